This design comes from an exercise in tuning for small area and a short achievable clock period on the open sky130 flow, not from production work. Only simulation tests tie the RTL to the original design; equivalence was not proved. The runs stand in the order in which they began. Some may have run side by side, so a run need not build on the results above it, and the first need not be the original design. Not every run is shown, and edits may drop behaviour that the tests do not exercise. No activity file was given, so power comes from the tool's default toggle rates.

<file path="design/flow/run.sh">
#!/bin/bash
# synth_recipe.tcl (not shown) runs the flow's synth.tcl, then flattens the netlist and writes it again
# the make line also repeats each setting of config.mk as NAME=value (left out here)
make -C /OpenROAD-flow-scripts/flow DESIGN_CONFIG=/design/flow/config.mk WORK_HOME=/design/flow/orfs CLKGATE_MAP_FILE= SYNTH_SCRIPT=/design/flow/synth_recipe.tcl finish
</file>
<file path="design/flow/config.mk">
export PLATFORM = sky130hd
export DESIGN_NAME = cpu_top
export DESIGN_NICKNAME = cpu_top
export VERILOG_FILES = /design/flow/design.v
export SDC_FILE = /design/flow/constraint.sdc
export NUM_CORES = 4
export LEC_CHECK = 0
export CAP_MARGIN = 20
export CORE_MARGIN = 2
export CORE_UTILIZATION = 40
export SLEW_MARGIN = 20
</file>
<file path="design/flow/constraint.sdc">
create_clock -name core_clock -period 5.5 [get_ports {clk}]
set_input_delay 1.1000 -clock core_clock [delete_from_list [all_inputs] [get_ports {clk}]]
set_output_delay 1.1000 -clock core_clock [all_outputs]
set_load 0.01 [all_outputs]
</file>
<file path="design/flow/design.v">
`default_nettype none
package cpu_pkg;
   localparam int XLEN       = 32;
   localparam int REG_COUNT  = 32;
   localparam int REG_ADDR_W = 5;
   localparam int IMM_W      = 16;
   typedef logic [REG_ADDR_W-1:0] reg_addr_t;
   typedef logic [XLEN-1:0]       word_t;
   localparam logic [5:0] OP_RTYPE = 6'h00;
   localparam logic [5:0] OP_XORI  = 6'h01;
   localparam logic [5:0] OP_SUBI  = 6'h02;
   localparam logic [5:0] OP_ADDI  = 6'h03;
   localparam logic [5:0] OP_ORI   = 6'h0C;
   localparam logic [5:0] OP_ANDI  = 6'h0F;
   localparam logic [5:0] OP_LW    = 6'h1E;
   localparam logic [5:0] OP_SW    = 6'h1F;
   localparam logic [5:0] OP_BEQ   = 6'h30;
   localparam logic [5:0] OP_BNE   = 6'h31;
   localparam logic [5:0] FN_XOR = 6'h01;
   localparam logic [5:0] FN_SUB = 6'h02;
   localparam logic [5:0] FN_ADD = 6'h03;
   localparam logic [5:0] FN_OR  = 6'h04;
   localparam logic [5:0] FN_AND = 6'h07;
   localparam logic [5:0] FN_SLT = 6'h36;
   localparam logic [5:0] FN_SLE = 6'h37;
   typedef enum logic [2:0] {
      ALU_XOR = 3'd0,
      ALU_SUB = 3'd1,
      ALU_ADD = 3'd2,
      ALU_OR  = 3'd3,
      ALU_AND = 3'd4
   } alu_op_e;
   typedef enum logic [1:0] {
      SET_NONE = 2'd0,
      SET_LT   = 2'd1,
      SET_LE   = 2'd2
   } set_mode_e;
   typedef struct packed {
      logic [5:0] opcode;
      reg_addr_t  rs;
      reg_addr_t  rt;
      reg_addr_t  rd;
      logic [4:0] shamt;
      logic [5:0] funct;
   } r_fields_t;
   typedef struct packed {
      logic [5:0]       opcode;
      reg_addr_t        rs;
      reg_addr_t        rt;
      logic [IMM_W-1:0] imm;
   } i_fields_t;
   typedef union packed {
      r_fields_t r;
      i_fields_t i;
   } instr_u;
   typedef struct packed {
      word_t     a;
      word_t     b;
      word_t     imm;
      logic      use_imm;
      alu_op_e   alu_op;
      set_mode_e set_mode;
      reg_addr_t dest;
      logic      reg_write;
      logic      mem_read;
      logic      mem_write;
   } id_ex_t;
   typedef struct packed {
      word_t     result;
      word_t     store_data;
      reg_addr_t dest;
      logic      reg_write;
      logic      mem_read;
      logic      mem_write;
   } ex_mem_t;
   typedef struct packed {
      logic      we;
      reg_addr_t dest;
      word_t     data;
   } wb_t;
endpackage
`default_nettype wire
`timescale 1ns/100ps
`default_nettype none
module fetch_unit (
   input  logic            clk,
   input  logic            reset,
   input  logic            branch_taken,
   input  cpu_pkg::word_t  branch_target,
   output cpu_pkg::word_t  imem_addr,
   input  cpu_pkg::word_t  imem_data,
   output cpu_pkg::instr_u instr,
   output cpu_pkg::word_t  pc_next_seq
);
   cpu_pkg::word_t pc_plus4;
   assign pc_plus4 = imem_addr + 32'd4;
   always_ff @(posedge clk) begin
      if (reset) begin
         imem_addr <= '0;
      end else if (branch_taken) begin
         imem_addr <= branch_target;
      end else begin
         imem_addr <= pc_plus4;
      end
   end
   always_ff @(posedge clk) begin
      pc_next_seq <= pc_plus4;
      if (reset) begin
         instr <= '0;
      end else begin
         instr <= imem_data;
      end
   end
endmodule
`default_nettype wire
`timescale 1ns/100ps
`default_nettype none
module register_file (
   input  logic              clk,
   input  cpu_pkg::reg_addr_t rs_addr,
   input  cpu_pkg::reg_addr_t rt_addr,
   output cpu_pkg::word_t    rs_data,
   output cpu_pkg::word_t    rt_data,
   input  cpu_pkg::wb_t      wb
);
   cpu_pkg::word_t regs [cpu_pkg::REG_COUNT];
   always_ff @(posedge clk) begin
      if (wb.we) begin
         regs[wb.dest] <= wb.data;
      end
   end
   always_comb begin
      if (rs_addr == '0) begin
         rs_data = '0;
      end else if (wb.we && (wb.dest == rs_addr)) begin
         rs_data = wb.data;
      end else begin
         rs_data = regs[rs_addr];
      end
   end
   always_comb begin
      if (rt_addr == '0) begin
         rt_data = '0;
      end else if (wb.we && (wb.dest == rt_addr)) begin
         rt_data = wb.data;
      end else begin
         rt_data = regs[rt_addr];
      end
   end
endmodule
`default_nettype wire
`timescale 1ns/100ps
`default_nettype none
module decode_stage (
   input  logic            clk,
   input  logic            reset,
   input  cpu_pkg::instr_u instr,
   input  cpu_pkg::word_t  pc_next_seq,
   input  cpu_pkg::wb_t    wb,
   output logic            branch_taken,
   output cpu_pkg::word_t  branch_target,
   output cpu_pkg::id_ex_t id_ex
);
   cpu_pkg::word_t  rs_data;
   cpu_pkg::word_t  rt_data;
   cpu_pkg::word_t  imm_ext;
   logic   is_beq;
   logic   is_bne;
   cpu_pkg::id_ex_t id_ex_next;
   register_file u_regs (
      .clk     (clk),
      .rs_addr (instr.r.rs),
      .rt_addr (instr.r.rt),
      .rs_data (rs_data),
      .rt_data (rt_data),
      .wb      (wb)
   );
   assign imm_ext = {{(cpu_pkg::XLEN-cpu_pkg::IMM_W){instr.i.imm[cpu_pkg::IMM_W-1]}}, instr.i.imm};
   always_comb begin
      id_ex_next           = '0;
      id_ex_next.a         = rs_data;
      id_ex_next.b         = rt_data;
      id_ex_next.imm       = imm_ext;
      id_ex_next.alu_op    = cpu_pkg::ALU_ADD;
      id_ex_next.set_mode  = cpu_pkg::SET_NONE;
      id_ex_next.dest      = instr.i.rt;
      is_beq               = 1'b0;
      is_bne               = 1'b0;
      case (instr.r.opcode)
         cpu_pkg::OP_RTYPE: begin
            id_ex_next.dest      = instr.r.rd;
            id_ex_next.reg_write = 1'b1;
            case (instr.r.funct)
               cpu_pkg::FN_XOR: id_ex_next.alu_op = cpu_pkg::ALU_XOR;
               cpu_pkg::FN_SUB: id_ex_next.alu_op = cpu_pkg::ALU_SUB;
               cpu_pkg::FN_ADD: id_ex_next.alu_op = cpu_pkg::ALU_ADD;
               cpu_pkg::FN_OR:  id_ex_next.alu_op = cpu_pkg::ALU_OR;
               cpu_pkg::FN_AND: id_ex_next.alu_op = cpu_pkg::ALU_AND;
               cpu_pkg::FN_SLT: begin
                  id_ex_next.alu_op   = cpu_pkg::ALU_SUB;
                  id_ex_next.set_mode = cpu_pkg::SET_LT;
               end
               cpu_pkg::FN_SLE: begin
                  id_ex_next.alu_op   = cpu_pkg::ALU_SUB;
                  id_ex_next.set_mode = cpu_pkg::SET_LE;
               end
               default: id_ex_next.reg_write = 1'b0;
            endcase
         end
         cpu_pkg::OP_XORI, cpu_pkg::OP_SUBI, cpu_pkg::OP_ADDI, cpu_pkg::OP_ORI, cpu_pkg::OP_ANDI: begin
            id_ex_next.use_imm   = 1'b1;
            id_ex_next.reg_write = 1'b1;
            case (instr.i.opcode)
               cpu_pkg::OP_XORI: id_ex_next.alu_op = cpu_pkg::ALU_XOR;
               cpu_pkg::OP_SUBI: id_ex_next.alu_op = cpu_pkg::ALU_SUB;
               cpu_pkg::OP_ORI:  id_ex_next.alu_op = cpu_pkg::ALU_OR;
               cpu_pkg::OP_ANDI: id_ex_next.alu_op = cpu_pkg::ALU_AND;
               default: id_ex_next.alu_op = cpu_pkg::ALU_ADD;
            endcase
         end
         cpu_pkg::OP_LW: begin
            id_ex_next.use_imm   = 1'b1;
            id_ex_next.reg_write = 1'b1;
            id_ex_next.mem_read  = 1'b1;
         end
         cpu_pkg::OP_SW: begin
            id_ex_next.use_imm   = 1'b1;
            id_ex_next.mem_write = 1'b1;
         end
         cpu_pkg::OP_BEQ: is_beq = 1'b1;
         cpu_pkg::OP_BNE: is_bne = 1'b1;
         default: ;
      endcase
   end
   assign branch_taken  = (is_beq && (rs_data == rt_data)) ||
                          (is_bne && (rs_data != rt_data));
   assign branch_target = pc_next_seq + {imm_ext[cpu_pkg::XLEN-3:0], 2'b00};
   always_ff @(posedge clk) begin
      id_ex <= id_ex_next;
      if (reset) begin
         id_ex.reg_write <= 1'b0;
         id_ex.mem_read  <= 1'b0;
         id_ex.mem_write <= 1'b0;
      end
   end
endmodule
`default_nettype wire
`timescale 1ns/100ps
`default_nettype none
module execute_stage (
   input  logic             clk,
   input  logic             reset,
   input  cpu_pkg::id_ex_t  id_ex,
   output cpu_pkg::ex_mem_t ex_mem
);
   cpu_pkg::word_t       op_b;
   logic [cpu_pkg::XLEN:0] sub_full;
   cpu_pkg::word_t       diff;
   logic        no_borrow;
   cpu_pkg::word_t       alu_out;
   cpu_pkg::ex_mem_t     ex_mem_next;
   assign op_b = id_ex.use_imm ? id_ex.imm : id_ex.b;
   assign sub_full  = {1'b0, id_ex.a} + {1'b0, ~op_b} + {{cpu_pkg::XLEN{1'b0}}, 1'b1};
   assign diff      = sub_full[cpu_pkg::XLEN-1:0];
   assign no_borrow = sub_full[cpu_pkg::XLEN];
   always_comb begin
      case (id_ex.alu_op)
         cpu_pkg::ALU_XOR: alu_out = id_ex.a ^ op_b;
         cpu_pkg::ALU_SUB: alu_out = diff;
         cpu_pkg::ALU_ADD: alu_out = id_ex.a + op_b;
         cpu_pkg::ALU_OR:  alu_out = id_ex.a | op_b;
         cpu_pkg::ALU_AND: alu_out = id_ex.a & op_b;
         default: alu_out = id_ex.a + op_b;
      endcase
   end
   always_comb begin
      ex_mem_next            = '0;
      ex_mem_next.store_data = id_ex.b;
      ex_mem_next.dest       = id_ex.dest;
      ex_mem_next.reg_write  = id_ex.reg_write;
      ex_mem_next.mem_read   = id_ex.mem_read;
      ex_mem_next.mem_write  = id_ex.mem_write;
      case (id_ex.set_mode)
         cpu_pkg::SET_LT:  ex_mem_next.result = {{(cpu_pkg::XLEN-1){1'b0}}, ~no_borrow};
         cpu_pkg::SET_LE:  ex_mem_next.result = {{(cpu_pkg::XLEN-1){1'b0}}, ~no_borrow | (diff == '0)};
         default: ex_mem_next.result = alu_out;
      endcase
   end
   always_ff @(posedge clk) begin
      ex_mem <= ex_mem_next;
      if (reset) begin
         ex_mem.reg_write <= 1'b0;
         ex_mem.mem_read  <= 1'b0;
         ex_mem.mem_write <= 1'b0;
      end
   end
endmodule
`default_nettype wire
`timescale 1ns/100ps
`default_nettype none
module result_stage (
   input  logic             clk,
   input  logic             reset,
   input  cpu_pkg::ex_mem_t ex_mem,
   output cpu_pkg::word_t   mem_addr,
   output cpu_pkg::word_t   mem_wdata,
   output logic             mem_write,
   output logic             mem_read,
   input  cpu_pkg::word_t   mem_rdata,
   output cpu_pkg::wb_t     wb
);
   assign mem_addr  = ex_mem.result;
   assign mem_wdata = ex_mem.store_data;
   assign mem_write = ex_mem.mem_write;
   assign mem_read  = ex_mem.mem_read;
   always_ff @(posedge clk) begin
      wb.dest <= ex_mem.dest;
      if (ex_mem.mem_read) begin
         wb.data <= mem_rdata;
      end else begin
         wb.data <= ex_mem.result;
      end
      if (reset) begin
         wb.we <= 1'b0;
      end else begin
         wb.we <= ex_mem.reg_write;
      end
   end
endmodule
`default_nettype wire
`timescale 1ns/100ps
`default_nettype none
module cpu_top (
   input  logic           clk,
   input  logic           reset,
   output cpu_pkg::word_t imem_addr,
   input  cpu_pkg::word_t imem_data,
   output cpu_pkg::word_t mem_addr,
   output cpu_pkg::word_t mem_wdata,
   output logic           mem_write,
   output logic           mem_read,
   input  cpu_pkg::word_t mem_rdata
);
   cpu_pkg::instr_u  instr;
   cpu_pkg::word_t   pc_next_seq;
   cpu_pkg::word_t   branch_target;
   logic    branch_taken;
   cpu_pkg::id_ex_t  id_ex;
   cpu_pkg::ex_mem_t ex_mem;
   cpu_pkg::wb_t     wb;
   fetch_unit u_fetch (
      .clk           (clk),
      .reset         (reset),
      .branch_taken  (branch_taken),
      .branch_target (branch_target),
      .imem_addr     (imem_addr),
      .imem_data     (imem_data),
      .instr         (instr),
      .pc_next_seq   (pc_next_seq)
   );
   decode_stage u_decode (
      .clk           (clk),
      .reset         (reset),
      .instr         (instr),
      .pc_next_seq   (pc_next_seq),
      .wb            (wb),
      .branch_taken  (branch_taken),
      .branch_target (branch_target),
      .id_ex         (id_ex)
   );
   execute_stage u_execute (
      .clk    (clk),
      .reset  (reset),
      .id_ex  (id_ex),
      .ex_mem (ex_mem)
   );
   result_stage u_result (
      .clk       (clk),
      .reset     (reset),
      .ex_mem    (ex_mem),
      .mem_addr  (mem_addr),
      .mem_wdata (mem_wdata),
      .mem_write (mem_write),
      .mem_read  (mem_read),
      .mem_rdata (mem_rdata),
      .wb        (wb)
   );
endmodule
`default_nettype wire
</file>
==> results.ini, run 1 <==
[cts]
clockBufferDepth = 3
htree_levels = 4
cts_hold_buffers = 0
cts-buffers-inserted = 140
clkLatencyLatePin_ns = 0.79
cts.sinks = 1324
cts.clk_slew.worst_paths_ns = 0.06
cts_root_buffer = clkbuf_16
cts_resized = 0
cts_tree = done
post-cts-setup-buffers = 0

[critical_path]
cp-start-kind = flip-flop
critPathArrivalTime_ns = 5.97
r2r-end = u_execute.ex_mem[40]
ff2ff_path_depth = 15
r2r_slack_ns = 0.21
cp-end-kind = flip-flop
cp.required_ns = 6.18
path_class = flip-flop to flip-flop
r2r_start = u_decode.id_ex[13]
worstPathMaxFanout = 15

[min_path]
holdCritPathClass = flip-flop to flip-flop
min_to = u_execute.ex_mem[7]
min_path_cells = 0
hp-start = u_decode.id_ex[7]

[power]
p_int_mw = 19.5
pwr-share-comb_pct = 17.6
p_seq_share_pct = 47.6
p_leak_nw = 24.7
powerDensity_nw_per_um2 = 372
p_switching_mw = 7.94
vdd_drop_max_mv = 0.362
p_clk_share_pct = 34.9
power_mw = 27.5
switching_share_pct = 28.9

[yosys]
ys_ff_latch = 1324
synth_area_per_cell_sq_um = 15.4
syn-cell-area_sq_um = 64200
ys_async_sr_fraction_pct = 0
synth.yosys.seq_area_share_pct = 57.2
yosys_most_used_dff = edfxtp_1
syn_inst = 4166
yosys_warnings = 5
synth_edf_count = 1024
synth_cell_types = 86

[place]
port_buffers = 163
gp_congestion = 0.924
place_area_sq_um = 69100
dp_hpwl_mm = 142
place_ws_ns = 0.413
post-place-cells = 6329

[global_routing]
antenna_found_initial = 8
grt_pass1_wl_mm = 302
grt.total_usage_pct = 25.9
grt_max_degree = 53
grt_pass1_vias = 40364
overflow = 0

[timing]
tightestPinTransition_ns = 1.22
timing.fmax_mhz = 189
min_period_ns = 5.29
slew_violations = 0
hold_viol_final = 0
timing.final.ws_setup_ns = 0.211
slew_headroom_pct = 18.5
post-route-period-util_pct = 96.2
tns_ns = 0
skew_ns = 0.0271
setup_viol = 0
rsz0062_at_grt = no

[outcome]
status = finished clean

[layout]
nNetsFinal = 4613
drive_above_1_share_pct = 24.9
fin_area_sq_um = 73700
final_cells = 6592
syn_to_final_growth_pct = 14.8

[route]
wl_per_cell_microns = 32.5
wl_mm = 214
viasPerCell = 6.25
antenna_left = 0
initialDrtViolationCount = 5489
vias = 41229
dr.pass1.iters = 6
drc = 0

[floorplan]
die_h_microns = 405
fp.dieArea_sq_um = 164000
core_area_sq_um = 160000
die_w_microns = 405
rows = 147
ios = 164
start_util_pct = 40.1

[run]
maxCapViolCount = 0

==> area by class of cell <==
type | count | area [sq um]
Multi-Input combinational cell | 2378 | 25400
Inverter | 143 | 537
Tap cell | 2086 | 2610
Clock buffer | 177 | 3810
Sequential cell | 1324 | 36800
Timing Repair Buffer | 399 | 3780
Clock inverter | 81 | 815
Antenna cell | 4 | 10.0
Fill cell | 13759 | 86300
==> through the flow <==
stage,hold WS (ns),utilization [%]
detailed placement,0.312,43.2
finish,0.327,46.1
global placement,0.311,43.2
floorplan,0.310,-
CTS,0.325,46.1
global route,0.324,46.1
==> power groups by stage <==
stage	Combinational (mW)	Clock, mW	Sequential, mW
6_report	4.82	9.58	13.1
2_1_floorplan	2.60	0	13.2
3_3_place_gp	4.68	0	13.3
3_5_place_dp	4.70	0	13.3
5_1_grt	5.11	10.1	13.1
4_1_cts	4.72	9.71	13.1
==> cells in the mapped netlist (54+ instances only) <==
cell type	n	area share (%)
inv_1	135	0.79
nor3_1	54	0.42
ha_1	158	3.1
o22ai_1	59	0.57
mux2i_1	138	2.2
clkbuf_1	119	0.70
nor2_1	140	0.82
buf_2	68	0.53
nor2b_1	82	0.80
nand3_1	64	0.50
xnor2_1	93	1.3
dfxtp_1	300	9.3
edfxtp_1	1024	48
nand2_1	146	0.85
o21ai_0	112	0.87
mux4_2	522	18
mux2_2	54	0.95
buf_4	88	1.0
a21oi_1	194	1.5
==> logic make-up after synthesis <==
kind of cell	count (synthesis)	synth area share, %
simple gates	649	5.09
fa+ha+maj	161	3.17
xor+xnor	140	1.91
flops	1324	57.2
buf+inv	464	3.69
compound gates	709	7.32
mux	719	21.6
==> layout by cell type (no fill, tap or decap), drive strengths merged, types with 59 or more instances in the layout <==
master	Yosys	final
clkdlybuf4s50	0	162
nand2	147	147
nand3	64	64
edfxtp	1024	1024
o22ai	59	59
ha	158	158
nor2	141	141
buf	202	237
mux4	527	527
dfxtp	300	300
o21ai	131	131
a21oi	194	194
clkbuf	119	177
xnor2	93	93
nor2b	82	82
inv	137	154
mux2i	138	138
==> per-layer routing <==
metal | part of all wire, % | global-route usage (%) | wire (microns)
met5 | 0.0061 | 0 | 13
met2 | 47 | 41.6 | 101000
met3 | 9.9 | 5.18 | 21200
met1 | 38 | 34.4 | 82500
met4 | 4.5 | 11.0 | 9580
==> critical path, stage by stage (launching register included) <==
cell       delay [ns]
dfxtp_1          0.39
buf_4            0.34
mux2i_1          0.40
ha_1             0.35
o21bai_1         0.18
a21oi_1          0.15
o21ai_0          0.57
a2111oi_0        0.24
buf_4            0.22
o211ai_1         0.31
nand3_1          0.12
o311ai_0         0.82
a2111oi_0        0.25
a211oi_1         0.46
nand3_1          0.11
o21ai_0          0.26
==> worst max-delay path by stage <==
stage	startpoint	slack [ns]	end	cells after the start
CTS	u_decode.id_ex[13]	0.36	u_execute.ex_mem[40]	15
global placement	u_decode.id_ex[13]	0.39	u_execute.ex_mem[40]	15
detailed placement	u_decode.id_ex[13]	0.41	u_execute.ex_mem[40]	15
finish	u_decode.id_ex[13]	0.21	u_execute.ex_mem[40]	15
floorplan	u_decode.id_ex[13]	0.65	u_execute.ex_mem[70]	17
global route	u_decode.id_ex[13]	0.02	u_execute.ex_mem[40]	15
==> flip-flops by register name, summed over array words and instances (netlist names) <==
signal and count:
u_fetch.imem_addr 32, u_result.wb 38, u_fetch.instr 32, u_fetch.pc_next_seq 32, u_decode.id_ex 94, u_execute.ex_mem 72, u_decode.u_regs.regs 1024
==> run 2, diff against run 1 <==
==> design/flow/design.v (replaced) <==
`default_nettype none
package cpu_pkg;
   localparam int XLEN       = 32;
   localparam int REG_COUNT  = 32;
   localparam int REG_ADDR_W = 5;
   localparam int IMM_W      = 16;
   localparam logic [5:0] OP_RTYPE = 6'h00;
   localparam logic [5:0] OP_XORI  = 6'h01;
   localparam logic [5:0] OP_SUBI  = 6'h02;
   localparam logic [5:0] OP_ADDI  = 6'h03;
   localparam logic [5:0] OP_ORI   = 6'h0C;
   localparam logic [5:0] OP_ANDI  = 6'h0F;
   localparam logic [5:0] OP_LW    = 6'h1E;
   localparam logic [5:0] OP_SW    = 6'h1F;
   localparam logic [5:0] OP_BEQ   = 6'h30;
   localparam logic [5:0] OP_BNE   = 6'h31;
   localparam logic [5:0] FN_XOR = 6'h01;
   localparam logic [5:0] FN_SUB = 6'h02;
   localparam logic [5:0] FN_ADD = 6'h03;
   localparam logic [5:0] FN_OR  = 6'h04;
   localparam logic [5:0] FN_AND = 6'h07;
   localparam logic [5:0] FN_SLT = 6'h36;
   localparam logic [5:0] FN_SLE = 6'h37;
endpackage
`default_nettype wire
`timescale 1ns/100ps
`default_nettype none
module fetch_unit (
   input  logic        clk,
   input  logic        reset,
   input  logic        branch_taken,
   input  logic [29:0] branch_target,    
   output logic [31:0] imem_addr,
   input  logic [31:0] imem_data,
   output logic [31:1] rs_sel,
   output logic [31:1] rt_sel,
   output logic [15:0] imm,
   output logic [4:0]  dest,
   output logic        is_beq,
   output logic        is_bne,
   output logic        reg_write,
   output logic        mem_read,
   output logic        mem_write,
   output logic        use_imm,
   output logic        inv_b,        
   output logic        cin,          
   output logic        op_set,       
   output logic        op_xor,
   output logic        op_or,
   output logic        op_and,
   output logic [29:0] pc_next_seq   
);
   logic [29:0] pc;
   logic [29:0] pc_plus1;
   assign imem_addr = {pc, 2'b00};
   assign pc_plus1  = pc + 30'd1;
   always_ff @(posedge clk) begin
      if (reset)             pc <= '0;
      else if (branch_taken) pc <= branch_target;
      else                   pc <= pc_plus1;
   end
   logic [5:0] op, fn;
   logic       n_beq, n_bne, n_wr, n_lw, n_sw, n_imm, n_inv, n_cin, n_set;
   logic       n_xor, n_or, n_and;
   logic [4:0] n_dest;
   assign op = imem_data[31:26];
   assign fn = imem_data[5:0];
   always_comb begin
      n_beq  = 1'b0;
      n_bne  = 1'b0;
      n_wr   = 1'b0;
      n_lw   = 1'b0;
      n_sw   = 1'b0;
      n_imm  = 1'b0;
      n_inv  = 1'b0;
      n_cin  = 1'b0;
      n_set  = 1'b0;
      n_xor  = 1'b0;
      n_or   = 1'b0;
      n_and  = 1'b0;
      n_dest = imem_data[20:16];
      case (op)
         cpu_pkg::OP_RTYPE: begin
            n_dest = imem_data[15:11];
            n_wr   = 1'b1;
            case (fn)
               cpu_pkg::FN_XOR: n_xor = 1'b1;
               cpu_pkg::FN_SUB: begin n_inv = 1'b1; n_cin = 1'b1; end
               cpu_pkg::FN_ADD: ;
               cpu_pkg::FN_OR:  n_or  = 1'b1;
               cpu_pkg::FN_AND: n_and = 1'b1;
               cpu_pkg::FN_SLT: begin n_inv = 1'b1; n_cin = 1'b1; n_set = 1'b1; end
               cpu_pkg::FN_SLE: begin n_inv = 1'b1; n_set = 1'b1; end
               default: n_wr = 1'b0;
            endcase
         end
         cpu_pkg::OP_XORI: begin n_wr = 1'b1; n_imm = 1'b1; n_xor = 1'b1; end
         cpu_pkg::OP_SUBI: begin n_wr = 1'b1; n_imm = 1'b1; n_inv = 1'b1; n_cin = 1'b1; end
         cpu_pkg::OP_ADDI: begin n_wr = 1'b1; n_imm = 1'b1; end
         cpu_pkg::OP_ORI:  begin n_wr = 1'b1; n_imm = 1'b1; n_or  = 1'b1; end
         cpu_pkg::OP_ANDI: begin n_wr = 1'b1; n_imm = 1'b1; n_and = 1'b1; end
         cpu_pkg::OP_LW:   begin n_wr = 1'b1; n_imm = 1'b1; n_lw = 1'b1; end
         cpu_pkg::OP_SW:   begin n_imm = 1'b1; n_sw = 1'b1; end
         cpu_pkg::OP_BEQ:  n_beq = 1'b1;
         cpu_pkg::OP_BNE:  n_bne = 1'b1;
         default: ;
      endcase
   end
   always_ff @(posedge clk) begin
      pc_next_seq <= pc_plus1;
      imm         <= imem_data[15:0];
      dest        <= n_dest;
      use_imm     <= n_imm;
      inv_b       <= n_inv;
      cin         <= n_cin;
      op_set      <= n_set;
      op_xor      <= n_xor;
      op_or       <= n_or;
      op_and      <= n_and;
      for (int i = 1; i < 32; i++) begin
         rs_sel[i] <= (imem_data[25:21] == 5'(i));
         rt_sel[i] <= (imem_data[20:16] == 5'(i));
      end
      if (reset) begin
         is_beq    <= 1'b0;
         is_bne    <= 1'b0;
         reg_write <= 1'b0;
         mem_read  <= 1'b0;
         mem_write <= 1'b0;
      end else begin
         is_beq    <= n_beq;
         is_bne    <= n_bne;
         reg_write <= n_wr;
         mem_read  <= n_lw;
         mem_write <= n_sw;
      end
   end
endmodule
`default_nettype wire
`timescale 1ns/100ps
`default_nettype none
module register_file (
   input  logic        clk,
   input  logic [31:1] rs_sel,
   input  logic [31:1] rt_sel,
   output logic [31:0] rs_data,
   output logic [31:0] rt_data,
   input  logic        we,
   input  logic [4:0]  waddr,
   input  logic [31:0] wdata
);
   logic [31:0] regs [1:31];
   always_ff @(posedge clk) begin
      for (int i = 1; i < 32; i++) begin
         if (we && waddr == 5'(i)) regs[i] <= wdata;
      end
   end
   always_comb begin
      rs_data = '0;
      rt_data = '0;
      for (int i = 1; i < 32; i++) begin
         rs_data = rs_data | (regs[i] & {32{rs_sel[i]}});
         rt_data = rt_data | (regs[i] & {32{rt_sel[i]}});
      end
   end
endmodule
`default_nettype wire
`timescale 1ns/100ps
`default_nettype none
module decode_stage (
   input  logic        clk,
   input  logic        reset,
   input  logic [31:1] rs_sel,
   input  logic [31:1] rt_sel,
   input  logic [15:0] imm,
   input  logic [4:0]  dest,
   input  logic        is_beq,
   input  logic        is_bne,
   input  logic        reg_write,
   input  logic        mem_read,
   input  logic        mem_write,
   input  logic        use_imm,
   input  logic        inv_b,
   input  logic        cin,
   input  logic        op_set,
   input  logic        op_xor,
   input  logic        op_or,
   input  logic        op_and,
   input  logic [29:0] pc_next_seq,
   input  logic        we,
   input  logic [4:0]  waddr,
   input  logic [31:0] wdata,
   output logic        branch_taken,
   output logic [29:0] branch_target,
   output logic [31:0] ex_a,
   output logic [31:0] ex_b,       
   output logic [15:0] ex_imm,     
   output logic        ex_use_imm,
   output logic        ex_cin,
   output logic        ex_set,
   output logic        ex_xor,
   output logic        ex_or,
   output logic        ex_and,
   output logic [4:0]  ex_dest,
   output logic        ex_reg_write,
   output logic        ex_mem_read,
   output logic        ex_mem_write
);
   logic [31:0] rs_data, rt_data;
   register_file u_regs (
      .clk     (clk),
      .rs_sel  (rs_sel),
      .rt_sel  (rt_sel),
      .rs_data (rs_data),
      .rt_data (rt_data),
      .we      (we),
      .waddr   (waddr),
      .wdata   (wdata)
   );
   logic eq;
   assign eq            = (rs_data == rt_data);
   assign branch_taken  = (is_beq & eq) | (is_bne & ~eq);
   assign branch_target = pc_next_seq + {{14{imm[15]}}, imm};
   always_ff @(posedge clk) begin
      ex_a       <= rs_data;
      ex_b       <= rt_data ^ {32{inv_b}};
      ex_imm     <= imm ^ {16{inv_b}};
      ex_use_imm <= use_imm;
      ex_cin     <= cin;
      ex_set     <= op_set;
      ex_xor     <= op_xor;
      ex_or      <= op_or;
      ex_and     <= op_and;
      ex_dest    <= dest;
      if (reset) begin
         ex_reg_write <= 1'b0;
         ex_mem_read  <= 1'b0;
         ex_mem_write <= 1'b0;
      end else begin
         ex_reg_write <= reg_write;
         ex_mem_read  <= mem_read;
         ex_mem_write <= mem_write;
      end
   end
endmodule
`default_nettype wire
`timescale 1ns/100ps
`default_nettype none
module execute_stage (
   input  logic        clk,
   input  logic        reset,
   input  logic [31:0] a,
   input  logic [31:0] b,
   input  logic [15:0] imm,
   input  logic        use_imm,
   input  logic        cin,
   input  logic        op_set,
   input  logic        op_xor,
   input  logic        op_or,
   input  logic        op_and,
   input  logic [4:0]  dest,
   input  logic        reg_write,
   input  logic        mem_read,
   input  logic        mem_write,
   output logic [31:0] m_result,
   output logic [31:0] m_store,
   output logic [4:0]  m_dest,
   output logic        m_reg_write,
   output logic        m_mem_read,
   output logic        m_mem_write
);
   logic [31:0] op_b;
   logic [32:0] sum;
   logic [31:0] result;
   assign op_b = use_imm ? {{16{imm[15]}}, imm} : b;
   assign sum  = {1'b0, a} + {1'b0, op_b} + {32'd0, cin};
   always_comb begin
      if (op_xor)      result = a ^ op_b;
      else if (op_or)  result = a | op_b;
      else if (op_and) result = a & op_b;
      else if (op_set) result = {31'd0, ~sum[32]};
      else             result = sum[31:0];
   end
   always_ff @(posedge clk) begin
      m_result <= result;
      m_store  <= b;
      m_dest   <= dest;
      if (reset) begin
         m_reg_write <= 1'b0;
         m_mem_read  <= 1'b0;
         m_mem_write <= 1'b0;
      end else begin
         m_reg_write <= reg_write;
         m_mem_read  <= mem_read;
         m_mem_write <= mem_write;
      end
   end
endmodule
`default_nettype wire
`timescale 1ns/100ps
`default_nettype none
module result_stage (
   input  logic        reset,
   input  logic [31:0] m_result,
   input  logic [31:0] m_store,
   input  logic        m_reg_write,
   input  logic        m_mem_read,
   input  logic        m_mem_write,
   output logic [31:0] mem_addr,
   output logic [31:0] mem_wdata,
   output logic        mem_write,
   output logic        mem_read,
   input  logic [31:0] mem_rdata,
   output logic        we,
   output logic [31:0] wdata
);
   assign mem_addr  = m_result;
   assign mem_wdata = m_store;
   assign mem_write = m_mem_write;
   assign mem_read  = m_mem_read;
   assign we    = m_reg_write & ~reset;
   assign wdata = m_mem_read ? mem_rdata : m_result;
endmodule
`default_nettype wire
`timescale 1ns/100ps
`default_nettype none
module cpu_top (
   input  logic        clk,
   input  logic        reset,
   output logic [31:0] imem_addr,
   input  logic [31:0] imem_data,
   output logic [31:0] mem_addr,
   output logic [31:0] mem_wdata,
   output logic        mem_write,
   output logic        mem_read,
   input  logic [31:0] mem_rdata
);
   logic [31:1] rs_sel, rt_sel;
   logic [15:0] d_imm;
   logic [4:0]  d_dest;
   logic        d_beq, d_bne, d_wr, d_lw, d_sw, d_use_imm, d_inv, d_cin;
   logic        d_set, d_xor, d_or, d_and;
   logic [29:0] pc_next_seq, branch_target;
   logic        branch_taken;
   logic [31:0] e_a, e_b;
   logic [15:0] e_imm;
   logic        e_use_imm, e_cin, e_set, e_xor, e_or, e_and;
   logic [4:0]  e_dest;
   logic        e_wr, e_lw, e_sw;
   logic [31:0] m_result, m_store;
   logic [4:0]  m_dest;
   logic        m_wr, m_lw, m_sw;
   logic        we;
   logic [31:0] wdata;
   fetch_unit u_fetch (
      .clk           (clk),
      .reset         (reset),
      .branch_taken  (branch_taken),
      .branch_target (branch_target),
      .imem_addr     (imem_addr),
      .imem_data     (imem_data),
      .rs_sel        (rs_sel),
      .rt_sel        (rt_sel),
      .imm           (d_imm),
      .dest          (d_dest),
      .is_beq        (d_beq),
      .is_bne        (d_bne),
      .reg_write     (d_wr),
      .mem_read      (d_lw),
      .mem_write     (d_sw),
      .use_imm       (d_use_imm),
      .inv_b         (d_inv),
      .cin           (d_cin),
      .op_set        (d_set),
      .op_xor        (d_xor),
      .op_or         (d_or),
      .op_and        (d_and),
      .pc_next_seq   (pc_next_seq)
   );
   decode_stage u_decode (
      .clk           (clk),
      .reset         (reset),
      .rs_sel        (rs_sel),
      .rt_sel        (rt_sel),
      .imm           (d_imm),
      .dest          (d_dest),
      .is_beq        (d_beq),
      .is_bne        (d_bne),
      .reg_write     (d_wr),
      .mem_read      (d_lw),
      .mem_write     (d_sw),
      .use_imm       (d_use_imm),
      .inv_b         (d_inv),
      .cin           (d_cin),
      .op_set        (d_set),
      .op_xor        (d_xor),
      .op_or         (d_or),
      .op_and        (d_and),
      .pc_next_seq   (pc_next_seq),
      .we            (we),
      .waddr         (m_dest),
      .wdata         (wdata),
      .branch_taken  (branch_taken),
      .branch_target (branch_target),
      .ex_a          (e_a),
      .ex_b          (e_b),
      .ex_imm        (e_imm),
      .ex_use_imm    (e_use_imm),
      .ex_cin        (e_cin),
      .ex_set        (e_set),
      .ex_xor        (e_xor),
      .ex_or         (e_or),
      .ex_and        (e_and),
      .ex_dest       (e_dest),
      .ex_reg_write  (e_wr),
      .ex_mem_read   (e_lw),
      .ex_mem_write  (e_sw)
   );
   execute_stage u_execute (
      .clk         (clk),
      .reset       (reset),
      .a           (e_a),
      .b           (e_b),
      .imm         (e_imm),
      .use_imm     (e_use_imm),
      .cin         (e_cin),
      .op_set      (e_set),
      .op_xor      (e_xor),
      .op_or       (e_or),
      .op_and      (e_and),
      .dest        (e_dest),
      .reg_write   (e_wr),
      .mem_read    (e_lw),
      .mem_write   (e_sw),
      .m_result    (m_result),
      .m_store     (m_store),
      .m_dest      (m_dest),
      .m_reg_write (m_wr),
      .m_mem_read  (m_lw),
      .m_mem_write (m_sw)
   );
   result_stage u_result (
      .reset       (reset),
      .m_result    (m_result),
      .m_store     (m_store),
      .m_reg_write (m_wr),
      .m_mem_read  (m_lw),
      .m_mem_write (m_sw),
      .mem_addr    (mem_addr),
      .mem_wdata   (mem_wdata),
      .mem_write   (mem_write),
      .mem_read    (mem_read),
      .mem_rdata   (mem_rdata),
      .we          (we),
      .wdata       (wdata)
   );
endmodule
`default_nettype wire
==> results.ini, run 2 <==
[cts]
post-cts-setup-buffers = 0
clkLatencyLatePin_ns = 0.80
htree_levels = 4
cts.clk_slew.worst_paths_ns = 0.06
cts_root_buffer = clkbuf_16
cts-buffers-inserted = 140
cts.sinks = 1313
cts_resized = 0
cts_tree = done
clockBufferDepth = 3
cts_hold_buffers = 0

[critical_path]
cp_top_family = simple AND/OR/NAND/NOR gates
slowest_delay_ns = 0.87
crit_path_start = u_fetch.rt_sel[15]
cp_slowest_cell = nor4_1
r2r_start = u_fetch.rt_sel[15]
crit_chain = buf_4, a22o_1, a221oi_1, nand3_1, or4_1, xor2_1, nor4_1, nand4_1, buf_4, or4_4, buf_4, nand3_1, a21oi_1
path_buf_inv = 3
critPathArrivalTime_ns = 5.81
path_common_cell = buf_4
cp-end-kind = flip-flop
path_class = flip-flop to flip-flop
worstPathMaxFanout = 21
cp-start-kind = flip-flop
cp.required_ns = 6.14

[outcome]
status = finished clean

[timing]
timing.fmax_mhz = 194
hold_viol_final = 0
holdWs_ns = 0.325
tns_ns = 0
tightestPinTransition_ns = 1.34
rsz0062_at_grt = no
slew_violations = 0
min_period_ns = 5.17
slew_headroom_pct = 10.7
post-route-period-util_pct = 94.0
skew_ns = 0.0449
setup_viol = 0

[floorplan]
die_w_microns = 374
core_area_sq_um = 136000
rows = 135
fp.dieArea_sq_um = 140000
die_h_microns = 374
ios = 164
start_util_pct = 40.4

[yosys]
synth_area_per_cell_sq_um = 13.5
yosys_most_used_dff = edfxtp_1
ys_ff_latch = 1313
ys_async_sr_fraction_pct = 0
synth.area.top_cells = edfxtp_1 (54%), dfxtp_1 (12%), a22oi_1 (8.7%)
synth_common_cells = edfxtp_1 (992), a22oi_1 (636), dfxtp_1 (321)
synth_cell_types = 73
yosys_warnings = 5
yosysTopAreaCell = edfxtp_1
synth_edf_count = 992
yosysMostFrequentCell = edfxtp_1
syn-cell-area_sq_um = 54800
synth.yosys.seq_area_share_pct = 66.1
syn_inst = 4045
synth_top_area_share_pct = 54.4

[layout]
top_register = u_decode.u_regs.regs
utilization_pct = 47.3
layout_common_cells = edfxtp_1 (992), a22oi_1 (636), dfxtp_1 (255), nand3_1 (252), clkdlybuf4s50_1 (161)
regArea_sq_um = 36300
drive_above_1_share_pct = 12.7
multi_input_area_sq_um = 17400
largest_register_ffs = 992
fillCellCount = 11875
nNetsFinal = 4418
syn_to_final_growth_pct = 17.1
final_cells = 6155
layout_commonest_cell = edfxtp_1

[route]
initialDrtViolationCount = 10835
drc = 0
wl_per_cell_microns = 42.1
dr.pass1.iters = 13
wl_mm = 259
viasPerCell = 7.30
antenna_left = 0
vias = 44956

[global_routing]
overflow = 0
antenna_found_initial = 9
grt_pass1_vias = 41797
grt_pass1_wl_mm = 346
grt.total_usage_pct = 35.9
grt_max_degree = 60

[power]
power_mw = 26.0
powerDensity_nw_per_um2 = 405
p_leak_nw = 22.0
vdd_drop_max_mv = 0.262

[min_path]
holdCritPathClass = flip-flop to flip-flop
hp-start = u_decode.ex_dest[0]

[place]
port_buffers = 161
gp_congestion = 0.989
post-place-cells = 5894
dp_hpwl_mm = 155

[run]
maxCapViolCount = 0

## run 2: area by class of cell
type,instances,area share (%)
timing repair buffer,328,4.82
clock buffer,173,5.95
sequential,1313,56.6
inverter,95,0.556
clock inverter,81,1.50
multi-input combinational,2377,27.1
tap,1781,3.47
antenna,7,0.0273
## run 2: cells by family after synthesis
kind of cell,after synthesis,share of synthesized area [%]
adders and majority gates,97,2.26
other,1,0.00684
buffers and inverters,356,2.67
xor gates and xnor gates,144,2.30
AOI/OAI and AO/OA,1308,18.3
muxes,54,1.07
DFF,1313,66.1
and+or+nand+nor,772,7.34
## run 2: routing by layer
layer	vias up	track usage (%)	share of wire, %
li1	16879	-	-
met1	21919	45.4	35
met2	4753	50.9	41
met3	1389	15.3	17
met4	16	21.1	7.7
met5	-	0.617	0.091
## run 2: worst reg2reg max path, cell delays in order, from the launching register on
cell and delay [ns]:
dfxtp_2 0.69, buf_4 0.48, a22o_1 0.27, a221oi_1 0.22, nand3_1 0.13, or4_1 0.68, xor2_1 0.20, nor4_1 0.88
nand4_1 0.36, buf_4 0.29, or4_4 0.48, buf_4 0.21, nand3_1 0.11, a21oi_1 0.07
## run 2: final timing paths
check	end	slack (ns)	depth (start not counted)
worst min-delay path	u_execute.m_dest[0]	0.32	0
worst max-delay path	u_fetch.pc[17]	0.33	13
worst max register to register	u_fetch.pc[17]	0.33	13
worst min register to register	u_execute.m_dest[0]	0.32	0
## run 2: report_power, final
part / total (mW) / switching (mW) / internal, mW
logic: 3.61 / 2.55 / 1.06
clock network: 9.91 / 4.06 / 5.85
registers: 12.5 / 0.414 / 12.1
## run 2: through the flow
| stage | setup WS, ns | cell area [sq um] |
|---|---|---|
| after detailed placement | 0.532 | 59400 |
| after global routing | 0.421 | 64100 |
| after floorplan | 1.46 | 54800 |
| after CTS | 0.526 | 64100 |
| after global placement | 0.581 | 59400 |
| final | 0.333 | 64200 |
==> run 3, diff against run 2 <==
--- a/design/flow/config.mk
+++ b/design/flow/config.mk
@@ -5,7 +5,9 @@
 export SDC_FILE = /design/flow/constraint.sdc
 export NUM_CORES = 4
 export LEC_CHECK = 0
+export ABC_CLOCK_PERIOD_IN_PS = 3000
 export CAP_MARGIN = 20
 export CORE_MARGIN = 2
 export CORE_UTILIZATION = 40
+export SETUP_SLACK_MARGIN = 2.0
 export SLEW_MARGIN = 20
==> results.ini, run 3 <==
[timing]
hold_viol_final = 0
setup_viol = 0
rsz0062_at_grt = yes
timing.final.ws_setup_ns = 1.61
timing.fmax_mhz = 257
slew_headroom_pct = 17.6
slew_violations = 0
tightestPinTransition_ns = 1.23
tns_ns = 0
skew_ns = 0.0341
post-route-period-util_pct = 70.7
min_period_ns = 3.89

[global_routing]
overflow = 0
antenna_found_initial = 15
grt.met3_usage_pct = 18.8
grt_util_met2_pct = 51.6
grt_pass1_wl_mm = 358
met1_usage_pct = 45.2
grt_busiest_layer = met2
grt_pass1_vias = 42975
grt.total_usage_pct = 37.3
grt_max_degree = 52

[route]
initialDrtViolationCount = 10997
antenna_left = 0
viasPerCell = 7.34
wl_mm = 271
wl_per_cell_microns = 42.4
vias = 46993
drc = 0
dr.pass1.iters = 22

[yosys]
syn-cell-area_sq_um = 54800
synth_common_cells = edfxtp_1 (992), a22oi_1 (636), dfxtp_1 (321)
synth_top_area_share_pct = 54.4
synth.area.top_cells = edfxtp_1 (54%), dfxtp_1 (12%), a22oi_1 (8.7%)
yosys_most_used_dff = edfxtp_1
synth_edf_count = 992
ys_async_sr_fraction_pct = 0
synth_cell_types = 73
syn_inst = 4045
synth_area_per_cell_sq_um = 13.5
synth.yosys.seq_area_share_pct = 66.1
yosysMostFrequentCell = edfxtp_1
yosysTopAreaCell = edfxtp_1
yosys_warnings = 5
ys_ff_latch = 1313

[critical_path]
cp-start-kind = flip-flop
slowest_delay_ns = 0.62
r2r-end = u_fetch.pc[16]
crit_path_start = u_fetch.rt_sel[17]
path_class = flip-flop to flip-flop
cp_slowest_cell = or4_4
cp-end-kind = flip-flop
cp.required_ns = 6.15
crit_chain = buf_4, a22oi_1, nand4_1, or4_4, xor2_1, nor4_4, buf_6, nand4_1, buf_6, buf_12, o31ai_4, buf_6, buf_12, a211o_1, a21oi_2
endpoint = u_fetch.pc[16]
path_common_cell = buf_6
r2r_slack_ns = 1.61
ff2ff_path_depth = 15
r2r_start = u_fetch.rt_sel[17]
worstPathMaxFanout = 14
critPathArrivalTime_ns = 4.54

[floorplan]
rows = 135
fp.dieArea_sq_um = 140000
die_h_microns = 374
core_area_sq_um = 136000
die_w_microns = 374
ios = 164
start_util_pct = 40.4

[run]
maxCapViolCount = 0

[power]
vdd_drop_max_mv = 0.336
powerDensity_nw_per_um2 = 385
power_mw = 26.2
p_leak_nw = 23.7

[cts]
clkLatencyLatePin_ns = 0.81
cts_root_buffer = clkbuf_16
cts-buffers-inserted = 136
cts.sinks = 1313
cts_hold_buffers = 0
cts.clk_slew.worst_paths_ns = 0.06
htree_levels = 4
cts_tree = done
clockBufferDepth = 3

[layout]
final_cells = 6398
drive_above_1_share_pct = 21.2
layout_commonest_cell = edfxtp_1
syn_to_final_growth_pct = 24.2
largest_register_ffs = 992
utilization_pct = 50.2
layout_common_cells = edfxtp_1 (992), a22oi_1 (636), buf_4 (275), dfxtp_1 (251), nand3_1 (245)
top_register = u_decode.u_regs.regs
nNetsFinal = 4656
fillCellCount = 11459

[place]
place_ws_ns = 0.892
gp_congestion = 1.01
post-place-cells = 5893
port_buffers = 161
dp_hpwl_mm = 155

[outcome]
status = finished clean

[min_path]
holdCritPathClass = flip-flop to flip-flop

==> run 3: metrics by stage <==
step	cell area, sq um	hold WS (ns)
floorplan	54800	0.310
global placement	59300	0.312
detailed placement	59300	0.312
CTS	66600	0.324
global route	68000	0.333
finish	68100	0.326
==> run 3: timing repair <==
item                                    4_1_cts  5_1_grt
resized for setup                           236      149
cloned                                        2        5
endpoints found under the setup margin       52       47
pin swaps                                    38       81
setup buffers                               174       62
==> run 3: worst min-delay path by stage <==
stage,from,to,slack [ns],cells after the start
4_1_cts,u_decode.ex_dest[0],u_execute.m_dest[0],0.32,0
3_3_place_gp,u_fetch.cin,u_decode.ex_cin,0.31,0
6_report,u_decode.ex_dest[0],u_execute.m_dest[0],0.33,0
5_1_grt,u_decode.ex_dest[2],u_execute.m_dest[2],0.33,0
3_5_place_dp,u_fetch.dest[4],u_decode.ex_dest[4],0.31,0
2_1_floorplan,u_fetch.op_and,u_decode.ex_and,0.31,0
==> run 3: area by class of cell <==
cell class / count / area (sq um) / share of cell area, %
Timing Repair Buffer: 568 / 5880 / 8.64
Clock inverter: 81 / 945 / 1.39
Sequential cell: 1313 / 36500 / 53.6
Antenna cell: 14 / 35.0 / 0.0515
Inverter: 95 / 357 / 0.524
Clock buffer: 167 / 3680 / 5.41
Multi-Input combinational cell: 2379 / 18500 / 27.1
Tap cell: 1781 / 2230 / 3.27
==> run 3: cell families after synthesis <==
group / share of synthesized area (%)
xor+xnor: 2.30
flops: 66.1
mux: 1.07
compound gates: 18.3
fa+ha+maj: 2.26
other cells: 0.00684
buf+inv: 2.67
simple gates: 7.34
==> run 3: power breakdown <==
part | switching (mW) | total [mW] | leakage, nW | internal, mW
registers | 0.371 | 12.4 | 11.6 | 12.0
clock network | 4.16 | 9.70 | 2.26 | 5.54
logic | 2.77 | 4.07 | 9.79 | 1.30
==> run 3: metal layers <==
| metal | vias up | routed length [microns] |
|---|---|---|
| met5 | - | 160 |
| met4 | 14 | 23700 |
| met3 | 1580 | 48900 |
| met2 | 5396 | 108000 |
| met1 | 22612 | 90500 |
| li1 | 17391 | - |
==> run 3: critical path, delay by kind of cell, from the launching register on <==
| family | cells | cell delay [ns] |
|---|---|---|
| simple gates | 4 | 1.19 |
| flops | 1 | 0.51 |
| buf+inv | 6 | 1.09 |
| xor+xnor | 1 | 0.20 |
| compound gates | 4 | 0.71 |
==> run 4, diff against run 3 <==
==> design/flow/config.mk (replaced) <==
export PLATFORM = sky130hd
export DESIGN_NAME = cpu_top
export DESIGN_NICKNAME = cpu_top
export VERILOG_FILES = /design/flow/design.v
export SDC_FILE = /design/flow/constraint.sdc
export NUM_CORES = 4
export LEC_CHECK = 0
export ABC_CLOCK_PERIOD_IN_PS = 2500
export CAP_MARGIN = 20
export CORE_MARGIN = 2
export CORE_UTILIZATION = 40
export SETUP_SLACK_MARGIN = 3.0
export SLEW_MARGIN = 20
==> results.ini, run 4 <==
[outcome]
status = finished clean

[layout]
multi_input_area_sq_um = 19200
layout_common_cells = edfxtp_1 (992), a22oi_1 (635), buf_4 (272), nand3_1 (227), dfxtp_1 (203)
syn_to_final_growth_pct = 26.7
final_cells = 6433
largest_register_ffs = 992
fin_area_sq_um = 69400
layout_commonest_cell = edfxtp_1
utilization_pct = 51.2
fillCellCount = 11344
nNetsFinal = 4693
top_register = u_decode.u_regs.regs
regArea_sq_um = 36600
drive_above_1_share_pct = 26.4

[global_routing]
grt.total_usage_pct = 39.8
antenna_found_initial = 18
grt_pass1_wl_mm = 380
grt_pass1_vias = 44237
grt_max_degree = 61
overflow = 0

[place]
port_buffers = 161
gp_congestion = 1.03
place_ws_ns = 0.632
post-place-cells = 5896
dp_hpwl_mm = 167
place_area_sq_um = 59900

[floorplan]
fp.dieArea_sq_um = 140000
start_util_pct = 40.4
core_area_sq_um = 136000
die_h_microns = 374
rows = 135
ios = 164
die_w_microns = 374

[route]
wl_per_cell_microns = 44.7
vias = 47426
antenna_left = 0
wl_mm = 288
initialDrtViolationCount = 11021
dr.pass1.iters = 13
viasPerCell = 7.37
drc = 0

[timing]
setup_viol = 0
skew_ns = 0.0481
timing.fmax_mhz = 243
timing.final.ws_setup_ns = 1.39
hold_viol_final = 0
slew_headroom_pct = 25.1
min_period_ns = 4.11
rsz0062_at_grt = yes
holdWs_ns = 0.326
tns_ns = 0
slew_violations = 0
tightestPinTransition_ns = 1.12
post-route-period-util_pct = 74.7

[yosys]
synth.area.top_cells = edfxtp_1 (54%), dfxtp_1 (12%), a22oi_1 (8.7%)
synth_edf_count = 992
ys_ff_latch = 1313
synth.yosys.seq_area_share_pct = 66.1
synth_common_cells = edfxtp_1 (992), a22oi_1 (636), dfxtp_1 (321)
syn-cell-area_sq_um = 54800
yosys_warnings = 5
yosysMostFrequentCell = edfxtp_1
ys_async_sr_fraction_pct = 0
synth_top_area_share_pct = 54.4
synth_cell_types = 73
synth_area_per_cell_sq_um = 13.5
syn_inst = 4045
yosysTopAreaCell = edfxtp_1
yosys_most_used_dff = edfxtp_1

[critical_path]
crit_chain = buf_12, a22o_1, a221oi_1, nand3_1, or4_4, xor2_4, nor4_4, buf_4, nand4_1, buf_6, o31a_2, buf_12, o211ai_1, a21oi_1
cp_slowest_cell = or4_4
critPathArrivalTime_ns = 4.76
cp-start-kind = flip-flop
path_common_cell = buf_12
worstPathMaxFanout = 15
cp-end-kind = flip-flop
cp.required_ns = 6.15
slowest_delay_ns = 0.61
path_class = flip-flop to flip-flop

[power]
powerDensity_nw_per_um2 = 382
pwr-share-comb_pct = 16.5
power_mw = 26.5
p_leak_nw = 24.2
p_seq_share_pct = 46.7
p_switching_mw = 7.42
p_int_mw = 19.1
p_clk_share_pct = 36.7
vdd_drop_max_mv = 0.308
switching_share_pct = 27.9

[cts]
htree_levels = 4
cts_tree = done
cts-buffers-inserted = 142
cts.sinks = 1313
clkLatencyLatePin_ns = 0.81
cts_root_buffer = clkbuf_16
clockBufferDepth = 3
cts_hold_buffers = 0
cts.clk_slew.worst_paths_ns = 0.06

[run]
maxCapViolCount = 0

[min_path]
holdCritPathClass = flip-flop to flip-flop

## run 4: cell type report
type,instances,share of cell area [%]
tap,1781,3.21
antenna,12,0.0433
multi-input combinational,2377,27.6
clock inverter,62,0.934
clock buffer,192,5.79
timing repair buffer,601,9.22
sequential,1313,52.7
inverter,95,0.514
## run 4: critical path, delay by kind of cell, from the launching register on
kind / cells / cell delay, ns
buf+inv: 4 / 0.81
xor+xnor: 1 / 0.20
compound gates: 5 / 1.14
simple gates: 4 / 1.35
flops: 1 / 0.46
## run 4: per-layer routing
layer / share of wire, % / wire length (microns) / track usage [%] / vias up
li1: - / - / - / 17438
met5: 0.21 / 597 / 2.09 / -
met2: 40 / 115000 / 55.6 / 5293
met1: 34 / 99200 / 49.6 / 23027
met3: 17 / 48200 / 18.1 / 1642
met4: 8.6 / 24800 / 25.1 / 26
## run 4: path summary, 6_finish.rpt
| path | start | to | slack (ns) | cells after the start |
|---|---|---|---|---|
| max | u_fetch.rt_sel[16] | u_fetch.pc[11] | 1.39 | 14 |
| min | u_fetch.dest[4] | u_decode.ex_dest[4] | 0.33 | 0 |
| max reg2reg | u_fetch.rt_sel[16] | u_fetch.pc[11] | 1.39 | 14 |
| min reg2reg | u_fetch.dest[4] | u_decode.ex_dest[4] | 0.33 | 0 |
## run 4: cells by family (layout without fill, tap and decap cells)
kind of cell / after synthesis / after routing / share of synthesized area (%)
DFF: 1313 / 1313 / 66.1
AOI/OAI and AO/OA: 1308 / 1308 / 18.3
and+or+nand+nor: 772 / 772 / 7.34
buffers and inverters: 356 / 950 / 2.67
xor gates and xnor gates: 144 / 144 / 2.30
adders and majority gates: 97 / 97 / 2.26
muxes: 54 / 54 / 1.07
other: 1 / 14 / 0.00684
## run 4: timing repair
action	CTS	global route
setup endpoints to repair	356	274
gates resized for setup	680	133
setup buffers	221	40
gates cloned	4	6
pin swaps	84	88
## run 4: power by group through the flow
stage / clock [mW] / sequential [mW] / combinational, mW
after floorplan: 0 / 12.4 / 1.91
after global placement: 0 / 12.6 / 3.56
after detailed placement: 0 / 12.7 / 3.59
after CTS: 9.74 / 12.4 / 3.95
after global routing: 10.2 / 12.4 / 4.55
final: 9.75 / 12.4 / 4.39
==> run 5, diff against run 4 <==
--- a/design/flow/design.v
+++ b/design/flow/design.v
@@ -32,8 +32,11 @@
    input  logic [29:0] branch_target,    
    output logic [31:0] imem_addr,
    input  logic [31:0] imem_data,
-   output logic [31:1] rs_sel,
-   output logic [31:1] rt_sel,
+   input  logic        we,
+   input  logic [4:0]  waddr,
+   input  logic [31:0] wdata,
+   output logic [31:0] rs_val,
+   output logic [31:0] rt_val,
    output logic [15:0] imm,
    output logic [4:0]  dest,
    output logic        is_beq,
@@ -59,6 +62,30 @@
       else if (branch_taken) pc <= branch_target;
       else                   pc <= pc_plus1;
    end
+   logic [4:0]  rs, rt;
+   logic [31:1] rs_sel, rt_sel;
+   logic [31:0] rs_rd, rt_rd;
+   logic        rs_hit, rt_hit;
+   assign rs = imem_data[25:21];
+   assign rt = imem_data[20:16];
+   always_comb begin
+      for (int i = 1; i < 32; i++) begin
+         rs_sel[i] = (rs == 5'(i));
+         rt_sel[i] = (rt == 5'(i));
+      end
+   end
+   register_file u_regs (
+      .clk     (clk),
+      .rs_sel  (rs_sel),
+      .rt_sel  (rt_sel),
+      .rs_data (rs_rd),
+      .rt_data (rt_rd),
+      .we      (we),
+      .waddr   (waddr),
+      .wdata   (wdata)
+   );
+   assign rs_hit = we && (waddr == rs) && (rs != 5'd0);
+   assign rt_hit = we && (waddr == rt) && (rt != 5'd0);
    logic [5:0] op, fn;
    logic       n_beq, n_bne, n_wr, n_lw, n_sw, n_imm, n_inv, n_cin, n_set;
    logic       n_xor, n_or, n_and;
@@ -108,6 +135,8 @@
    end
    always_ff @(posedge clk) begin
       pc_next_seq <= pc_plus1;
+      rs_val      <= rs_hit ? wdata : rs_rd;
+      rt_val      <= rt_hit ? wdata : rt_rd;
       imm         <= imem_data[15:0];
       dest        <= n_dest;
       use_imm     <= n_imm;
@@ -117,10 +146,6 @@
       op_xor      <= n_xor;
       op_or       <= n_or;
       op_and      <= n_and;
-      for (int i = 1; i < 32; i++) begin
-         rs_sel[i] <= (imem_data[25:21] == 5'(i));
-         rt_sel[i] <= (imem_data[20:16] == 5'(i));
-      end
       if (reset) begin
          is_beq    <= 1'b0;
          is_bne    <= 1'b0;
@@ -170,8 +195,8 @@
 module decode_stage (
    input  logic        clk,
    input  logic        reset,
-   input  logic [31:1] rs_sel,
-   input  logic [31:1] rt_sel,
+   input  logic [31:0] rs_data,
+   input  logic [31:0] rt_data,
    input  logic [15:0] imm,
    input  logic [4:0]  dest,
    input  logic        is_beq,
@@ -187,9 +212,6 @@
    input  logic        op_or,
    input  logic        op_and,
    input  logic [29:0] pc_next_seq,
-   input  logic        we,
-   input  logic [4:0]  waddr,
-   input  logic [31:0] wdata,
    output logic        branch_taken,
    output logic [29:0] branch_target,
    output logic [31:0] ex_a,
@@ -206,17 +228,6 @@
    output logic        ex_mem_read,
    output logic        ex_mem_write
 );
-   logic [31:0] rs_data, rt_data;
-   register_file u_regs (
-      .clk     (clk),
-      .rs_sel  (rs_sel),
-      .rt_sel  (rt_sel),
-      .rs_data (rs_data),
-      .rt_data (rt_data),
-      .we      (we),
-      .waddr   (waddr),
-      .wdata   (wdata)
-   );
    logic eq;
    assign eq            = (rs_data == rt_data);
    assign branch_taken  = (is_beq & eq) | (is_bne & ~eq);
@@ -267,7 +278,8 @@
    output logic [4:0]  m_dest,
    output logic        m_reg_write,
    output logic        m_mem_read,
-   output logic        m_mem_write
+   output logic        m_mem_write,
+   output logic        m_load_sel     
 );
    logic [31:0] op_b;
    logic [32:0] sum;
@@ -285,6 +297,7 @@
       m_result <= result;
       m_store  <= b;
       m_dest   <= dest;
+      m_load_sel <= mem_read;
       if (reset) begin
          m_reg_write <= 1'b0;
          m_mem_read  <= 1'b0;
@@ -306,6 +319,7 @@
    input  logic        m_reg_write,
    input  logic        m_mem_read,
    input  logic        m_mem_write,
+   input  logic        m_load_sel,
    output logic [31:0] mem_addr,
    output logic [31:0] mem_wdata,
    output logic        mem_write,
@@ -319,7 +333,7 @@
    assign mem_write = m_mem_write;
    assign mem_read  = m_mem_read;
    assign we    = m_reg_write & ~reset;
-   assign wdata = m_mem_read ? mem_rdata : m_result;
+   assign wdata = m_load_sel ? mem_rdata : m_result;
 endmodule
 `default_nettype wire
 `timescale 1ns/100ps
@@ -335,7 +349,7 @@
    output logic        mem_read,
    input  logic [31:0] mem_rdata
 );
-   logic [31:1] rs_sel, rt_sel;
+   logic [31:0] rs_val, rt_val;
    logic [15:0] d_imm;
    logic [4:0]  d_dest;
    logic        d_beq, d_bne, d_wr, d_lw, d_sw, d_use_imm, d_inv, d_cin;
@@ -349,7 +363,7 @@
    logic        e_wr, e_lw, e_sw;
    logic [31:0] m_result, m_store;
    logic [4:0]  m_dest;
-   logic        m_wr, m_lw, m_sw;
+   logic        m_wr, m_lw, m_sw, m_load_sel;
    logic        we;
    logic [31:0] wdata;
    fetch_unit u_fetch (
@@ -359,8 +373,11 @@
       .branch_target (branch_target),
       .imem_addr     (imem_addr),
       .imem_data     (imem_data),
-      .rs_sel        (rs_sel),
-      .rt_sel        (rt_sel),
+      .we            (we),
+      .waddr         (m_dest),
+      .wdata         (wdata),
+      .rs_val        (rs_val),
+      .rt_val        (rt_val),
       .imm           (d_imm),
       .dest          (d_dest),
       .is_beq        (d_beq),
@@ -380,8 +397,8 @@
    decode_stage u_decode (
       .clk           (clk),
       .reset         (reset),
-      .rs_sel        (rs_sel),
-      .rt_sel        (rt_sel),
+      .rs_data       (rs_val),
+      .rt_data       (rt_val),
       .imm           (d_imm),
       .dest          (d_dest),
       .is_beq        (d_beq),
@@ -397,9 +414,6 @@
       .op_or         (d_or),
       .op_and        (d_and),
       .pc_next_seq   (pc_next_seq),
-      .we            (we),
-      .waddr         (m_dest),
-      .wdata         (wdata),
       .branch_taken  (branch_taken),
       .branch_target (branch_target),
       .ex_a          (e_a),
@@ -437,7 +451,8 @@
       .m_dest      (m_dest),
       .m_reg_write (m_wr),
       .m_mem_read  (m_lw),
-      .m_mem_write (m_sw)
+      .m_mem_write (m_sw),
+      .m_load_sel  (m_load_sel)
    );
    result_stage u_result (
       .reset       (reset),
@@ -446,6 +461,7 @@
       .m_reg_write (m_wr),
       .m_mem_read  (m_lw),
       .m_mem_write (m_sw),
+      .m_load_sel  (m_load_sel),
       .mem_addr    (mem_addr),
       .mem_wdata   (mem_wdata),
       .mem_write   (mem_write),
--- a/design/flow/config.mk
+++ b/design/flow/config.mk
@@ -5,7 +5,6 @@
 export SDC_FILE = /design/flow/constraint.sdc
 export NUM_CORES = 4
 export LEC_CHECK = 0
-export ABC_CLOCK_PERIOD_IN_PS = 2500
 export CAP_MARGIN = 20
 export CORE_MARGIN = 2
 export CORE_UTILIZATION = 40
==> results.ini, run 5 <==
[outcome]
status = finished clean

[floorplan]
die_w_microns = 375
rows = 136
core_area_sq_um = 137000
fp.dieArea_sq_um = 141000
ios = 164
die_h_microns = 375
start_util_pct = 40.2

[layout]
layout_common_cells = edfxtp_1 (992), buf_4 (389), a22o_1 (371), a221oi_1 (248), dfxtp_1 (235)
nNetsFinal = 4786
drive_above_1_share_pct = 29.0
layout_commonest_cell = edfxtp_1
multi_input_area_sq_um = 20500
syn_to_final_growth_pct = 29.5
top_register = u_fetch.u_regs.regs
fillCellCount = 11317
regArea_sq_um = 36500
largest_register_ffs = 992

[critical_path]
critPathArrivalTime_ns = 4.05
cp-start-kind = flip-flop
cp.required_ns = 6.15
path_class = flip-flop to flip-flop
r2r_slack_ns = 2.09
cp-end-kind = flip-flop
worstPathMaxFanout = 3

[timing]
holdWs_ns = 0.319
slew_violations = 0
tightestPinTransition_ns = 1.03
hold_viol_final = 0
min_period_ns = 3.41
setup_viol = 0
timing.fmax_mhz = 294
post-route-period-util_pct = 61.9
tns_ns = 0
rsz0062_at_grt = yes
slew_headroom_pct = 31.6
skew_ns = 0.0393

[min_path]
holdCritPathClass = flip-flop to flip-flop

[place]
port_buffers = 161
dp_hpwl_mm = 160
gp_congestion = 1.00

[global_routing]
grt_max_degree = 65
grt_pass1_wl_mm = 368
overflow = 0
antenna_found_initial = 13
grt_pass1_vias = 44552
grt.total_usage_pct = 37.9

[yosys]
yosys_warnings = 5
syn-cell-area_sq_um = 55200
yosysMostFrequentCell = edfxtp_1
synth_cell_types = 76
synth.area.top_cells = edfxtp_1 (54%), dfxtp_1 (12%), a221oi_1 (5.9%)
synth_top_area_share_pct = 54.0
synth_edf_count = 992
yosysTopAreaCell = edfxtp_1
ys_async_sr_fraction_pct = 0
synth_common_cells = edfxtp_1 (992), a221oi_1 (373), a22o_1 (371)
synth_area_per_cell_sq_um = 13.6
synth.yosys.seq_area_share_pct = 65.8
yosys_most_used_dff = edfxtp_1
syn_inst = 4049
ys_ff_latch = 1316

[cts]
cts-buffers-inserted = 138
cts.clk_slew.worst_paths_ns = 0.06
cts.sinks = 1316
htree_levels = 4
cts_root_buffer = clkbuf_16
clkLatencyLatePin_ns = 0.80
cts_tree = done
clockBufferDepth = 3

[power]
vdd_drop_max_mv = 0.289
p_leak_nw = 25.0
powerDensity_nw_per_um2 = 377

[route]
wl_per_cell_microns = 42.6
drc = 0
wl_mm = 279
initialDrtViolationCount = 10874
viasPerCell = 7.33
antenna_left = 0
vias = 47936
dr.pass1.iters = 21

[run]
maxCapViolCount = 0

## run 5: critical path, stage by stage (launching register included)
cell and delay (ns):
dfxtp_4 0.37, mux2i_4 0.20, fa_2 0.40, fa_2 0.42
nand2b_4 0.17, a21oi_4 0.13, o211ai_1 0.18, a31o_4 0.30
a211oi_4 0.24, nor2_2 0.09, o21ai_2 0.15, mux2_1 0.33
a221o_1 0.32
## run 5: metrics by stage
stage          utilization (%)  cell area, sq um  setup slack [ns]  total power [mW]  std cells
6_report                  52.1             71400              2.09              26.9       6540
5_1_grt                   52.1             71400              2.02              27.5       6535
4_1_cts                   51.1             70000              2.09              26.4       6469
3_5_place_dp              44.8             61400             0.909              16.4       5929
3_3_place_gp              44.8             61400             0.972              16.4       5928
2_1_floorplan                -             57500              2.04              14.5       4050
## run 5: layout make-up
class / count / share of cell area (%)
tap: 1794 / 3.14
inverter: 125 / 0.725
clock inverter: 69 / 1.22
timing repair buffer: 692 / 9.66
antenna: 10 / 0.0350
multi-input combinational: 2338 / 28.6
clock buffer: 184 / 5.38
timing repair inverter: 12 / 0.123
sequential: 1316 / 51.1
## run 5: cells by family after synthesis
| logic type | Yosys count | synth area share, % |
|---|---|---|
| other | 1 | 0.00680 |
| buffers and inverters | 398 | 2.82 |
| adder cells (fa/ha/maj) | 97 | 2.24 |
| flip-flops | 1316 | 65.8 |
| AND/OR/NAND/NOR | 684 | 6.31 |
| multiplexers | 59 | 1.09 |
| XOR/XNOR | 140 | 2.22 |
| AO/OA/AOI/OAI | 1354 | 19.5 |
## run 5: path summary, 6_finish.rpt
kind                             from                      to  cells past startpoint
hold reg to reg        u_fetch.op_and         u_decode.ex_and                      0
setup reg to reg  u_decode.ex_use_imm  u_execute.m_result[28]                     12
setup / recovery  u_decode.ex_use_imm  u_execute.m_result[28]                     12
hold / removal         u_fetch.op_and         u_decode.ex_and                      0
## run 5: per-layer routing
metal | vias to the layer above | track usage, % | share of wire, %
met4 | 18 | 28.5 | 10
met3 | 1857 | 18.7 | 17
li1 | 17790 | - | -
met5 | - | 1.27 | 0.17
met2 | 5298 | 53.2 | 40
met1 | 22973 | 44.4 | 33
## run 5: timing repair
item                       4_1_cts  5_1_grt
gates cloned                     8        9
gates resized for setup        590      205
hold buffers                     0        0
setup buffers                  279       52
setup endpoints to repair     1588      602
pin swaps                      158       80
## run 5: where the power goes
| group | leakage [nW] | switching [mW] | internal, mW |
|---|---|---|---|
| Combinational | 11.0 | 3.03 | 1.42 |
| Clock | 2.30 | 4.06 | 5.79 |
| Sequential | 11.7 | 0.462 | 12.2 |
==> run 6, diff against run 5 <==
--- a/design/flow/design.v
+++ b/design/flow/design.v
@@ -214,10 +214,9 @@
    input  logic [29:0] pc_next_seq,
    output logic        branch_taken,
    output logic [29:0] branch_target,
-   output logic [31:0] ex_a,
-   output logic [31:0] ex_b,       
-   output logic [15:0] ex_imm,     
-   output logic        ex_use_imm,
+   output logic [31:0] ex_p,       
+   output logic [31:0] ex_g,       
+   output logic [31:0] ex_store,   
    output logic        ex_cin,
    output logic        ex_set,
    output logic        ex_xor,
@@ -228,15 +227,16 @@
    output logic        ex_mem_read,
    output logic        ex_mem_write
 );
+   logic [31:0] op_b;
+   assign op_b = (use_imm ? {{16{imm[15]}}, imm} : rt_data) ^ {32{inv_b}};
    logic eq;
    assign eq            = (rs_data == rt_data);
    assign branch_taken  = (is_beq & eq) | (is_bne & ~eq);
    assign branch_target = pc_next_seq + {{14{imm[15]}}, imm};
    always_ff @(posedge clk) begin
-      ex_a       <= rs_data;
-      ex_b       <= rt_data ^ {32{inv_b}};
-      ex_imm     <= imm ^ {16{inv_b}};
-      ex_use_imm <= use_imm;
+      ex_p       <= rs_data ^ op_b;
+      ex_g       <= rs_data & op_b;
+      ex_store   <= rt_data;
       ex_cin     <= cin;
       ex_set     <= op_set;
       ex_xor     <= op_xor;
@@ -260,10 +260,9 @@
 module execute_stage (
    input  logic        clk,
    input  logic        reset,
-   input  logic [31:0] a,
-   input  logic [31:0] b,
-   input  logic [15:0] imm,
-   input  logic        use_imm,
+   input  logic [31:0] p_in,
+   input  logic [31:0] g_in,
+   input  logic [31:0] store,
    input  logic        cin,
    input  logic        op_set,
    input  logic        op_xor,
@@ -281,21 +280,36 @@
    output logic        m_mem_write,
    output logic        m_load_sel     
 );
-   logic [31:0] op_b;
    logic [32:0] sum;
    logic [31:0] result;
-   assign op_b = use_imm ? {{16{imm[15]}}, imm} : b;
-   assign sum  = {1'b0, a} + {1'b0, op_b} + {32'd0, cin};
+   logic [32:0] g [0:6];
+   logic [32:0] p [0:6];
+   always_comb begin
+      g[0] = {g_in, cin};
+      p[0] = {p_in, 1'b0};
+      for (int l = 0; l < 6; l++) begin
+         for (int i = 0; i < 33; i++) begin
+            if (i >= (1 << l)) begin
+               g[l+1][i] = g[l][i] | (p[l][i] & g[l][i - (1 << l)]);
+               p[l+1][i] = p[l][i] & p[l][i - (1 << l)];
+            end else begin
+               g[l+1][i] = g[l][i];
+               p[l+1][i] = p[l][i];
+            end
+         end
+      end
+   end
+   assign sum = {g[6][32], p_in ^ g[6][31:0]};
    always_comb begin
-      if (op_xor)      result = a ^ op_b;
-      else if (op_or)  result = a | op_b;
-      else if (op_and) result = a & op_b;
+      if (op_xor)      result = p_in;
+      else if (op_or)  result = p_in | g_in;
+      else if (op_and) result = g_in;
       else if (op_set) result = {31'd0, ~sum[32]};
       else             result = sum[31:0];
    end
    always_ff @(posedge clk) begin
       m_result <= result;
-      m_store  <= b;
+      m_store  <= store;
       m_dest   <= dest;
       m_load_sel <= mem_read;
       if (reset) begin
@@ -356,9 +370,9 @@
    logic        d_set, d_xor, d_or, d_and;
    logic [29:0] pc_next_seq, branch_target;
    logic        branch_taken;
-   logic [31:0] e_a, e_b;
-   logic [15:0] e_imm;
-   logic        e_use_imm, e_cin, e_set, e_xor, e_or, e_and;
+   logic [31:0] e_p, e_g;
+   logic [31:0] e_store;
+   logic        e_cin, e_set, e_xor, e_or, e_and;
    logic [4:0]  e_dest;
    logic        e_wr, e_lw, e_sw;
    logic [31:0] m_result, m_store;
@@ -416,10 +430,9 @@
       .pc_next_seq   (pc_next_seq),
       .branch_taken  (branch_taken),
       .branch_target (branch_target),
-      .ex_a          (e_a),
-      .ex_b          (e_b),
-      .ex_imm        (e_imm),
-      .ex_use_imm    (e_use_imm),
+      .ex_p          (e_p),
+      .ex_g          (e_g),
+      .ex_store      (e_store),
       .ex_cin        (e_cin),
       .ex_set        (e_set),
       .ex_xor        (e_xor),
@@ -433,10 +446,9 @@
    execute_stage u_execute (
       .clk         (clk),
       .reset       (reset),
-      .a           (e_a),
-      .b           (e_b),
-      .imm         (e_imm),
-      .use_imm     (e_use_imm),
+      .p_in        (e_p),
+      .g_in        (e_g),
+      .store       (e_store),
       .cin         (e_cin),
       .op_set      (e_set),
       .op_xor      (e_xor),
--- a/design/flow/config.mk
+++ b/design/flow/config.mk
@@ -8,5 +8,8 @@
 export CAP_MARGIN = 20
 export CORE_MARGIN = 2
 export CORE_UTILIZATION = 40
+export CTS_BUF_LIST = sky130_fd_sc_hd__clkbuf_16
+export CTS_CLUSTER_DIAMETER = 60
+export CTS_CLUSTER_SIZE = 25
 export SETUP_SLACK_MARGIN = 3.0
 export SLEW_MARGIN = 20
==> results.ini, run 6 <==
[cts]
clockBufferDepth = 3
cts_root_buffer = clkbuf_16
clkLatencyLatePin_ns = 0.80
cts_tree = done
cts.clk_slew.worst_paths_ns = 0.09
htree_levels = 3
cts-buffers-inserted = 98
cts.sinks = 1331

[timing]
skew_ns = 0.0431
tightestPinTransition_ns = 1.07
holdWs_ns = 0.329
tns_ns = 0
timing.fmax_mhz = 366
post-route-period-util_pct = 49.6
slew_violations = 0
setup_viol = 0
min_period_ns = 2.73
slew_headroom_pct = 29.0
hold_viol_final = 0
rsz0062_at_grt = yes

[critical_path]
path_class = flip-flop to flip-flop
cp-start-kind = flip-flop
worstPathMaxFanout = 3
cp-end-kind = flip-flop
ff2ff_path_depth = 13
r2r_start = u_fetch.imm[0]
path_common_cell = a21oi_4
r2r-end = u_fetch.pc[22]
cp_num_cells = 13
cp_slowest_cell = dfxtp_4
crit_chain = ha_4, inv_2, fa_2, nor2b_4, o21ai_2, a211oi_4, o21bai_4, a21oi_4, nand2_2, a21oi_4, o221ai_2, a21o_1, a32o_1
cp.required_ns = 6.17
r2r_slack_ns = 2.77
path_buf_inv = 1
critPathArrivalTime_ns = 3.40
cp_top_family = compound AO/OA/AOI/OAI gates
endpoint = u_fetch.pc[22]
crit_path_start = u_fetch.imm[0]
slowest_delay_ns = 0.38

[yosys]
muxShareOfSynthArea_pct = 1.16
synth-compound-area-share_pct = 19.5
yosysTopAreaCell = edfxtp_1
synth_comb_area_leader = compound AO/OA/AOI/OAI gates
synth_cell_types = 80
synth_top_area_share_pct = 54.3
synthAdderAreaFrac_pct = 1.47
syn-cell-area_sq_um = 54900
ys_async_sr_fraction_pct = 0
syn_inst = 4027
yosysMostFrequentCell = edfxtp_1
synth_edf_count = 992
yosys_most_used_dff = edfxtp_1
yosys_warnings = 7
synth_area_per_cell_sq_um = 13.6
synth.yosys.seq_area_share_pct = 66.7
ys_ff_latch = 1331
synth.area.top_cells = edfxtp_1 (54%), dfxtp_1 (12%), a221oi_1 (5.0%)
synth_common_cells = edfxtp_1 (992), dfxtp_1 (339), a221oi_1 (314)
synth_xor_area_share_pct = 2.14
yosys.area_share.simple_pct = 6.64

[min_path]
hp-start = u_decode.ex_store[30]
holdCritPathClass = flip-flop to flip-flop

[global_routing]
overflow = 0
grt_pass1_wl_mm = 362
grt_pass1_vias = 43562
grt_max_degree = 38
grt.total_usage_pct = 37.4
antenna_found_initial = 9

[floorplan]
rows = 135
core_area_sq_um = 136000
die_w_microns = 374
start_util_pct = 40.4
fp.dieArea_sq_um = 140000
ios = 164
die_h_microns = 374

[layout]
utilization_pct = 51.6
syn_to_final_growth_pct = 27.7
largest_register_ffs = 992
layout_commonest_cell = edfxtp_1
top_register = u_fetch.u_regs.regs
fin_area_sq_um = 70100
nNetsFinal = 4696
layout_common_cells = edfxtp_1 (992), buf_4 (379), a22o_1 (311), a22oi_1 (281), dfxtp_1 (234)
drive_above_1_share_pct = 28.9

[power]
powerDensity_nw_per_um2 = 363
p_leak_nw = 24.0
power_mw = 25.4
vdd_drop_max_mv = 0.263

[place]
gp_congestion = 1.02
dp_hpwl_mm = 161
port_buffers = 161
place_area_sq_um = 61300

[route]
wl_per_cell_microns = 42.6
vias = 48041
drc = 0
antenna_left = 0
dr.pass1.iters = 13
viasPerCell = 7.46
wl_mm = 275
initialDrtViolationCount = 11131

[outcome]
status = finished clean

[run]
maxCapViolCount = 0

[run 6: cell count changes after synthesis, sizes merged, moves of 15 or more]
cell	before	now
ha	94	63
a22oi	174	281
inv	124	67
nand2	98	78
dfxtp	324	339
xnor2	71	110
a221oi	374	314
buf	65	34
clkbuf	208	239
xor2	69	24
a22o	371	311
nor3	58	83
nor2	180	211
[run 6: layout make-up]
class                   instances  area, sq um
diodes                         11         27.5
clock buffers                 101         2530
clock inverters                85         1180
fillers                     11223        65700
inverters                      70          324
multi-input cells            2356        19900
flip-flops and latches       1331        36800
well taps                    1781         2230
repair buffers                694         6990
repair inverters               15          103
[run 6: report_power, final]
group	switching, mW	leakage, nW	internal [mW]	total (mW)
sequential	0.651	11.8	12.3	13.0
combinational	2.89	10.4	1.33	4.22
clock	4.33	1.80	3.89	8.22
total	7.87	24.0	17.6	25.4
[run 6: cell families after synthesis]
logic type / after synthesis
mux: 63
flops: 1331
compound gates: 1367
fa+ha+maj: 64
xor+xnor: 134
buf+inv: 343
simple gates: 724
other cells: 1
[run 6: repair_timing]
action / CTS / global route
endpoints found under the setup margin: 1706 / 651
hold buffers: 0 / 0
resized for setup: 524 / 242
setup buffers: 253 / 61
pin swaps: 148 / 83
gates cloned: 12 / 9
[run 6: metal layers]
layer	share of wire (%)	up-vias	global-route usage, %
met2	40	5470	51.9
met4	9.4	20	25.5
met1	33	23014	44.3
met3	18	1844	19.7
li1	-	17693	-
met5	0.21	-	1.92
[run 6: worst min-delay path by stage]
stage,endpoint,slack [ns],cells past startpoint
6_report,u_execute.m_store[30],0.33,0
3_3_place_gp,u_decode.ex_dest[3],0.31,0
4_1_cts,u_execute.m_store[10],0.33,0
5_1_grt,u_decode.ex_dest[2],0.34,0
2_1_floorplan,u_decode.ex_and,0.31,0
3_5_place_dp,u_execute.m_store[10],0.31,0
[run 6: metrics by stage]
step                      setup slack [ns]  cells
after CTS                             2.77   6363
after global routing                  2.69   6433
after floorplan                       2.81   4028
after detailed placement              1.09   5912
final                                 2.77   6444
after global placement                1.14   5912
[run 6: worst reg2reg max path: stages (launching register included)]
cell and delay [ns]:
dfxtp_4 0.38, ha_4 0.13, inv_2 0.03, fa_2 0.36, nor2b_4 0.14, o21ai_2 0.09
a211oi_4 0.29, o21bai_4 0.12, a21oi_4 0.21, nand2_2 0.11, a21oi_4 0.21, o221ai_2 0.14
a21o_1 0.17, a32o_1 0.25
==> run 7, diff against run 6 <==
--- a/design/flow/design.v
+++ b/design/flow/design.v
@@ -51,7 +51,7 @@
    output logic        op_xor,
    output logic        op_or,
    output logic        op_and,
-   output logic [29:0] pc_next_seq   
+   output logic [29:0] br_target     
 );
    logic [29:0] pc;
    logic [29:0] pc_plus1;
@@ -62,6 +62,17 @@
       else if (branch_taken) pc <= branch_target;
       else                   pc <= pc_plus1;
    end
+   logic [29:0] tgt_b;
+   logic [30:0] tgt_c;
+   logic [29:0] tgt;
+   assign tgt_b = {{14{imem_data[15]}}, imem_data[15:0]};
+   carry_network #(.W(30), .L(5)) u_tgt (
+      .p     (pc ^ tgt_b),
+      .g     (pc & tgt_b),
+      .cin   (1'b1),
+      .carry (tgt_c)
+   );
+   assign tgt = pc ^ tgt_b ^ tgt_c[29:0];
    logic [4:0]  rs, rt;
    logic [31:1] rs_sel, rt_sel;
    logic [31:0] rs_rd, rt_rd;
@@ -134,7 +145,7 @@
       endcase
    end
    always_ff @(posedge clk) begin
-      pc_next_seq <= pc_plus1;
+      br_target   <= tgt;
       rs_val      <= rs_hit ? wdata : rs_rd;
       rt_val      <= rt_hit ? wdata : rt_rd;
       imm         <= imem_data[15:0];
@@ -211,7 +222,7 @@
    input  logic        op_xor,
    input  logic        op_or,
    input  logic        op_and,
-   input  logic [29:0] pc_next_seq,
+   input  logic [29:0] br_target,
    output logic        branch_taken,
    output logic [29:0] branch_target,
    output logic [31:0] ex_p,       
@@ -232,7 +243,7 @@
    logic eq;
    assign eq            = (rs_data == rt_data);
    assign branch_taken  = (is_beq & eq) | (is_bne & ~eq);
-   assign branch_target = pc_next_seq + {{14{imm[15]}}, imm};
+   assign branch_target = br_target;
    always_ff @(posedge clk) begin
       ex_p       <= rs_data ^ op_b;
       ex_g       <= rs_data & op_b;
@@ -282,24 +293,14 @@
 );
    logic [32:0] sum;
    logic [31:0] result;
-   logic [32:0] g [0:6];
-   logic [32:0] p [0:6];
-   always_comb begin
-      g[0] = {g_in, cin};
-      p[0] = {p_in, 1'b0};
-      for (int l = 0; l < 6; l++) begin
-         for (int i = 0; i < 33; i++) begin
-            if (i >= (1 << l)) begin
-               g[l+1][i] = g[l][i] | (p[l][i] & g[l][i - (1 << l)]);
-               p[l+1][i] = p[l][i] & p[l][i - (1 << l)];
-            end else begin
-               g[l+1][i] = g[l][i];
-               p[l+1][i] = p[l][i];
-            end
-         end
-      end
-   end
-   assign sum = {g[6][32], p_in ^ g[6][31:0]};
+   logic [32:0] carry;
+   carry_network #(.W(32), .L(6)) u_carry (
+      .p     (p_in),
+      .g     (g_in),
+      .cin   (cin),
+      .carry (carry)
+   );
+   assign sum = {carry[32], p_in ^ carry[31:0]};
    always_comb begin
       if (op_xor)      result = p_in;
       else if (op_or)  result = p_in | g_in;
@@ -323,6 +324,34 @@
       end
    end
 endmodule
+module carry_network #(
+   parameter int W = 32,
+   parameter int L = 6     
+) (
+   input  logic [W-1:0] p,
+   input  logic [W-1:0] g,
+   input  logic         cin,
+   output logic [W:0]   carry
+);
+   logic [W:0] gg [0:L];
+   logic [W:0] pp [0:L];
+   always_comb begin
+      gg[0] = {g, cin};
+      pp[0] = {p, 1'b0};
+      for (int l = 0; l < L; l++) begin
+         for (int i = 0; i <= W; i++) begin
+            if (i >= (1 << l)) begin
+               gg[l+1][i] = gg[l][i] | (pp[l][i] & gg[l][i - (1 << l)]);
+               pp[l+1][i] = pp[l][i] & pp[l][i - (1 << l)];
+            end else begin
+               gg[l+1][i] = gg[l][i];
+               pp[l+1][i] = pp[l][i];
+            end
+         end
+      end
+   end
+   assign carry = gg[L];
+endmodule
 `default_nettype wire
 `timescale 1ns/100ps
 `default_nettype none
@@ -368,7 +397,7 @@
    logic [4:0]  d_dest;
    logic        d_beq, d_bne, d_wr, d_lw, d_sw, d_use_imm, d_inv, d_cin;
    logic        d_set, d_xor, d_or, d_and;
-   logic [29:0] pc_next_seq, branch_target;
+   logic [29:0] br_target, branch_target;
    logic        branch_taken;
    logic [31:0] e_p, e_g;
    logic [31:0] e_store;
@@ -406,7 +435,7 @@
       .op_xor        (d_xor),
       .op_or         (d_or),
       .op_and        (d_and),
-      .pc_next_seq   (pc_next_seq)
+      .br_target     (br_target)
    );
    decode_stage u_decode (
       .clk           (clk),
@@ -427,7 +456,7 @@
       .op_xor        (d_xor),
       .op_or         (d_or),
       .op_and        (d_and),
-      .pc_next_seq   (pc_next_seq),
+      .br_target     (br_target),
       .branch_taken  (branch_taken),
       .branch_target (branch_target),
       .ex_p          (e_p),
==> results.ini, run 7 <==
[power]
powerDensity_nw_per_um2 = 365
vdd_drop_max_mv = 0.249
p_leak_nw = 23.8

[yosys]
yosysTopAreaCell = edfxtp_1
synth_area_per_cell_sq_um = 13.8
syn_inst = 3939
synth_cell_types = 74
yosys_most_used_dff = edfxtp_1
syn-cell-area_sq_um = 54500
ys_ff_latch = 1331
yosysMostFrequentCell = edfxtp_1
yosys_warnings = 11
synth_top_area_share_pct = 54.7
synth.area.top_cells = edfxtp_1 (55%), dfxtp_1 (12%), a221oi_1 (6.0%)
synth_edf_count = 992
synth.yosys.seq_area_share_pct = 67.1
ys_async_sr_fraction_pct = 0
synth_common_cells = edfxtp_1 (992), a221oi_1 (372), a22o_1 (369)

[floorplan]
die_w_microns = 373
rows = 135
core_area_sq_um = 135000
die_h_microns = 373
start_util_pct = 40.3
fp.dieArea_sq_um = 139000
ios = 164

[cts]
cts-buffers-inserted = 102
clkLatencyLatePin_ns = 0.80
cts_tree = done
cts.sinks = 1331
cts_root_buffer = clkbuf_16
cts.clk_slew.worst_paths_ns = 0.08
htree_levels = 3
clockBufferDepth = 3

[layout]
syn_to_final_growth_pct = 28.0
layout_commonest_cell = edfxtp_1
fin_area_sq_um = 69700
regArea_sq_um = 36800
layout_common_cells = edfxtp_1 (992), buf_4 (412), a22o_1 (369), a221oi_1 (275), dfxtp_1 (243)
top_register = u_fetch.u_regs.regs
multi_input_area_sq_um = 19300
drive_above_1_share_pct = 29.0
utilization_pct = 51.6
largest_register_ffs = 992
fillCellCount = 11123
nNetsFinal = 4644

[route]
dr.pass1.iters = 20
vias = 47702
wl_per_cell_microns = 43.2
initialDrtViolationCount = 11355
wl_mm = 276
viasPerCell = 7.46
drc = 0
antenna_left = 0

[timing]
min_period_ns = 2.74
post-route-period-util_pct = 49.8
skew_ns = 0.0543
setup_viol = 0
slew_headroom_pct = 26.7
hold_viol_final = 0
timing.fmax_mhz = 365
rsz0062_at_grt = yes
tns_ns = 0
slew_violations = 0
tightestPinTransition_ns = 1.10

[place]
gp_congestion = 1.00
place_area_sq_um = 61000
port_buffers = 161
dp_hpwl_mm = 160

[critical_path]
worstPathMaxFanout = 4
crit_chain = ha_4, o211ai_1, a211oi_2, nor3_2, o21bai_1, a221o_1, a311o_1, a2111oi_2, a31oi_1, a21oi_1
path_class = flip-flop to flip-flop
critPathArrivalTime_ns = 3.43
cp.required_ns = 6.19
cp-start-kind = flip-flop
cp-end-kind = flip-flop
cp_slowest_cell = a221o_1
r2r_slack_ns = 2.76
ff2ff_path_depth = 10
slowest_delay_ns = 0.42

[global_routing]
overflow = 0
antenna_found_initial = 15
grt.total_usage_pct = 37.8
grt_pass1_vias = 44003
grt_max_degree = 43
grt_pass1_wl_mm = 364

[min_path]
min_path_cells = 0
holdCritPathClass = flip-flop to flip-flop

[outcome]
status = finished clean

[run]
maxCapViolCount = 0

==> run 7: changes by cell type in the layout (fill, tap and decap cells not counted), moves of 21 or more <==
cell and delta:
a22o_1 +58, nor2_1 -25, a22oi_1 -120, nand3_1 -21, a221oi_1 +76, a21o_1 -21, xnor2_1 -22, buf_4 +33
a211oi_1 +23, xor2_1 +34
==> run 7: metal layers <==
layer / global-route usage, % / vias up / part of all wire, %
met2: 52.8 / 5533 / 40
met4: 27.5 / 20 / 10
met3: 19.3 / 1841 / 17
li1: - / 17507 / -
met1: 44.3 / 22801 / 33
met5: 1.19 / - / 0.16
==> run 7: final cells by class <==
| cell class | instances | area share, % |
|---|---|---|
| well taps | 1781 | 3.19 |
| diodes | 10 | 0.0359 |
| clock buffers | 103 | 3.70 |
| multi-input cells | 2277 | 27.7 |
| flip-flops and latches | 1331 | 52.8 |
| clock inverters | 89 | 1.83 |
| inverters | 74 | 0.468 |
| repair buffers | 717 | 10.2 |
| repair inverters | 11 | 0.118 |
==> run 7: path summary, 6_finish.rpt <==
kind / from / to
worst min-delay path: u_decode.ex_dest[3] / u_execute.m_dest[3]
worst min register to register: u_decode.ex_dest[3] / u_execute.m_dest[3]
worst max register to register: u_decode.ex_p[0] / u_execute.m_result[29]
worst max-delay path: u_decode.ex_p[0] / u_execute.m_result[29]
==> run 7: worst max-delay path, delay by kind of cell (launching register included) <==
kind	cells	cell delay (ns)
AND/OR/NAND/NOR	1	0.26
flip-flops	1	0.36
AO/OA/AOI/OAI	8	1.89
adder cells (fa/ha/maj)	1	0.15
==> run 7: metrics by stage <==
stage / power, mW / hold WS [ns] / instances / setup WS [ns]
2_1_floorplan: 14.6 / 0.310 / 3940 / 2.42
3_3_place_gp: 16.4 / 0.312 / 5832 / 1.04
3_5_place_dp: 16.5 / 0.312 / 5835 / 1.01
4_1_cts: 24.9 / 0.330 / 6330 / 2.75
5_1_grt: 26.0 / 0.336 / 6383 / 2.61
6_report: 25.4 / 0.328 / 6393 / 2.76
==> run 7: logic make-up after synthesis <==
kind of cell	share of synthesized area, %
compound gates	19.7
flops	67.1
simple gates	6.07
buf+inv	2.32
xor+xnor	2.17
fa+ha+maj	1.47
mux	1.15
other cells	0.00688
==> run 7: what timing repair did <==
| action | 4_1_cts | 5_1_grt |
|---|---|---|
| hold buffers | 0 | 0 |
| pin swaps | 134 | 53 |
| gates resized for setup | 564 | 265 |
| setup buffers | 295 | 42 |
| cloned | 8 | 11 |
| endpoints found under the setup margin | 1594 | 751 |
==> run 7: power by group <==
part	switching, mW	internal [mW]
logic	2.84	1.20
registers	0.575	12.3
clock network	4.42	4.06
==> run 8, diff against run 7 <==
--- a/design/flow/design.v
+++ b/design/flow/design.v
@@ -227,6 +227,9 @@
    output logic [29:0] branch_target,
    output logic [31:0] ex_p,       
    output logic [31:0] ex_g,       
+   output logic        ex_g0c,     
+   output logic [7:0]  ex_gg,      
+   output logic [7:0]  ex_gp,      
    output logic [31:0] ex_store,   
    output logic        ex_cin,
    output logic        ex_set,
@@ -240,13 +243,28 @@
 );
    logic [31:0] op_b;
    assign op_b = (use_imm ? {{16{imm[15]}}, imm} : rt_data) ^ {32{inv_b}};
+   logic [31:0] p, g, gc;
+   logic [7:0]  grp_g, grp_p;
+   assign p  = rs_data ^ op_b;
+   assign g  = rs_data & op_b;
+   assign gc = {g[31:1], g[0] | (p[0] & cin)};
+   always_comb begin
+      for (int k = 0; k < 8; k++) begin
+         grp_g[k] = gc[4*k+3] | (p[4*k+3] & gc[4*k+2]) | (p[4*k+3] & p[4*k+2] & gc[4*k+1]) |
+                    (p[4*k+3] & p[4*k+2] & p[4*k+1] & gc[4*k]);
+         grp_p[k] = &p[4*k+:4];
+      end
+   end
    logic eq;
    assign eq            = (rs_data == rt_data);
    assign branch_taken  = (is_beq & eq) | (is_bne & ~eq);
    assign branch_target = br_target;
    always_ff @(posedge clk) begin
-      ex_p       <= rs_data ^ op_b;
-      ex_g       <= rs_data & op_b;
+      ex_p       <= p;
+      ex_g       <= g;
+      ex_g0c     <= gc[0];
+      ex_gg      <= grp_g;
+      ex_gp      <= grp_p;
       ex_store   <= rt_data;
       ex_cin     <= cin;
       ex_set     <= op_set;
@@ -273,6 +291,9 @@
    input  logic        reset,
    input  logic [31:0] p_in,
    input  logic [31:0] g_in,
+   input  logic        g0c,
+   input  logic [7:0]  grp_g,
+   input  logic [7:0]  grp_p,
    input  logic [31:0] store,
    input  logic        cin,
    input  logic        op_set,
@@ -293,14 +314,30 @@
 );
    logic [32:0] sum;
    logic [31:0] result;
-   logic [32:0] carry;
-   carry_network #(.W(32), .L(6)) u_carry (
-      .p     (p_in),
-      .g     (g_in),
-      .cin   (cin),
-      .carry (carry)
+   logic [8:0]  gc_in;      
+   logic [31:0] c;          
+   logic [31:0] gx;
+   carry_network #(.W(8), .L(3)) u_carry (
+      .p     (grp_p),
+      .g     (grp_g),
+      .cin   (1'b0),
+      .carry (gc_in)
    );
-   assign sum = {carry[32], p_in ^ carry[31:0]};
+   assign gx = {g_in[31:1], g0c};
+   always_comb begin
+      for (int k = 0; k < 8; k++) begin
+         c[4*k]   = gc_in[k];
+         c[4*k+1] = gx[4*k] | (p_in[4*k] & gc_in[k]);
+         c[4*k+2] = gx[4*k+1] | (p_in[4*k+1] & gx[4*k]) | (p_in[4*k+1] & p_in[4*k] & gc_in[k]);
+         c[4*k+3] = gx[4*k+2] | (p_in[4*k+2] & gx[4*k+1]) | (p_in[4*k+2] & p_in[4*k+1] & gx[4*k]) |
+                    (p_in[4*k+2] & p_in[4*k+1] & p_in[4*k] & gc_in[k]);
+      end
+      c[0] = cin;
+      c[1] = g0c;
+      c[2] = g_in[1] | (p_in[1] & g0c);
+      c[3] = g_in[2] | (p_in[2] & g_in[1]) | (p_in[2] & p_in[1] & g0c);
+   end
+   assign sum = {gc_in[8], p_in ^ c};
    always_comb begin
       if (op_xor)      result = p_in;
       else if (op_or)  result = p_in | g_in;
@@ -400,6 +437,8 @@
    logic [29:0] br_target, branch_target;
    logic        branch_taken;
    logic [31:0] e_p, e_g;
+   logic        e_g0c;
+   logic [7:0]  e_gg, e_gp;
    logic [31:0] e_store;
    logic        e_cin, e_set, e_xor, e_or, e_and;
    logic [4:0]  e_dest;
@@ -461,6 +500,9 @@
       .branch_target (branch_target),
       .ex_p          (e_p),
       .ex_g          (e_g),
+      .ex_g0c        (e_g0c),
+      .ex_gg         (e_gg),
+      .ex_gp         (e_gp),
       .ex_store      (e_store),
       .ex_cin        (e_cin),
       .ex_set        (e_set),
@@ -477,6 +519,9 @@
       .reset       (reset),
       .p_in        (e_p),
       .g_in        (e_g),
+      .g0c         (e_g0c),
+      .grp_g       (e_gg),
+      .grp_p       (e_gp),
       .store       (e_store),
       .cin         (e_cin),
       .op_set      (e_set),
==> results.ini, run 8 <==
[yosys]
syn-cell-area_sq_um = 55600
synth_edf_count = 992
yosys_most_used_dff = edfxtp_1
syn_inst = 4279
synth.area.top_cells = edfxtp_1 (54%), dfxtp_1 (13%), a22oi_1 (12%)
synth_area_per_cell_sq_um = 13.0
synth.yosys.seq_area_share_pct = 66.4
yosys_warnings = 11
ys_ff_latch = 1347
synth_cell_types = 78
yosysMostFrequentCell = edfxtp_1
ys_async_sr_fraction_pct = 0
synth_top_area_share_pct = 53.6
synth_common_cells = edfxtp_1 (992), a22oi_1 (896), dfxtp_1 (355)
yosysTopAreaCell = edfxtp_1

[floorplan]
core_area_sq_um = 138000
die_w_microns = 377
fp.dieArea_sq_um = 142000
ios = 164
rows = 136
die_h_microns = 377
start_util_pct = 40.4

[place]
place_area_sq_um = 61400
gp_congestion = 0.970
port_buffers = 161
dp_hpwl_mm = 154

[timing]
timing.fmax_mhz = 376
tns_ns = 0
post-route-period-util_pct = 48.4
skew_ns = 0.0438
slew_headroom_pct = 34.2
slew_violations = 0
setup_viol = 0
tightestPinTransition_ns = 0.986
rsz0062_at_grt = yes
min_period_ns = 2.66
hold_viol_final = 0

[min_path]
hp-start = u_decode.ex_dest[1]
min_to = u_execute.m_dest[1]
holdCritPathClass = flip-flop to flip-flop
min_path_cells = 0

[critical_path]
worstPathMaxFanout = 21
cp-start-kind = flip-flop
slowest_delay_ns = 0.75
cp.required_ns = 5.87
ff2ff_path_depth = 3
cp_top_family = buffers and inverters
cp_num_cells = 3
cp-end-kind = flip-flop
r2r_start = u_execute.m_load_sel
critPathArrivalTime_ns = 3.03
r2r_slack_ns = 2.84
cp_slowest_cell = mux2i_2
crit_chain = buf_6, mux2i_2, clkinvlp_4
path_buf_inv = 2
path_class = flip-flop to flip-flop
r2r-end = u_fetch.u_regs.regs[13][0]

[cts]
cts_hold_buffers = 0
clockBufferDepth = 3
cts_tree = done
clkLatencyLatePin_ns = 0.78
cts_root_buffer = clkbuf_16
htree_levels = 3
cts.clk_slew.worst_paths_ns = 0.09
cts.sinks = 1347
cts-buffers-inserted = 97

[layout]
fin_area_sq_um = 70200
largest_register_ffs = 992
layout_common_cells = edfxtp_1 (992), a22oi_1 (830), buf_4 (324), nand2_1 (289), dfxtp_1 (281)
top_register = u_fetch.u_regs.regs
layout_commonest_cell = edfxtp_1
drive_above_1_share_pct = 24.0
nNetsFinal = 4939
syn_to_final_growth_pct = 26.3

[route]
wl_per_cell_microns = 42.0
viasPerCell = 7.21
initialDrtViolationCount = 12183
dr.pass1.iters = 13
vias = 48278
drc = 0
antenna_left = 0
wl_mm = 281

[power]
vdd_drop_max_mv = 0.250
p_leak_nw = 24.5
powerDensity_nw_per_um2 = 358

[outcome]
status = finished clean

[global_routing]
grt_pass1_vias = 43831
grt.total_usage_pct = 37.6
antenna_found_initial = 18
grt_pass1_wl_mm = 366
grt_max_degree = 42
overflow = 0

[run]
maxCapViolCount = 0

## run 8: area by class of cell
| type | instances | area [sq um] |
|---|---|---|
| fillers | 11578 | 67400 |
| flip-flops and latches | 1347 | 37100 |
| multi-input cells | 2606 | 19300 |
| repair buffers | 685 | 7650 |
| clock buffers | 99 | 2480 |
| well taps | 1794 | 2240 |
| clock inverters | 83 | 1110 |
| inverters | 57 | 253 |
| repair inverters | 8 | 60.1 |
| diodes | 20 | 50.0 |
## run 8: repair_timing
item	in CTS	in global routing
cloned	16	11
setup buffers	259	61
pin swaps	91	67
setup endpoints to repair	1465	881
gates resized for setup	550	168
## run 8: logic make-up (layout without fill, tap and decap cells)
group | count (synthesis) | after routing | synth area share, %
flops | 1347 | 1347 | 66.4
buf+inv | 328 | 932 | 2.57
compound gates | 1294 | 1294 | 16.9
mux | 58 | 59 | 1.05
xor+xnor | 146 | 146 | 2.30
other cells | 1 | 22 | 0.00674
simple gates | 1034 | 1034 | 9.21
fa+ha+maj | 71 | 71 | 1.60
## run 8: how the worst max path moves through the flow
stage / from / to / slack, ns
floorplan: imem_data[1] / u_fetch.br_target[19] / 2.62
global placement: imem_data[24] / u_fetch.rs_val[6] / 1.00
detailed placement: imem_data[24] / u_fetch.rs_val[6] / 0.95
CTS: u_execute.m_load_sel / u_fetch.u_regs.regs[8][29] / 2.79
global route: u_execute.m_load_sel / u_fetch.u_regs.regs[30][26] / 2.85
finish: u_execute.m_load_sel / u_fetch.u_regs.regs[13][0] / 2.84
## run 8: routing by layer
metal / wire length [microns] / vias to the layer above / part of all wire [%] / global-route usage, %
li1: - / 18066 / - / -
met1: 90800 / 22933 / 32 / 44.4
met2: 111000 / 5562 / 40 / 52.8
met3: 51000 / 1703 / 18 / 18.8
met4: 27800 / 14 / 9.9 / 26.9
met5: 253 / - / 0.090 / 0
## run 8: stage by stage
| stage | util (%) | hold slack (ns) | cells | power [mW] | setup slack, ns |
|---|---|---|---|---|---|
| after floorplan | - | 0.310 | 4280 | 14.7 | 2.62 |
| after global placement | 44.6 | 0.310 | 6150 | 16.7 | 1.00 |
| after detailed placement | 44.6 | 0.312 | 6150 | 16.7 | 0.952 |
| after CTS | 50.0 | 0.327 | 6607 | 24.7 | 2.79 |
| after global routing | 51.0 | 0.331 | 6682 | 25.6 | 2.85 |
| final | 51.0 | 0.330 | 6699 | 25.1 | 2.84 |
## run 8: report_power, final
group | internal, mW | leakage [nW] | switching [mW] | total [mW]
clock | 3.80 | 1.74 | 4.34 | 8.14
combinational | 1.18 | 10.9 | 2.81 | 3.99
sequential | 12.5 | 11.9 | 0.483 | 13.0
==> run 9, diff against run 8 <==
==> design/flow/flow/run.sh (new file) <==
#!/bin/bash
export BUFFER_PORTS_ARGS="-buffer_cell sky130_fd_sc_hd__buf_2"
export CTS_ARGS="-sink_clustering_enable -repair_clock_nets -sink_clustering_size 25 -sink_clustering_max_diameter 60 -buf_list sky130_fd_sc_hd__clkbuf_16 -dont_use_dummy_load"
bash standard.sh > standard.log 2>&1
==> design/flow/standard.sh (new file) <==
#!/bin/bash
# synth_recipe.tcl (not shown) runs the flow's synth.tcl, then flattens the netlist and writes it again
# the make line also repeats each setting of config.mk as NAME=value (left out here)
make -C /OpenROAD-flow-scripts/flow DESIGN_CONFIG=/design/flow/config.mk WORK_HOME=/design/flow/orfs CLKGATE_MAP_FILE= SYNTH_SCRIPT=/design/flow/synth_recipe.tcl "${@:-finish}"
--- a/design/flow/config.mk
+++ b/design/flow/config.mk
@@ -11,5 +11,5 @@
 export CTS_BUF_LIST = sky130_fd_sc_hd__clkbuf_16
 export CTS_CLUSTER_DIAMETER = 60
 export CTS_CLUSTER_SIZE = 25
-export SETUP_SLACK_MARGIN = 3.0
+export SETUP_SLACK_MARGIN = 3.25
 export SLEW_MARGIN = 20
removed: design/flow/run.sh
==> results.ini, run 9 <==
[yosys]
synth_area_per_cell_sq_um = 13.0
synth_top_area_share_pct = 53.6
synth_cell_types = 78
ys_ff_latch = 1347
yosys_warnings = 11
syn-cell-area_sq_um = 55600
synth.area.top_cells = edfxtp_1 (54%), dfxtp_1 (13%), a22oi_1 (12%)
yosysMostFrequentCell = edfxtp_1
syn_inst = 4279
synth.yosys.seq_area_share_pct = 66.4
synth_edf_count = 992
synth_common_cells = edfxtp_1 (992), a22oi_1 (896), dfxtp_1 (355)
yosys_most_used_dff = edfxtp_1
yosysTopAreaCell = edfxtp_1
ys_async_sr_fraction_pct = 0

[power]
p_int_mw = 17.3
p_leak_nw = 25.4
switching_share_pct = 28.9
p_clk_share_pct = 27.5
powerDensity_nw_per_um2 = 333
p_switching_mw = 7.01
p_seq_share_pct = 53.8
vdd_drop_max_mv = 0.257
pwr-share-comb_pct = 18.6

[cts]
cts-buffers-inserted = 102
cts.clk_slew.worst_paths_ns = 0.09
htree_levels = 3
cts_hold_buffers = 0
cts_root_buffer = clkbuf_16
clkLatencyLatePin_ns = 0.76
clockBufferDepth = 3
cts_tree = done
cts.sinks = 1347

[timing]
rsz0062_at_grt = yes
tightestPinTransition_ns = 1.31
setup_viol = 0
timing.final.ws_setup_ns = 2.77
slew_headroom_pct = 12.2
tns_ns = 0
hold_viol_final = 0
post-route-period-util_pct = 49.7
slew_violations = 0
timing.fmax_mhz = 366
min_period_ns = 2.73
skew_ns = 0.0618

[min_path]
holdCritPathClass = flip-flop to flip-flop
min_to = u_execute.m_store[29]
min_path_cells = 0
hp-start = u_decode.ex_store[29]

[global_routing]
grt_pass1_vias = 45153
grt_max_degree = 42
antenna_found_initial = 13
grt.total_usage_pct = 38.7
overflow = 0
grt_pass1_wl_mm = 376

[route]
vias = 49739
initialDrtViolationCount = 11683
viasPerCell = 7.34
wl_per_cell_microns = 43.0
dr.pass1.iters = 12
drc = 0
wl_mm = 291
antenna_left = 0

[critical_path]
cp_slowest_cell = nor3_1
path_class = primary input to flip-flop
r2r_start = u_fetch.rs_val[19]
cp-start-kind = primary input
critPathArrivalTime_ns = 3.40
cp.required_ns = 6.17
worstPathMaxFanout = 8
r2r_slack_ns = 3.03
r2r-end = u_fetch.pc[29]
ff2ff_path_depth = 10
cp-end-kind = flip-flop
slowest_delay_ns = 1.06
crit_chain = buf_12, or3b_4, nor3_1, a21oi_1, nand4_1, nor3_1, nor4b_2, a21oi_1

[place]
port_buffers = 161
gp_congestion = 0.996
place_ws_ns = 1.32
post-place-cells = 6169
dp_hpwl_mm = 162

[layout]
syn_to_final_growth_pct = 30.9
layout_commonest_cell = edfxtp_1
nNetsFinal = 5111
drive_above_1_share_pct = 32.3
layout_common_cells = edfxtp_1 (992), a22oi_1 (753), buf_4 (347), nand2_1 (284), dfxtp_1 (231)
largest_register_ffs = 992
fillCellCount = 11120
top_register = u_fetch.u_regs.regs
final_cells = 6779

[floorplan]
die_h_microns = 377
die_w_microns = 377
rows = 136
ios = 164
core_area_sq_um = 138000
start_util_pct = 40.4
fp.dieArea_sq_um = 142000

[outcome]
status = finished clean

[run]
maxCapViolCount = 0

## run 9: cell types whose count changed in the layout (fill, tap and decap cells not counted), sizes merged, moves of 4 or more
cell           change
clkinvlp          +19
buf              +290
clkdlybuf4s50     -37
clkdlybuf4s15     -57
bufinv             -4
dlygate4sd2       -37
diode              -7
clkinv            -30
inv               -56
## run 9: through the flow
stage               area, sq um  power (mW)  utilization [%]  hold WS, ns
floorplan                 57600        14.7                -        0.310
global placement          60700        16.5             44.1        0.310
detailed placement        60700        16.5             44.1        0.312
CTS                       69500        23.7             50.5        0.294
global route              72800        24.7             52.9        0.293
finish                    72800        24.3             52.9        0.294
## run 9: per-layer routing
metal | wire length (microns) | vias up | GRT usage, % | part of all wire [%]
met5 | 343 | - | 0 | 0.12
met4 | 31300 | 24 | 28.9 | 11
met3 | 52000 | 1888 | 18.3 | 18
met2 | 116000 | 5857 | 54.8 | 40
met1 | 91400 | 23679 | 45.3 | 31
li1 | - | 18291 | - | -
## run 9: what timing repair did
action / CTS / global route
gates resized for setup: 686 / 391
setup buffers: 310 / 128
hold endpoints to repair: 0 / 0
gates cloned: 40 / 17
setup endpoints to repair: 2010 / 1140
pin swaps: 129 / 199
## run 9: how the worst max path moves through the flow
stage	startpoint	end	slack (ns)	cells past startpoint
global placement	imem_data[25]	u_fetch.rs_val[21]	1.29	9
detailed placement	imem_data[25]	u_fetch.rs_val[1]	1.32	9
floorplan	imem_data[1]	u_fetch.br_target[19]	2.62	8
CTS	u_fetch.rt_val[13]	u_fetch.pc[23]	3.07	9
finish	imem_data[18]	u_fetch.rt_val[29]	2.77	8
global route	imem_data[18]	u_fetch.rt_val[29]	2.88	8
## run 9: power by group through the flow
stage               clock, mW  combinational [mW]  sequential (mW)
finish                   6.68                4.52             13.1
detailed placement          0                3.34             13.2
floorplan                   0                1.75             13.0
global placement            0                3.31             13.2
CTS                      6.65                4.06             13.0
global route             7.01                4.66             13.1
## run 9: area by class of cell
| class | instances | area [sq um] | area share [%] |
|---|---|---|---|
| Sequential cell | 1347 | 37200 | 51.1 |
| Multi-Input combinational cell | 2607 | 20400 | 28.0 |
| Timing Repair Buffer | 839 | 9970 | 13.7 |
| Clock buffer | 102 | 2550 | 3.51 |
| Tap cell | 1794 | 2240 | 3.08 |
| Inverter | 57 | 298 | 0.409 |
| Timing Repair inverter | 20 | 143 | 0.196 |
| Antenna cell | 13 | 32.5 | 0.0447 |
## run 9: worst max-delay path: cells and delay by family
kind / cells / cell delay [ns]
buffers and inverters: 1 / 0.12
AOI/OAI and AO/OA: 2 / 0.24
and+or+nand+nor: 5 / 1.93
## run 9: logic make-up (layout without fill, tap and decap cells)
group / count (synthesis) / after routing / share of synthesized area [%]
compound gates: 1294 / 1294 / 16.9
xor+xnor: 146 / 146 / 2.30
fa+ha+maj: 71 / 71 / 1.60
buf+inv: 328 / 1018 / 2.57
flops: 1347 / 1347 / 66.4
mux: 58 / 59 / 1.05
other cells: 1 / 15 / 0.00674
simple gates: 1034 / 1035 / 9.21
==> run 10, diff against run 9 <==
--- a/design/flow/config.mk
+++ b/design/flow/config.mk
@@ -11,5 +11,5 @@
 export CTS_BUF_LIST = sky130_fd_sc_hd__clkbuf_16
 export CTS_CLUSTER_DIAMETER = 60
 export CTS_CLUSTER_SIZE = 25
-export SETUP_SLACK_MARGIN = 3.25
+export SETUP_SLACK_MARGIN = 3.0
 export SLEW_MARGIN = 20
==> results.ini, run 10 <==
[critical_path]
path_class = primary input to flip-flop
cp_top_family = simple AND/OR/NAND/NOR gates
worstPathMaxFanout = 15
r2r_start = u_execute.m_dest[4]
cp_slowest_cell = or2_4
critPathArrivalTime_ns = 3.26
cp.required_ns = 6.16
cp-end-kind = flip-flop
crit_chain = buf_12, or2_4, buf_4, nor2_4, buf_8, buf_8, a22oi_1, nand3_1, nor2_1, and3_1, a21oi_1
crit_path_start = imem_data[17]
cp-start-kind = primary input
path_common_cell = buf_8
path_buf_inv = 4
slowest_delay_ns = 0.33

[layout]
top_register = u_fetch.u_regs.regs
largest_register_ffs = 992
layout_common_cells = edfxtp_1 (992), a22oi_1 (838), dfxtp_1 (312), nand2_1 (288), buf_4 (262)
nNetsFinal = 4801
syn_to_final_growth_pct = 18.7
drive_above_1_share_pct = 20.9
layout_commonest_cell = edfxtp_1

[floorplan]
core_area_sq_um = 138000
rows = 136
start_util_pct = 40.4
fp.dieArea_sq_um = 142000
die_w_microns = 377
die_h_microns = 377
ios = 164

[yosys]
synth_common_cells = edfxtp_1 (992), a22oi_1 (896), dfxtp_1 (355)
synth_xor_area_share_pct = 2.30
ys_ff_latch = 1347
yosys_most_used_dff = edfxtp_1
yosys_warnings = 11
synth_cell_types = 78
ys_async_sr_fraction_pct = 0
synthAdderAreaFrac_pct = 1.60
syn_inst = 4279
synth_top_area_share_pct = 53.6
muxShareOfSynthArea_pct = 1.05
synth_edf_count = 992
yosys.area_share.simple_pct = 9.21
syn-cell-area_sq_um = 55600
synth_area_per_cell_sq_um = 13.0
synth.area.top_cells = edfxtp_1 (54%), dfxtp_1 (13%), a22oi_1 (12%)
synth-compound-area-share_pct = 16.9
synth.yosys.seq_area_share_pct = 66.4
yosysMostFrequentCell = edfxtp_1
synth_comb_area_leader = compound AO/OA/AOI/OAI gates
yosysTopAreaCell = edfxtp_1

[cts]
cts.sinks = 1347
cts_hold_buffers = 0
clkLatencyLatePin_ns = 0.76
cts-buffers-inserted = 90
htree_levels = 3
cts.clk_slew.worst_paths_ns = 0.08
cts_root_buffer = clkbuf_16
cts_tree = done
clockBufferDepth = 3

[min_path]
hp-start = u_decode.ex_dest[1]
holdCritPathClass = flip-flop to flip-flop

[route]
drc = 0
wl_per_cell_microns = 41.5
viasPerCell = 7.21
wl_mm = 268
dr.pass1.iters = 14
antenna_left = 0
initialDrtViolationCount = 10937
vias = 46625

[power]
p_leak_nw = 22.9
vdd_drop_max_mv = 0.216
powerDensity_nw_per_um2 = 348

[place]
dp_hpwl_mm = 154
port_buffers = 161
gp_congestion = 0.982

[timing]
rsz0062_at_grt = yes
holdWs_ns = 0.328
slew_violations = 0
hold_viol_final = 0
skew_ns = 0.0823
timing.fmax_mhz = 386
tns_ns = 0
slew_headroom_pct = 26.9
min_period_ns = 2.59
tightestPinTransition_ns = 1.10
setup_viol = 0
post-route-period-util_pct = 47.1

[global_routing]
grt.total_usage_pct = 36.3
grt_pass1_wl_mm = 354
overflow = 0
grt_pass1_vias = 42981
antenna_found_initial = 10
grt_max_degree = 41

[outcome]
status = finished clean

[run]
maxCapViolCount = 0

-- run 10: repair_timing --
action / CTS / global route
endpoints found under the setup margin: 1329 / 481
cloned: 7 / 7
pin swaps: 60 / 37
setup buffers: 157 / 58
resized for setup: 152 / 128
-- run 10: routing by layer --
metal	routed length, microns	GRT usage [%]
met1	87200	43.5
met2	109000	52.4
met3	46900	16.1
met4	25100	24.4
met5	350	0.858
-- run 10: kinds of logic after synthesis --
group	Yosys count
compound gates	1294
xor+xnor	146
fa+ha+maj	71
buf+inv	328
flops	1347
mux	58
other cells	1
simple gates	1034
-- run 10: final timing paths --
kind,endpoint,slack (ns),depth (start not counted)
min reg2reg,u_execute.m_dest[1],0.33,0
max,u_fetch.rt_val[27],2.91,11
max reg2reg,u_fetch.rt_val[9],2.95,6
min,u_execute.m_dest[1],0.33,0
-- run 10: area by class of cell --
class / count / area (sq um)
Antenna cell: 9 / 22.5
Clock buffer: 90 / 2250
Fill cell: 11853 / 71700
Inverter: 57 / 253
Multi-Input combinational cell: 2609 / 19000
Sequential cell: 1347 / 37000
Tap cell: 1794 / 2240
Timing Repair Buffer: 550 / 5140
Timing Repair inverter: 9 / 62.6
-- run 10: stage by stage --
stage | cells | area, sq um | setup WS (ns) | power [mW] | util, %
5_1_grt | 6460 | 66000 | 2.91 | 23.5 | 47.9
3_5_place_dp | 6137 | 60400 | 1.27 | 16.5 | 43.9
3_3_place_gp | 6136 | 60400 | 1.25 | 16.4 | 43.9
6_report | 6465 | 66000 | 2.91 | 23.0 | 47.9
4_1_cts | 6391 | 64800 | 2.79 | 22.6 | 47.1
2_1_floorplan | 4280 | 57300 | 2.62 | 14.7 | -
-- run 10: report_power, final --
group	leakage, nW	switching, mW	internal [mW]	total [mW]
clock network	1.11	3.34	2.89	6.22
logic	9.89	2.72	1.02	3.75
registers	11.9	0.496	12.5	13.0
total	22.9	6.55	16.4	23.0
==> run 11, diff against run 10 <==
--- a/design/flow/config.mk
+++ b/design/flow/config.mk
@@ -11,5 +11,5 @@
 export CTS_BUF_LIST = sky130_fd_sc_hd__clkbuf_16
 export CTS_CLUSTER_DIAMETER = 60
 export CTS_CLUSTER_SIZE = 25
-export SETUP_SLACK_MARGIN = 3.0
+export SETUP_SLACK_MARGIN = 2.9
 export SLEW_MARGIN = 20
==> results.ini, run 11 <==
[outcome]
status = finished clean

[timing]
post-route-period-util_pct = 48.2
min_period_ns = 2.65
timing.fmax_mhz = 377
slew_violations = 0
holdWs_ns = 0.306
tns_ns = 0
hold_viol_final = 0
skew_ns = 0.0853
rsz0062_at_grt = yes
tightestPinTransition_ns = 1.22
slew_headroom_pct = 18.0
setup_viol = 0

[route]
viasPerCell = 7.25
drc = 0
vias = 47265
antenna_left = 0
wl_mm = 275
initialDrtViolationCount = 10709
wl_per_cell_microns = 42.2
dr.pass1.iters = 14

[cts]
cts_root_buffer = clkbuf_16
clockBufferDepth = 3
cts_tree = done
cts_hold_buffers = 0
htree_levels = 3
cts-buffers-inserted = 111
clkLatencyLatePin_ns = 0.75
cts.sinks = 1347
cts.clk_slew.worst_paths_ns = 0.07

[global_routing]
overflow = 0
grt_pass1_wl_mm = 365
antenna_found_initial = 25
grt_max_degree = 51
grt.total_usage_pct = 37.6
grt_pass1_vias = 43653

[critical_path]
cp-start-kind = primary input
slowest_delay_ns = 0.47
r2r_start = u_execute.m_load_sel
cp_slowest_cell = or3_4
cp.required_ns = 6.14
critPathArrivalTime_ns = 3.29
path_common_cell = buf_6
path_class = primary input to flip-flop
cp-end-kind = flip-flop
crit_chain = buf_4, or3_4, nor2_4, buf_6, buf_6, a22oi_1, nand2_1, nor3_1, a31oi_1
crit_path_start = imem_data[18]
worstPathMaxFanout = 15

[layout]
largest_register_ffs = 992
top_register = u_fetch.u_regs.regs
nNetsFinal = 4842
layout_commonest_cell = edfxtp_1
layout_common_cells = edfxtp_1 (992), a22oi_1 (893), dfxtp_1 (326), buf_4 (304), nand2_1 (292)
drive_above_1_share_pct = 19.5
syn_to_final_growth_pct = 18.7

[yosys]
synth.yosys.seq_area_share_pct = 66.4
syn-cell-area_sq_um = 55600
ys_async_sr_fraction_pct = 0
yosys_most_used_dff = edfxtp_1
synth_top_area_share_pct = 53.6
syn_inst = 4279
yosys_warnings = 11
synth_cell_types = 78
synth_edf_count = 992
yosysMostFrequentCell = edfxtp_1
synth_common_cells = edfxtp_1 (992), a22oi_1 (896), dfxtp_1 (355)
synth.area.top_cells = edfxtp_1 (54%), dfxtp_1 (13%), a22oi_1 (12%)
yosysTopAreaCell = edfxtp_1
ys_ff_latch = 1347
synth_area_per_cell_sq_um = 13.0

[power]
vdd_drop_max_mv = 0.277
p_leak_nw = 23.1
p_int_mw = 17.0
p_switching_mw = 6.79
powerDensity_nw_per_um2 = 361
p_seq_share_pct = 54.7
pwr-share-comb_pct = 15.7
p_clk_share_pct = 29.6
switching_share_pct = 28.5

[run]
maxCapViolCount = 0

[floorplan]
fp.dieArea_sq_um = 142000
ios = 164
die_w_microns = 377
start_util_pct = 40.4
rows = 136
die_h_microns = 377
core_area_sq_um = 138000

[min_path]
holdCritPathClass = flip-flop to flip-flop
hp-start = u_decode.ex_dest[3]

[place]
dp_hpwl_mm = 162
port_buffers = 161
gp_congestion = 0.995

## run 11: power groups by stage
stage / combinational (mW) / clock [mW] / sequential (mW)
final: 3.73 / 7.05 / 13.0
after global routing: 3.90 / 7.38 / 13.1
after CTS: 3.48 / 7.03 / 13.0
after detailed placement: 3.36 / 0 / 13.2
after global placement: 3.32 / 0 / 13.2
after floorplan: 1.71 / 0 / 13.0
## run 11: final timing paths
path / endpoint / slack (ns) / cells past startpoint
min reg2reg: u_execute.m_dest[3] / 0.31 / 0
max: u_fetch.rt_val[5] / 2.85 / 9
min: u_execute.m_dest[3] / 0.31 / 0
max reg2reg: u_fetch.u_regs.regs[18][25] / 2.85 / 3
## run 11: layout make-up
type	count	area [sq um]
fill	11959	71700
clock buffer	111	2780
tap	1794	2240
sequential	1347	36900
inverter	57	244
timing repair buffer	574	5160
multi-input combinational	2607	18500
antenna	22	55.1
timing repair inverter	7	50.0
## run 11: critical path: cells and delay by family
family / cells / cell delay [ns]
AOI/OAI and AO/OA: 2 / 0.40
buffers and inverters: 3 / 0.81
and+or+nand+nor: 4 / 0.94
## run 11: layer usage
layer,global-route usage (%),wire length [microns]
met2,52.7,110000
met5,0.137,192
met1,45.0,91100
met3,18.6,49600
met4,25.5,24800
## run 11: cells by family (layout without fill, tap and decap cells)
| group | Yosys count | after routing | share of synthesized area [%] |
|---|---|---|---|
| other cells | 1 | 24 | 0.00674 |
| buf+inv | 328 | 749 | 2.57 |
| simple gates | 1034 | 1036 | 9.21 |
| flops | 1347 | 1347 | 66.4 |
| mux | 58 | 58 | 1.05 |
| compound gates | 1294 | 1294 | 16.9 |
| xor+xnor | 146 | 146 | 2.30 |
| fa+ha+maj | 71 | 71 | 1.60 |
## run 11: stage by stage
step	instance area, sq um	setup slack [ns]	util (%)	power (mW)	instances
5_1_grt	66000	2.76	47.9	24.3	6502
4_1_cts	65400	2.89	47.5	23.5	6459
6_report	66000	2.85	47.9	23.8	6519
3_5_place_dp	60500	1.23	43.9	16.6	6165
3_3_place_gp	60500	1.28	43.9	16.5	6164
2_1_floorplan	56400	2.60	-	14.7	4280
## run 11: repair_timing
| item | 4_1_cts | 5_1_grt |
|---|---|---|
| pin swaps | 59 | 17 |
| gates resized for setup | 77 | 64 |
| gates cloned | 6 | 4 |
| hold endpoints to repair | 0 | 0 |
| setup endpoints to repair | 1124 | 394 |
| setup buffers | 177 | 34 |
==> run 12, diff against run 11 <==
==> design/flow/flow/run.sh (replaced) <==
#!/bin/bash
export BUFFER_PORTS_ARGS="-buffer_cell sky130_fd_sc_hd__buf_2"
export CTS_ARGS="-sink_clustering_enable -repair_clock_nets -sink_clustering_size 30 -sink_clustering_max_diameter 70 -buf_list sky130_fd_sc_hd__clkbuf_16 -dont_use_dummy_load"
bash standard.sh > standard.log 2>&1
--- a/design/flow/config.mk
+++ b/design/flow/config.mk
@@ -9,7 +9,7 @@
 export CORE_MARGIN = 2
 export CORE_UTILIZATION = 40
 export CTS_BUF_LIST = sky130_fd_sc_hd__clkbuf_16
-export CTS_CLUSTER_DIAMETER = 60
-export CTS_CLUSTER_SIZE = 25
-export SETUP_SLACK_MARGIN = 2.9
+export CTS_CLUSTER_DIAMETER = 70
+export CTS_CLUSTER_SIZE = 30
+export SETUP_SLACK_MARGIN = 3.0
 export SLEW_MARGIN = 20
==> results.ini, run 12 <==
[outcome]
status = finished clean

[yosys]
synth_edf_count = 992
synthAdderAreaFrac_pct = 1.60
ys_ff_latch = 1347
synth_common_cells = edfxtp_1 (992), a22oi_1 (896), dfxtp_1 (355)
synth_top_area_share_pct = 53.6
ys_async_sr_fraction_pct = 0
synth.area.top_cells = edfxtp_1 (54%), dfxtp_1 (13%), a22oi_1 (12%)
synth_area_per_cell_sq_um = 13.0
synth_comb_area_leader = compound AO/OA/AOI/OAI gates
syn-cell-area_sq_um = 55600
muxShareOfSynthArea_pct = 1.05
synth_cell_types = 78
yosys.area_share.simple_pct = 9.21
yosys_most_used_dff = edfxtp_1
synth_xor_area_share_pct = 2.30
synth-compound-area-share_pct = 16.9
yosysTopAreaCell = edfxtp_1
syn_inst = 4279
yosysMostFrequentCell = edfxtp_1
yosys_warnings = 11
synth.yosys.seq_area_share_pct = 66.4

[critical_path]
cp.required_ns = 6.08
cp_top_family = simple AND/OR/NAND/NOR gates
crit_path_start = imem_data[16]
path_class = primary input to flip-flop
cp-end-kind = flip-flop
slowest_delay_ns = 0.41
r2r_slack_ns = 2.93
cp-start-kind = primary input
cp_num_cells = 12
r2r-end = u_fetch.u_regs.regs[2][14]
path_common_cell = buf_12
critPathArrivalTime_ns = 3.21
crit_chain = buf_12, nand2b_4, buf_6, buf_12, nor2_4, buf_4, buf_12, a22oi_1, nand2_1, nor4_1, and3_1, a21oi_1
r2r_start = u_execute.m_load_sel
ff2ff_path_depth = 2
worstPathMaxFanout = 12
path_buf_inv = 5
cp_slowest_cell = nor4_1

[timing]
rsz0062_at_grt = yes
slew_headroom_pct = 25.5
hold_viol_final = 0
setup_viol = 0
tns_ns = 0
skew_ns = 0.0674
post-route-period-util_pct = 47.9
timing.fmax_mhz = 380
min_period_ns = 2.63
slew_violations = 0
tightestPinTransition_ns = 1.12

[min_path]
hp-start = u_decode.ex_dest[2]
min_to = u_execute.m_dest[2]
min_path_cells = 0
holdCritPathClass = flip-flop to flip-flop

[power]
power_mw = 22.3
p_int_mw = 15.8
pwr-share-comb_pct = 17.0
vdd_drop_max_mv = 0.239
switching_share_pct = 29.0
p_switching_mw = 6.48
powerDensity_nw_per_um2 = 337
p_clk_share_pct = 24.7
p_leak_nw = 22.9
p_seq_share_pct = 58.3

[place]
gp_congestion = 0.982
port_buffers = 161
post-place-cells = 6137
dp_hpwl_mm = 154

[floorplan]
start_util_pct = 40.4
die_w_microns = 377
rows = 136
ios = 164
core_area_sq_um = 138000
fp.dieArea_sq_um = 142000
die_h_microns = 377

[global_routing]
grt.total_usage_pct = 36.5
grt_max_degree = 41
antenna_found_initial = 13
grt_pass1_vias = 42920
overflow = 0
grt.met3_usage_pct = 17.1
met1_usage_pct = 43.7
grt_pass1_wl_mm = 356
grt_util_met2_pct = 52.8
grt_busiest_layer = met2

[layout]
layout_common_cells = edfxtp_1 (992), a22oi_1 (835), dfxtp_1 (312), nand2_1 (289), buf_4 (265)
largest_register_ffs = 992
drive_above_1_share_pct = 21.2
utilization_pct = 48.0
fillCellCount = 11841
final_cells = 6480
layout_commonest_cell = edfxtp_1
nNetsFinal = 4811
syn_to_final_growth_pct = 18.9
top_register = u_fetch.u_regs.regs

[cts]
htree_levels = 3
clockBufferDepth = 3
cts_hold_buffers = 0
cts_tree = done
cts-buffers-inserted = 70
cts.sinks = 1347
cts.clk_slew.worst_paths_ns = 0.08
cts_root_buffer = clkbuf_16
clkLatencyLatePin_ns = 0.73

[route]
vias = 46900
initialDrtViolationCount = 11798
viasPerCell = 7.24
wl_mm = 271
antenna_left = 0
dr.pass1.iters = 14
wl_per_cell_microns = 41.8
drc = 0

[run]
maxCapViolCount = 0

## run 12: metrics by stage
step | worst slack (ns) | hold slack [ns] | cell area (sq um)
2_1_floorplan | 2.62 | 0.310 | 57300
3_3_place_gp | 1.25 | 0.310 | 60400
3_5_place_dp | 1.27 | 0.312 | 60400
4_1_cts | 2.98 | 0.310 | 64700
5_1_grt | 2.91 | 0.325 | 66100
6_report | 2.87 | 0.313 | 66100
## run 12: worst max-delay path by stage
| stage | end | slack [ns] |
|---|---|---|
| 4_1_cts | u_fetch.br_target[27] | 2.98 |
| 2_1_floorplan | u_fetch.br_target[19] | 2.62 |
| 5_1_grt | u_fetch.rt_val[14] | 2.91 |
| 6_report | u_fetch.rt_val[11] | 2.87 |
| 3_5_place_dp | u_fetch.rs_val[12] | 1.27 |
| 3_3_place_gp | u_fetch.rs_val[8] | 1.25 |
## run 12: worst reg2reg max path, stage by stage, from the launching register on
cell,delay (ns)
dfxtp_4,0.62
mux2i_2,0.84
inv_1,0.68
## run 12: power groups by stage
stage	Clock (mW)	Combinational (mW)	Sequential, mW
3_3_place_gp	0	3.28	13.2
5_1_grt	5.81	3.95	13.0
2_1_floorplan	0	1.74	13.0
3_5_place_dp	0	3.31	13.2
4_1_cts	5.46	3.46	13.0
6_report	5.51	3.80	13.0
## run 12: timing repair
| item | CTS | global route |
|---|---|---|
| setup buffers | 179 | 64 |
| pin swaps | 76 | 40 |
| resized for setup | 187 | 131 |
| endpoints found under the setup margin | 1317 | 428 |
| cloned | 7 | 9 |
## run 12: logic make-up (layout without fill, tap and decap cells)
| family | Yosys count | after routing |
|---|---|---|
| flops | 1347 | 1347 |
| compound gates | 1294 | 1294 |
| simple gates | 1034 | 1037 |
| buf+inv | 328 | 717 |
| xor+xnor | 146 | 146 |
| fa+ha+maj | 71 | 71 |
| mux | 58 | 58 |
| other cells | 1 | 16 |
## run 12: layer usage
layer	up-vias	wire [microns]
met2	5221	111000
met3	1530	48600
li1	17656	-
met5	-	198
met1	22481	87600
met4	12	23500
## run 12: layout make-up
class	instances	area (sq um)	area share (%)
diodes	14	35.0	0.0530
clock buffers	70	1750	2.65
inverters	57	260	0.394
multi-input cells	2608	19100	28.9
flip-flops and latches	1347	37000	55.9
well taps	1794	2240	3.40
repair buffers	580	5700	8.62
repair inverters	10	67.6	0.102

what the ideal ports hide:
The flow's constraints put no driver on any port. The routed layouts listed below were extracted and timed again, unchanged, in two steps.
Step 1 sets driving cells, clkbuf_16 on the clock port and buf_2 on the other inputs (assumed; they add their load-dependent delay and slew).
Step 2 also shifts input and output timing later by t, the mid clock arrival at the registers, as if the neighbouring blocks saw the same clock.
Slacks: ideal / step 1 / step 2; pairs: ideal / step 1.
run	t, ns	setup slack, ns	hold WS [ns]	clock arrival spread, ns	worst slew at a driven data input, ns
run 1	0.859	0.211 / 0.211 / 0.211	0.327 / 0.327 / 0.327	0.029 / 0.029	0.06
run 2	0.853	0.333 / 0.333 / 0.333	0.325 / 0.325 / 0.325	0.046 / 0.045	0.06
run 3	0.861	1.610 / 1.610 / 1.316	0.326 / 0.326 / 0.326	0.045 / 0.045	0.06
run 4	0.865	1.392 / 1.392 / 1.392	0.326 / 0.326 / 0.326	0.055 / 0.055	0.07
run 5	0.861	2.095 / 2.095 / 2.095	0.319 / 0.319 / 0.319	0.040 / 0.041	0.09
run 6	0.855	2.771 / 2.771 / 2.063	0.329 / 0.329 / 0.329	0.045 / 0.045	0.08
run 7	0.851	2.761 / 2.761 / 1.960	0.328 / 0.328 / 0.328	0.063 / 0.063	0.08
run 8	0.837	2.838 / 2.838 / 2.107	0.330 / 0.330 / 0.330	0.048 / 0.047	0.11
run 9	0.811	2.769 / 2.752 / 1.941	0.294 / 0.294 / 0.294	0.062 / 0.062	0.31
run 10	0.804	2.907 / 2.911 / 2.130	0.328 / 0.328 / 0.328	0.094 / 0.094	0.12
run 11	0.796	2.848 / 2.705 / 1.909	0.306 / 0.306 / 0.306	0.105 / 0.106	0.28
run 12	0.789	2.868 / 2.878 / 2.089	0.313 / 0.313 / 0.313	0.081 / 0.080	0.11
After both steps setup and hold are still met in every run listed. For run 11, which loses most, drivers alone change the setup slack by -0.143 ns; drivers and shift together by -0.939 ns.
